From an optimization exercise on the open Yosys and OpenROAD flow, aimed at a short achievable clock period and few clock cycles; shortcuts taken in it are not production practice. Where RTL was checked, it was by simulation tests only, not by an equivalence proof against the original. Order is by start time. A run may have started before the one above it ended, and the first run may already hold edits. Some runs may be left out. An edit can pass the tests and still lose a function that they never use. For runs 1 and 2, only the layout was checked, not whether the RTL still works. Power and IR drop assume default switching activity.

--- flow/constraint.sdc ---
create_clock -name core_clock -period 11.0 [get_ports {iCLK}]
set_input_delay 2.2000 -clock core_clock [delete_from_list [all_inputs] [get_ports {iCLK}]]
set_output_delay 2.2000 -clock core_clock [all_outputs]
set_load 0.01 [all_outputs]
--- flow/run.sh ---
#!/bin/bash
# synth_recipe.tcl (not shown) runs the flow's synth.tcl, then flattens the netlist and writes it again
# the make line also repeats each setting of config.mk as NAME=value (left out here)
make -C /OpenROAD-flow-scripts/flow DESIGN_CONFIG=/design/flow/config.mk WORK_HOME=/design/flow/orfs CLKGATE_MAP_FILE= SYNTH_SCRIPT=/design/flow/synth_recipe.tcl finish
--- flow/config.mk ---
export PLATFORM = sky130hd
export DESIGN_NAME = rvPipeCore
export DESIGN_NICKNAME = rvPipeCore
export VERILOG_FILES = /design/flow/design.v
export SDC_FILE = /design/flow/constraint.sdc
export NUM_CORES = 4
export LEC_CHECK = 0
export ABC_CLOCK_PERIOD_IN_PS = 3000
export CAP_MARGIN = 20
export CORE_MARGIN = 2
export CORE_UTILIZATION = 25
export PLACE_DENSITY = 0.4
export SETUP_SLACK_MARGIN = 5
export SLEW_MARGIN = 20
--- flow/design.v ---
`timescale 1ns/1ps
package rvPipePkg;
	localparam int xlen = 32;                  
	typedef logic [xlen-1:0] word_t;           
	typedef logic [4:0]      regAddr_t;        
	typedef logic [31:0]     instr_t;          
	typedef enum logic [3:0] {
		aluAdd, aluSub, aluAnd, aluOr,
		aluXor, aluSlt, aluSll, aluSrl
	} aluOp_t;
	typedef enum logic [1:0] {fwdFromReg, fwdFromEx, fwdFromMem, fwdFromWb} fwdSel_t;
	typedef enum logic [1:0] {wbFromAlu, wbFromPc4, wbFromLoad} wbSel_t;
	typedef enum logic [1:0] {pcSeq, pcBranch, pcJal} pcSel_t;
	localparam logic [6:0] opR      = 7'b0110011;
	localparam logic [6:0] opI      = 7'b0010011;
	localparam logic [6:0] opLoad   = 7'b0000011;
	localparam logic [6:0] opStore  = 7'b0100011;
	localparam logic [6:0] opBranch = 7'b1100011;
	localparam logic [6:0] opJal    = 7'b1101111;
	localparam instr_t nopInstr = 32'h0000_0013;    
	localparam word_t  resetPc  = 32'h0000_0000;
endpackage
`timescale 1ns/1ps
module regFile (
	input  logic        iCLK,
	input  logic        iRST,
	input  logic [4:0]  rs1,
	input  logic [4:0]  rs2,
	input  logic [4:0]  rd,
	input  logic [31:0] wdata,
	input  logic        we,              
	output logic [31:0] rdata1,
	output logic [31:0] rdata2
);
	logic [31:0] regs [0:31];
	logic [31:0] valid;
	always_ff @(posedge iCLK or posedge iRST)
	begin
		if (iRST)
			valid <= '0;
		else if (we)
			valid[rd] <= 1'b1;
	end
	always_ff @(posedge iCLK)
	begin
		if (we)
			regs[rd] <= wdata;
	end
	always_comb
	begin
		if (we && rd == rs1)
			rdata1 = wdata;
		else if (valid[rs1])
			rdata1 = regs[rs1];
		else
			rdata1 = 32'd0;
		if (we && rd == rs2)
			rdata2 = wdata;
		else if (valid[rs2])
			rdata2 = regs[rs2];
		else
			rdata2 = 32'd0;
	end
endmodule
`timescale 1ns/1ps
module rvPipeCore (
	input  logic        iCLK,
	input  logic        iRST,
	output logic [31:0] iAddr,
	input  logic [31:0] iData,
	output logic        dRead,
	output logic        dWrite,
	output logic [31:0] dAddr,
	output logic [31:0] dWdata,
	input  logic [31:0] dRdata
);
	localparam logic [6:0] opR      = 7'b0110011;
	localparam logic [6:0] opI      = 7'b0010011;
	localparam logic [6:0] opLoad   = 7'b0000011;
	localparam logic [6:0] opStore  = 7'b0100011;
	localparam logic [6:0] opBranch = 7'b1100011;
	localparam logic [6:0] opJal    = 7'b1101111;
	localparam int selAdd = 0, selSub = 1, selAnd = 2, selOr = 3, selXor = 4,
		selSlt = 5, selSll = 6, selSrl = 7;
	logic [31:0] pc;
	logic        idValid;
	logic [31:0] idInstr, idPc;
	logic        exWe, exLd, exSt, exBr, exPred, exBrInv;
	logic [4:0]  exRd;
	logic [31:0] exA, exB, exSd, exAlt;
	logic        exAMem, exAWb, exBMem, exBWb, exSdMem, exSdWb;
	logic [7:0]  exOp;
	logic        memWe, memLd, memSt;
	logic [4:0]  memRd;
	logic [31:0] memRes, memSd;
	logic        wbWe;
	logic [4:0]  wbRd;
	logic [31:0] wbRes;
	logic [6:0]  opcode;
	logic [2:0]  funct3;
	logic [4:0]  rs1, rs2, rd;
	logic        isR, isI, isLd, isSt, isBr, isJal;
	logic        useRs1, useRs2, writes;
	logic [31:0] immI, immS, immB, immJ;
	logic [31:0] rdata1, rdata2;
	logic [31:0] idTarget, idPc4;
	logic        predTaken;
	logic        stall, idRedirect;
	logic [7:0]  aluSel;
	logic        exMispredict;
	assign opcode = idInstr[6:0];
	assign funct3 = idInstr[14:12];
	assign rd     = idInstr[11:7];
	assign rs1    = idInstr[19:15];
	assign rs2    = idInstr[24:20];
	assign isR   = idValid && opcode == opR;
	assign isI   = idValid && opcode == opI;
	assign isLd  = idValid && opcode == opLoad;
	assign isSt  = idValid && opcode == opStore;
	assign isBr  = idValid && opcode == opBranch;
	assign isJal = idValid && opcode == opJal;
	assign useRs1 = (isR || isI || isLd || isSt || isBr) && rs1 != 5'd0;
	assign useRs2 = (isR || isSt || isBr) && rs2 != 5'd0;
	assign writes = (isR || isI || isLd || isJal) && rd != 5'd0;
	assign immI = {{20{idInstr[31]}}, idInstr[31:20]};
	assign immS = {{20{idInstr[31]}}, idInstr[31:25], idInstr[11:7]};
	assign immB = {{19{idInstr[31]}}, idInstr[31], idInstr[7], idInstr[30:25],
		idInstr[11:8], 1'b0};
	assign immJ = {{11{idInstr[31]}}, idInstr[31], idInstr[19:12], idInstr[20],
		idInstr[30:21], 1'b0};
	assign idTarget = idPc + (isJal ? immJ : immB);
	assign idPc4    = idPc + 32'd4;
	assign predTaken = isJal || (isBr && (idInstr[31] || (rs1 == rs2 && !funct3[0])));
	regFile uRegs (.iCLK, .iRST, .rs1, .rs2, .rd(wbRd), .wdata(wbRes), .we(wbWe),
		.rdata1, .rdata2);
	assign stall = exLd && ((useRs1 && rs1 == exRd) || (useRs2 && rs2 == exRd));
	assign idRedirect = predTaken && !stall;
	always_comb
	begin
		aluSel = 8'd0;
		if (isR || isI)
		begin
			case (funct3)
				3'b000:  aluSel[(isR && idInstr[30]) ? selSub : selAdd] = 1'b1;
				3'b001:  aluSel[selSll] = 1'b1;
				3'b010:  aluSel[selSlt] = 1'b1;
				3'b011:  aluSel[selAdd] = 1'b1;
				3'b100:  aluSel[selXor] = 1'b1;
				3'b101:  aluSel[selSrl] = 1'b1;
				3'b110:  aluSel[selOr]  = 1'b1;
				default: aluSel[selAnd] = 1'b1;
			endcase
		end
		else
			aluSel[selAdd] = 1'b1;         
	end
	logic [31:0] opA, opB, sdFwd;
	logic [31:0] sum, diff, aluOut;
	logic        brTaken;
	assign opA   = exAMem ? memRes : (exAWb ? wbRes : exA);
	assign opB   = exBMem ? memRes : (exBWb ? wbRes : exB);
	assign sdFwd = exSdMem ? memRes : (exSdWb ? wbRes : exSd);
	assign sum  = opA + opB;
	assign diff = opA - opB;
	always_comb
	begin
		aluOut = 32'd0;
		if (exOp[selAdd]) aluOut = aluOut | sum;
		if (exOp[selSub]) aluOut = aluOut | diff;
		if (exOp[selAnd]) aluOut = aluOut | (opA & opB);
		if (exOp[selOr])  aluOut = aluOut | (opA | opB);
		if (exOp[selXor]) aluOut = aluOut | (opA ^ opB);
		if (exOp[selSlt]) aluOut = aluOut | {31'd0, (opA[31] ^ opB[31]) ? opA[31] : diff[31]};
		if (exOp[selSll]) aluOut = aluOut | (opA << opB[4:0]);
		if (exOp[selSrl]) aluOut = aluOut | (opA >> opB[4:0]);
	end
	assign brTaken      = (opA == opB) ^ exBrInv;
	assign exMispredict = exBr && (brTaken != exPred);
	always_ff @(posedge iCLK or posedge iRST)
	begin
		if (iRST)
		begin
			pc      <= 32'd0;
			idValid <= 1'b0;
		end
		else
		begin
			if (exMispredict)
			begin
				pc      <= exAlt;
				idValid <= 1'b0;
			end
			else if (!stall)
			begin
				pc      <= idRedirect ? idTarget : pc + 32'd4;
				idValid <= !idRedirect;
			end
		end
	end
	always_ff @(posedge iCLK)
	begin
		if (!stall)
		begin
			idInstr <= iData;
			idPc    <= pc;
		end
	end
	assign iAddr = pc;
	always_ff @(posedge iCLK or posedge iRST)
	begin
		if (iRST)
		begin
			exWe <= 1'b0;
			exLd <= 1'b0;
			exSt <= 1'b0;
			exBr <= 1'b0;
		end
		else
		begin
			exWe <= writes && !stall && !exMispredict;
			exLd <= isLd && !stall && !exMispredict;
			exSt <= isSt && !stall && !exMispredict;
			exBr <= isBr && !stall && !exMispredict;
		end
	end
	always_ff @(posedge iCLK)
	begin
		exRd    <= rd;
		exOp    <= aluSel;
		exPred  <= predTaken;
		exBrInv <= funct3[0];
		exAlt   <= predTaken ? idPc4 : idTarget;
		exA     <= isJal ? idPc : rdata1;
		exB     <= (isI || isLd) ? immI : (isSt ? immS : (isJal ? 32'd4 : rdata2));
		exSd    <= rdata2;
		exAMem  <= useRs1 && exWe && exRd == rs1;
		exAWb   <= useRs1 && memWe && memRd == rs1;
		exBMem  <= useRs2 && !isSt && exWe && exRd == rs2;
		exBWb   <= useRs2 && !isSt && memWe && memRd == rs2;
		exSdMem <= useRs2 && exWe && exRd == rs2;
		exSdWb  <= useRs2 && memWe && memRd == rs2;
	end
	always_ff @(posedge iCLK or posedge iRST)
	begin
		if (iRST)
		begin
			memWe <= 1'b0;
			memLd <= 1'b0;
			memSt <= 1'b0;
		end
		else
		begin
			memWe <= exWe;
			memLd <= exLd;
			memSt <= exSt;
		end
	end
	always_ff @(posedge iCLK)
	begin
		memRd  <= exRd;
		memRes <= aluOut;
		memSd  <= sdFwd;
	end
	assign dRead  = memLd;
	assign dWrite = memSt;
	assign dAddr  = memRes;
	assign dWdata = memSd;
	always_ff @(posedge iCLK or posedge iRST)
	begin
		if (iRST)
			wbWe <= 1'b0;
		else
			wbWe <= memWe;
	end
	always_ff @(posedge iCLK)
	begin
		wbRd  <= memRd;
		wbRes <= memLd ? dRdata : memRes;
	end
endmodule
==> results of run 1 <==
## kinds of logic after synthesis
family / share of synthesized area, %
flops: 54.37
compound gates: 8.513
simple gates: 5.842
mux: 24.90
xor+xnor: 1.268
fa+ha+maj: 2.365
buf+inv: 2.738
## cell usage after synthesis (all sizes together), types with 8 or more instances
master and n:
a211o 8, a211oi 27, a21o 67, a21oi 222
a221o 20, a221oi 18, a22o 9, a22oi 21
a2bb2oi 8, a31oi 27, and2 22, and3 29
and4 9, buf 158, clkbuf 201, dfrtp 73
dfxtp 265, edfxtp 1088, ha 132, inv 117
mux2 54, mux2i 286, mux4 654, nand2 407
nand2b 18, nand3 63, nand4 24, nor2 263
nor2b 13, nor3 47, nor4 16, o2111ai 12
o211ai 38, o21a 62, o21ai 222, o21bai 56
o221a 9, o221ai 23, o22ai 24, o31ai 12
or2 11, or3 13, xnor2 54, xor2 52
## through the flow
stage	instance area, µm²	setup WS, ps	cells	hold WS [ps]	util (%)
2_1_floorplan	73210	6159	5042	331.2	-
3_3_place_gp	79690	5436	8889	382.4	27.38
3_5_place_dp	79720	5486	8890	383.2	27.38
4_1_cts	85090	5512	9197	394.0	29.23
5_1_grt	85100	5221	9200	394.6	29.23
6_report	85110	5416	9203	392.2	29.24
## worst reg2reg max path, cell delays in order (launching register included)
cell	delay, ps
dfxtp_2	310
buf_4	500
mux2i_1	280
o21a_2	140
buf_4	610
ha_1	500
or3_4	390
o221ai_4	220
a221oi_2	180
o211ai_2	340
a21oi_1	150
o41a_1	440
o22ai_1	210
o22ai_1	170
fa_1	490
nand2_1	90
o2111ai_1	110
a221oi_1	230
o21ai_0	130
## layout make-up
type / instances / area (µm²) / share of cell area (%)
Multi-Input combinational cell: 3137 / 31690 / 37.24
Clock inverter: 87 / 737.0 / 0.8659
Clock buffer: 220 / 4638 / 5.450
Antenna cell: 6 / 15.01 / 0.01764
Sequential cell: 1426 / 39850 / 46.83
Inverter: 120 / 454.2 / 0.5337
Timing Repair Buffer: 307 / 2838 / 3.334
Tap cell: 3900 / 4880 / 5.734
## metal layers
layer	global-route usage (%)	vias up	part of all wire (%)
met5	0	-	0.0069
met4	6.378	2	3.5
met1	25.56	25430	44
met3	2.532	396	4.9
met2	31.60	1633	48
li1	-	20310	-
## power by group through the flow
| stage | Clock [W] | Combinational [W] | Sequential, W |
|---|---|---|---|
| global placement | 0 | 0.00222 | 0.00662 |
| finish | 0.00559 | 0.00223 | 0.00651 |
| detailed placement | 0 | 0.00221 | 0.00662 |
| CTS | 0.00575 | 0.00222 | 0.00651 |
| global route | 0.00594 | 0.00240 | 0.00654 |
| floorplan | 0 | 0.00132 | 0.00647 |
## how the worst max path moves through the flow
stage,startpoint,to,cells past startpoint
floorplan,exBWb,memRes[0],22
global placement,exBWb,memRes[0],18
detailed placement,exBWb,memRes[0],18
CTS,exBWb,memRes[0],18
global route,exBWb,memRes[0],18
finish,exBWb,memRes[0],18
==> flow_summary.ini, run 1 <==
[critical_path]
cp.buffers_inverters = 2
critPathArrivalTime_ps = 6300
cp_slowest_stage_delay_ps = 610
required_ps = 11720
crit_family = compound AO/OA/AOI/OAI gates
regToRegStartpoint = exBWb
crit_path_end_kind = flop
worstPathMaxFanout = 60
reg2reg_depth = 18
slowest_stage = buf_4
startpoint_type = flop
rr_endpoint = memRes[0]
worstPathCellList = buf_4 > mux2i_1 > o21a_2 > buf_4 > ha_1 > or3_4 > o221ai_4 > a221oi_2 > o211ai_2 > a21oi_1 > o41a_1 > o22ai_1 > o22ai_1 > fa_1 > nand2_1 > o2111ai_1 > a221oi_1 > o21ai_0
timing_worst_setup_path_type = reg2reg
rrSetupSlack_ps = 5420

[route]
wl_per_cell_um = 31.56
ant_nets = 0
wl_um = 290400
drt_iter0_drc = 4547
drc_errors = 0
dr.pass1.iters = 9
routed_via_density = 5.190
vias = 47770

[pwr]
switching_share_pct = 28.59
leakagePower_nw = 28.89
pwr-share-clk_pct = 39.0
total_power_w = 0.01433
p_per_area_nw_per_um2 = 168.4
seq_power_share_pct = 45.5
internal-power_w = 0.01023
power_frac_comb_pct = 15.5
ir_worst_vdd_mv = 0.1150
p_sw_w = 0.004096

[placed_design]
portBuffers = 163
hpwlAfterDp_um = 186300
gp_congestion = 0.9314

[yosys]
yosysSeqAreaShare_pct = 54.37
avgSynthCellArea_um2 = 14.52
synth_edf_count = 1088
synth_area_leaders = edfxtp_1 45%, mux4_2 20%, dfxtp_1 7.2%, mux2i_1 3.9%, dfrtp_1 2.5%
yosysTopAreaCellShare_pct = 44.63
synth_top_area_cell = edfxtp_1
syn-num-nets = 5244
synthFlopType = edfxtp_1
ys_types = 95
synthArstFlopShare_pct = 5.119
ys_seq_elements = 1426
netlist_area_um2 = 73210
syn-instance-count = 5042
synth_warnings = 2

[die]
ios = 164
start_util_pct = 25.15
core_um2 = 291100
num_rows = 198
die_area_um2 = 297200
fp.dieH_um = 545.1
die_x_um = 545.1

[global_routing]
grt_max_degree = 100
antenna_found_initial = 11
grt.total_usage_pct = 19.05
overflow = 0
grt_pass1_vias = 48730
grt_first_pass_wirelength_um = 403400

[final_layout]
syn_to_final_growth_pct = 16.26
final_cell_mix = 1,088 x edfxtp_1, 654 x mux4_2, 406 x nand2_1, 283 x mux2i_1, 247 x dfxtp_1
largest_reg_flops = 1024
regMostFlops = uRegs.regs
drive_gt1_share_pct = 22.62
n_fill_cell = 29120
nets = 5367
layout_commonest_cell = edfxtp_1

[run_status]
status = timing/DRC/antenna clean

[min_path]
min_path_type = reg2reg
hp-start = exRd[2]
whs_endpoint = memRd[2]
hold_depth = 0

[clocking]
cts_buffer_depth = 4
clockRootBuffer = clkbuf_16
post_cts_resized = 0
cts.sinks = 1426
tritoncts = done
cts_made_buffers = 173
clk_pin_slew_worst_paths_ps = 60
h-tree-depth = 4
post_cts_buffers = 0
worst_skew_pair.late_latency_ps = 860
ctsHoldBuffers = 0

[timing]
fin_crit_sh_pct = 50.76
relSlewSlack_pct = 23.61
final-max-slew-violation-count = 0
grt_setup_unrepaired = no
fin_skew_ps = 67.37
period_minus_slack_ps = 5584
fmax_mhz = 179.1
setup_viol = 0
finalHoldViolCount = 0
tightest_slew_ps = 1142
setup_tns_ps = 0

[run]
cap_violations = 0
==> inputs of run 2 (changes only) <==
--- a/flow/design.v
+++ b/flow/design.v
@@ -48,17 +48,4 @@
 	end
-	always_comb
-	begin
-		if (we && rd == rs1)
-			rdata1 = wdata;
-		else if (valid[rs1])
-			rdata1 = regs[rs1];
-		else
-			rdata1 = 32'd0;
-		if (we && rd == rs2)
-			rdata2 = wdata;
-		else if (valid[rs2])
-			rdata2 = regs[rs2];
-		else
-			rdata2 = 32'd0;
-	end
+	assign rdata1 = valid[rs1] ? regs[rs1] : 32'd0;
+	assign rdata2 = valid[rs2] ? regs[rs2] : 32'd0;
 endmodule
@@ -82,2 +69,3 @@
 	localparam logic [6:0] opJal    = 7'b1101111;
+	localparam int nBtb = 4;
 	localparam int selAdd = 0, selSub = 1, selAnd = 2, selOr = 3, selXor = 4,
@@ -85,8 +73,18 @@
 	logic [31:0] pc;
-	logic        idValid;
+	logic [nBtb-1:0] btbValid;
+	logic [31:2]     btbTag [0:nBtb-1];
+	logic [31:0]     btbTgt [0:nBtb-1];
+	logic [1:0]      btbNext;                     
+	logic        updIns, updInv;                  
+	logic [1:0]  updIdx;
+	logic [31:2] updTag;
+	logic [31:0] updTgt;
+	logic        idValid, idHit;
+	logic [1:0]  idHitIdx;
 	logic [31:0] idInstr, idPc;
-	logic        exWe, exLd, exSt, exBr, exPred, exBrInv;
+	logic        exWe, exLd, exSt, exBr, exJal, exPred, exBrInv, exHit;
+	logic [1:0]  exHitIdx;
 	logic [4:0]  exRd;
-	logic [31:0] exA, exB, exSd, exAlt;
-	logic        exAMem, exAWb, exBMem, exBWb, exSdMem, exSdWb;
+	logic [31:0] exA, exB, exCA, exCB, exSh, exSd, exAlt, exPc, exTgt;
+	logic [4:0]  exSll, exSrl;
 	logic [7:0]  exOp;
@@ -95,5 +93,21 @@
 	logic [31:0] memRes, memSd;
-	logic        wbWe;
-	logic [4:0]  wbRd;
-	logic [31:0] wbRes;
+	logic [nBtb-1:0] hitVec;
+	logic            hit;
+	logic [1:0]      hitIdx;
+	logic [31:0]     hitTgt;
+	always_comb
+	begin
+		hitTgt = 32'd0;
+		hitIdx = 2'd0;
+		for (int i = 0; i < nBtb; i++)
+		begin
+			hitVec[i] = btbValid[i] && btbTag[i] == pc[31:2];
+			if (hitVec[i])
+			begin
+				hitTgt = hitTgt | btbTgt[i];
+				hitIdx = hitIdx | 2'(i);
+			end
+		end
+		hit = |hitVec;
+	end
 	logic [6:0]  opcode;
@@ -101,8 +115,9 @@
 	logic [4:0]  rs1, rs2, rd;
-	logic        isR, isI, isLd, isSt, isBr, isJal;
+	logic        isR, isI, isLd, isSt, isBr, isJal, jal4, isShl, isShr;
 	logic        useRs1, useRs2, writes;
 	logic [31:0] immI, immS, immB, immJ;
-	logic [31:0] rdata1, rdata2;
-	logic [31:0] idTarget, idPc4;
-	logic        predTaken;
+	logic [31:0] rdata1, rdata2, memVal, aluOut;
+	logic [31:0] fwd1, fwd2, opB;
+	logic [31:0] idTarget, idPc4, idRedirPc;
+	logic        predTaken, staticTaken, hitWrong;
 	logic        stall, idRedirect;
@@ -119,4 +134,7 @@
 	assign isSt  = idValid && opcode == opStore;
-	assign isBr  = idValid && opcode == opBranch;
+	assign isBr  = idValid && opcode == opBranch && immB != 32'd4;
 	assign isJal = idValid && opcode == opJal;
+	assign jal4  = immJ == 32'd4;              
+	assign isShl = (isR || isI) && funct3 == 3'b001;
+	assign isShr = (isR || isI) && funct3 == 3'b101;
 	assign useRs1 = (isR || isI || isLd || isSt || isBr) && rs1 != 5'd0;
@@ -132,7 +150,27 @@
 	assign idPc4    = idPc + 32'd4;
-	assign predTaken = isJal || (isBr && (idInstr[31] || (rs1 == rs2 && !funct3[0])));
-	regFile uRegs (.iCLK, .iRST, .rs1, .rs2, .rd(wbRd), .wdata(wbRes), .we(wbWe),
+	assign staticTaken = (isJal && !jal4) || (isBr && (idInstr[31] || (rs1 == rs2 && !funct3[0])));
+	assign hitWrong    = idValid && idHit && !(isJal && !jal4) && !isBr;
+	assign predTaken   = idHit ? !hitWrong : staticTaken;
+	assign idRedirPc   = idHit ? idPc4 : idTarget;
+	assign memVal = memLd ? dRdata : memRes;
+	regFile uRegs (.iCLK, .iRST, .rs1, .rs2, .rd(memRd), .wdata(memVal), .we(memWe),
 		.rdata1, .rdata2);
+	always_comb
+	begin
+		if (exWe && exRd == rs1)
+			fwd1 = aluOut;
+		else if (memWe && memRd == rs1)
+			fwd1 = memVal;
+		else
+			fwd1 = rdata1;
+		if (exWe && exRd == rs2)
+			fwd2 = aluOut;
+		else if (memWe && memRd == rs2)
+			fwd2 = memVal;
+		else
+			fwd2 = rdata2;
+	end
+	assign opB = (isI || isLd) ? immI : (isSt ? immS : (isJal ? 32'd4 : fwd2));
 	assign stall = exLd && ((useRs1 && rs1 == exRd) || (useRs2 && rs2 == exRd));
-	assign idRedirect = predTaken && !stall;
+	assign idRedirect = ((staticTaken && !idHit) || hitWrong) && !stall;
 	always_comb
@@ -156,10 +194,6 @@
 	end
-	logic [31:0] opA, opB, sdFwd;
-	logic [31:0] sum, diff, aluOut;
+	logic [31:0] sum, diff;
 	logic        brTaken;
-	assign opA   = exAMem ? memRes : (exAWb ? wbRes : exA);
-	assign opB   = exBMem ? memRes : (exBWb ? wbRes : exB);
-	assign sdFwd = exSdMem ? memRes : (exSdWb ? wbRes : exSd);
-	assign sum  = opA + opB;
-	assign diff = opA - opB;
+	assign sum  = exA + exB;
+	assign diff = exA - exB;
 	always_comb
@@ -169,10 +203,10 @@
 		if (exOp[selSub]) aluOut = aluOut | diff;
-		if (exOp[selAnd]) aluOut = aluOut | (opA & opB);
-		if (exOp[selOr])  aluOut = aluOut | (opA | opB);
-		if (exOp[selXor]) aluOut = aluOut | (opA ^ opB);
-		if (exOp[selSlt]) aluOut = aluOut | {31'd0, (opA[31] ^ opB[31]) ? opA[31] : diff[31]};
-		if (exOp[selSll]) aluOut = aluOut | (opA << opB[4:0]);
-		if (exOp[selSrl]) aluOut = aluOut | (opA >> opB[4:0]);
+		if (exOp[selAnd]) aluOut = aluOut | (exA & exB);
+		if (exOp[selOr])  aluOut = aluOut | (exA | exB);
+		if (exOp[selXor]) aluOut = aluOut | (exA ^ exB);
+		if (exOp[selSlt]) aluOut = aluOut | {31'd0, (exA[31] ^ exB[31]) ? exA[31] : diff[31]};
+		if (exOp[selSll]) aluOut = aluOut | (exSh << exSll);
+		if (exOp[selSrl]) aluOut = aluOut | (exSh >> exSrl);
 	end
-	assign brTaken      = (opA == opB) ^ exBrInv;
+	assign brTaken      = (exCA == exCB) ^ exBrInv;
 	assign exMispredict = exBr && (brTaken != exPred);
@@ -194,3 +228,3 @@
 			begin
-				pc      <= idRedirect ? idTarget : pc + 32'd4;
+				pc      <= idRedirect ? idRedirPc : (hit ? hitTgt : pc + 32'd4);
 				idValid <= !idRedirect;
@@ -203,4 +237,6 @@
 		begin
-			idInstr <= iData;
-			idPc    <= pc;
+			idInstr  <= iData;
+			idPc     <= pc;
+			idHit    <= hit;
+			idHitIdx <= hitIdx;
 		end
@@ -212,6 +248,40 @@
 		begin
-			exWe <= 1'b0;
-			exLd <= 1'b0;
-			exSt <= 1'b0;
-			exBr <= 1'b0;
+			btbValid <= '0;
+			btbNext  <= 2'd0;
+			updIns   <= 1'b0;
+			updInv   <= 1'b0;
+		end
+		else
+		begin
+			updIns <= (exJal || (exBr && brTaken)) && !exHit;
+			updInv <= exBr && exHit && !brTaken;
+			if (updIns)
+			begin
+				btbValid[btbNext] <= 1'b1;
+				btbNext           <= btbNext + 2'd1;
+			end
+			if (updInv)
+				btbValid[updIdx] <= 1'b0;
+		end
+	end
+	always_ff @(posedge iCLK)
+	begin
+		updIdx <= exHitIdx;
+		updTag <= exPc[31:2];
+		updTgt <= exTgt;
+		if (updIns)
+		begin
+			btbTag[btbNext] <= updTag;
+			btbTgt[btbNext] <= updTgt;
+		end
+	end
+	always_ff @(posedge iCLK or posedge iRST)
+	begin
+		if (iRST)
+		begin
+			exWe  <= 1'b0;
+			exLd  <= 1'b0;
+			exSt  <= 1'b0;
+			exBr  <= 1'b0;
+			exJal <= 1'b0;
 		end
@@ -219,6 +289,7 @@
 		begin
-			exWe <= writes && !stall && !exMispredict;
-			exLd <= isLd && !stall && !exMispredict;
-			exSt <= isSt && !stall && !exMispredict;
-			exBr <= isBr && !stall && !exMispredict;
+			exWe  <= writes && !stall && !exMispredict;
+			exLd  <= isLd && !stall && !exMispredict;
+			exSt  <= isSt && !stall && !exMispredict;
+			exBr  <= isBr && !stall && !exMispredict;
+			exJal <= isJal && !jal4 && !stall && !exMispredict;
 		end
@@ -227,16 +298,19 @@
 	begin
-		exRd    <= rd;
-		exOp    <= aluSel;
-		exPred  <= predTaken;
-		exBrInv <= funct3[0];
-		exAlt   <= predTaken ? idPc4 : idTarget;
-		exA     <= isJal ? idPc : rdata1;
-		exB     <= (isI || isLd) ? immI : (isSt ? immS : (isJal ? 32'd4 : rdata2));
-		exSd    <= rdata2;
-		exAMem  <= useRs1 && exWe && exRd == rs1;
-		exAWb   <= useRs1 && memWe && memRd == rs1;
-		exBMem  <= useRs2 && !isSt && exWe && exRd == rs2;
-		exBWb   <= useRs2 && !isSt && memWe && memRd == rs2;
-		exSdMem <= useRs2 && exWe && exRd == rs2;
-		exSdWb  <= useRs2 && memWe && memRd == rs2;
+		exRd     <= rd;
+		exOp     <= aluSel;
+		exPred   <= predTaken;
+		exHit    <= idHit;
+		exHitIdx <= idHitIdx;
+		exBrInv  <= funct3[0];
+		exAlt    <= predTaken ? idPc4 : idTarget;
+		exPc     <= idPc;
+		exTgt    <= idTarget;
+		exA      <= isJal ? idPc : fwd1;
+		exB      <= opB;
+		exCA     <= isBr ? fwd1 : 32'd0;
+		exCB     <= isBr ? fwd2 : 32'd0;
+		exSh     <= (isShl || isShr) ? fwd1 : 32'd0;
+		exSll    <= isShl ? opB[4:0] : 5'd0;
+		exSrl    <= isShr ? opB[4:0] : 5'd0;
+		exSd     <= fwd2;
 	end
@@ -261,3 +335,3 @@
 		memRes <= aluOut;
-		memSd  <= sdFwd;
+		memSd  <= exSd;
 	end
@@ -267,14 +341,2 @@
 	assign dWdata = memSd;
-	always_ff @(posedge iCLK or posedge iRST)
-	begin
-		if (iRST)
-			wbWe <= 1'b0;
-		else
-			wbWe <= memWe;
-	end
-	always_ff @(posedge iCLK)
-	begin
-		wbRd  <= memRd;
-		wbRes <= memLd ? dRdata : memRes;
-	end
 endmodule
==> flow/flow/run.sh (new file) <==
#!/bin/bash
# Standard layout, with repair_timing aiming below the clock period: the
# setup margin makes the resizer keep improving paths past zero slack.
set -euo pipefail
MARGIN=$(cat flow/margin.txt)
bash standard.sh SETUP_SLACK_MARGIN=$MARGIN finish > flow_make.log 2>&1
==> flow/flow/margin.txt (new file) <==
7
==> flow/standard.sh (new file) <==
#!/bin/bash
# synth_recipe.tcl (not shown) runs the flow's synth.tcl, then flattens the netlist and writes it again
# the make line also repeats each setting of config.mk as NAME=value (left out here)
make -C /OpenROAD-flow-scripts/flow DESIGN_CONFIG=/design/flow/config.mk WORK_HOME=/design/flow/orfs CLKGATE_MAP_FILE= SYNTH_SCRIPT=/design/flow/synth_recipe.tcl "${@:-finish}"
--- a/flow/config.mk
+++ b/flow/config.mk
@@ -10,5 +10,4 @@
 export CORE_MARGIN = 2
-export CORE_UTILIZATION = 25
-export PLACE_DENSITY = 0.4
-export SETUP_SLACK_MARGIN = 5
+export CORE_UTILIZATION = 40
+export PLACE_DENSITY = 0.6
 export SLEW_MARGIN = 20
removed: flow/run.sh
==> run 2 against run 1 <==
Against the previous run:
- still clean on timing, DRC and antenna
- die area is 25% lower
- non-clock buffer count is 96 higher
- sequential power is 35% higher
- combinational power is 46% higher
- cell area is 20% higher
- first-iteration DRC count is 58% higher
- sequential cell count is 450 higher
- core utilization is 18 points higher
- synthesized cell count is 16% higher
- total power is 32% higher
- via count is 20% higher
- final cell count is 1.4% lower
- largest power group unchanged
==> flow_summary.ini, run 2 <==
[clocking]
cts_made_buffers = 197
clockRootBuffer = clkbuf_16
h-tree-depth = 4
cts_buffer_depth = 3
worst_skew_pair.late_latency_ps = 880
tritoncts = done
cts.sinks = 1876
clk_pin_slew_worst_paths_ps = 60

[route]
drt_iter0_drc = 7203
wl_um = 302800
wl_per_cell_um = 33.38
drc_errors = 0
vias = 57300
routed_via_density = 6.317
dr.pass1.iters = 6
ant_nets = 0

[timing]
fmax_mhz = 244.6
fin_hold_ws_ps = 317.2
fin_skew_ps = 94.93
period_minus_slack_ps = 4088
finalHoldViolCount = 0
grt_setup_unrepaired = yes
final-max-slew-violation-count = 0
setup_viol = 0
setup_tns_ps = 0
fin_crit_sh_pct = 37.16
tightest_slew_ps = 1218
relSlewSlack_pct = 17.17
timing.final.ws_setup_ps = 6912

[yosys]
synth_warnings = 2
ys_seq_elements = 1876
synthFlopType = edfxtp_1
synthTopCellsByCount = 1,339 x edfxtp_1, 697 x mux4_2, 456 x dfxtp_1
netlist_area_um2 = 87570
syn-instance-count = 5825
yosysSeqAreaShare_pct = 58.66
synth_top_area_cell = edfxtp_1
synth_area_leaders = edfxtp_1 46%, mux4_2 18%, dfxtp_1 10%, dfrtp_1 2.3%, mux2i_1 2.1%
syn-num-nets = 6034
avgSynthCellArea_um2 = 15.03
yosysTopAreaCellShare_pct = 45.92
ys_types = 87
synthArstFlopShare_pct = 4.318
synth_edf_count = 1339
yosysMostFrequentCell = edfxtp_1

[final_layout]
multi_input_area_um2 = 35290
n_fill_cell = 18630
final_cell_mix = 1,339 x edfxtp_1, 697 x mux4_2, 419 x dfxtp_1, 277 x nor2_1, 273 x nand2_1
top_regs = uRegs.regs: 1024 flops, btbTgt: 128 flops, btbTag: 120 flops
regMostFlops = uRegs.regs
layout_commonest_cell = edfxtp_1
largest_reg_flops = 1024
syn_to_final_growth_pct = 16.15
drive_gt1_share_pct = 26.11
regArea_um2 = 51510
nets = 6248

[pwr]
leakagePower_nw = 34.98
ir_worst_vdd_mv = 0.1485
p_per_area_nw_per_um2 = 186.0

[critical_path]
startpoint_type = flop
critPathArrivalTime_ps = 4850
regToRegStartpoint = idInstr[4]
rrSetupSlack_ps = 6910
worstPathMaxFanout = 5
timing_worst_setup_path_type = reg2reg
rr_endpoint = pc[29]
reg2reg_depth = 17
required_ps = 11760
crit_path_end_kind = flop

[die]
die_area_um2 = 222700
start_util_pct = 40.28
core_um2 = 217400
ios = 164
die_x_um = 471.9
num_rows = 171
fp.dieH_um = 471.9

[min_path]
hold_depth = 0
whs_endpoint = updTag[20]
min_path_type = reg2reg
hp-start = exPc[20]

[global_routing]
grt.total_usage_pct = 26.63
grt_max_degree = 70
grt_first_pass_wirelength_um = 423500
overflow = 0
grt_pass1_vias = 55690
antenna_found_initial = 27

[placed_design]
place_ws_ps = 5567
portBuffers = 163
hpwlAfterDp_um = 193300
gp_congestion = 0.9686

[run_status]
status = timing/DRC/antenna clean

[run]
cap_violations = 0
==> run 2: cell count changes in the layout (fill, tap and decap cells not counted), moves of 84 or more <==
cell | previous run | this run
xnor2_1 | 54 | 164
dfxtp_1 | 247 | 419
clkdlybuf4s50_1 | 163 | 79
nand2_1 | 406 | 273
edfxtp_1 | 1088 | 1339
mux2i_1 | 283 | 152
==> run 2: worst max-delay path by stage <==
stage / from / endpoint / slack [ps] / cells past startpoint
after floorplan: idInstr[4] / pc[29] / 7010 / 17
after global placement: idInstr[4] / pc[26] / 5680 / 15
after detailed placement: exA[1] / exB[31] / 5570 / 20
after CTS: exB[24] / exB[31] / 6920 / 17
after global routing: idInstr[4] / pc[29] / 6770 / 17
final: idInstr[4] / pc[29] / 6910 / 17
==> run 2: repair_timing <==
action                                  CTS  global route
pin swaps                                27            43
setup buffers                            62            31
endpoints found under the setup margin  403           158
hold buffers                              0             0
gates resized for setup                 339           132
cloned                                    5             3
==> run 2: layout make-up <==
| type | instances | area share (%) |
|---|---|---|
| multi-input cells | 3347 | 34.70 |
| well taps | 2854 | 3.511 |
| flip-flops and latches | 1876 | 50.65 |
| clock inverters | 120 | 1.441 |
| repair buffers | 403 | 3.689 |
| diodes | 5 | 0.01230 |
| clock buffers | 252 | 5.189 |
| repair inverters | 1 | 0.008611 |
| inverters | 213 | 0.8045 |
==> run 2: worst max-delay path, stage by stage, from the launching register on <==
cell      delay (ps)
edfxtp_1         400
and3b_2          260
nand4_1          130
buf_6            170
mux2_2           290
ha_4             190
fa_2             390
a211oi_4         230
o21bai_2         120
o21ai_2          250
nand2_2          130
a211oi_4         310
buf_4            170
a311oi_4         100
a21oi_2          170
xor2_1           110
or3_4            340
a221oi_2         220
==> run 2: cells by family after synthesis <==
kind of cell             count (synthesis)  synth area share [%]
flip-flops                            1876                 58.66
AND/OR/NAND/NOR                       1013                 5.470
AO/OA/AOI/OAI                          990                 7.596
multiplexers                           932                 20.76
buffers and inverters                  603                 2.761
XOR/XNOR                               268                 2.681
adder cells (fa/ha/maj)                143                 2.078
==> run 2: through the flow <==
| step | std cells | area [µm²] | util, % | power (W) |
|---|---|---|---|---|
| 2_1_floorplan | 5825 | 87590 | - | 0.01044 |
| 3_3_place_gp | 8593 | 92600 | 42.60 | 0.01171 |
| 3_5_place_dp | 8593 | 92600 | 42.60 | 0.01174 |
| 4_1_cts | 9032 | 100800 | 46.37 | 0.01878 |
| 5_1_grt | 9069 | 101700 | 46.79 | 0.01950 |
| 6_report | 9071 | 101700 | 46.79 | 0.01892 |
==> run 2: metal layers <==
metal	share of wire (%)	GRT usage, %	wire length [µm]
met2	46	41.91	140800
met4	5.2	11.86	15880
met5	0.013	0	38
met1	39	35.93	118100
met3	9.2	5.145	27980
==> run 2: where the power goes <==
part           leakage [nW]  switching [W]  internal [W]
Combinational          14.5        0.00197       0.00128
Clock                  3.26        0.00293       0.00397
Sequential             17.2       0.000516       0.00826
==> inputs of run 3 (changes only) <==
--- a/flow/design.v
+++ b/flow/design.v
@@ -83,3 +83,3 @@
 	logic [1:0]  idHitIdx;
-	logic [31:0] idInstr, idPc;
+	logic [31:0] idInstr, idPc, idImm;
 	logic        exWe, exLd, exSt, exBr, exJal, exPred, exBrInv, exHit;
@@ -87,8 +87,10 @@
 	logic [4:0]  exRd;
-	logic [31:0] exA, exB, exCA, exCB, exSh, exSd, exAlt, exPc, exTgt;
+	logic [31:0] exP, exG, exCA, exCB, exSh, exSd, exAlt, exPc, exTgt;
+	logic        exCin, exA31, exB31;
 	logic [4:0]  exSll, exSrl;
 	logic [7:0]  exOp;
-	logic        memWe, memLd, memSt;
+	logic        memWe, memLd, memSt, memLdWe;
 	logic [4:0]  memRd;
 	logic [31:0] memRes, memSd;
+	logic [31:0] iAddrQ, dAddrQ;
 	logic [nBtb-1:0] hitVec;
@@ -120,3 +122,3 @@
 	logic [31:0] fwd1, fwd2, opB;
-	logic [31:0] idTarget, idPc4, idRedirPc;
+	logic [31:0] idTarget, idPc4;
 	logic        predTaken, staticTaken, hitWrong;
@@ -148,3 +150,3 @@
 		idInstr[30:21], 1'b0};
-	assign idTarget = idPc + (isJal ? immJ : immB);
+	assign idTarget = idPc + idImm;
 	assign idPc4    = idPc + 32'd4;
@@ -153,4 +155,3 @@
 	assign predTaken   = idHit ? !hitWrong : staticTaken;
-	assign idRedirPc   = idHit ? idPc4 : idTarget;
-	assign memVal = memLd ? dRdata : memRes;
+	assign memVal = memLdWe ? dRdata : memRes;
 	regFile uRegs (.iCLK, .iRST, .rs1, .rs2, .rd(memRd), .wdata(memVal), .we(memWe),
@@ -173,2 +174,7 @@
 	assign opB = (isI || isLd) ? immI : (isSt ? immS : (isJal ? 32'd4 : fwd2));
+	logic [31:0] aIn, bInv;
+	logic        subIn;
+	assign aIn   = isJal ? idPc : fwd1;
+	assign subIn = aluSel[selSub] || aluSel[selSlt];
+	assign bInv  = opB ^ {32{subIn}};
 	assign stall = exLd && ((useRs1 && rs1 == exRd) || (useRs2 && rs2 == exRd));
@@ -194,6 +200,26 @@
 	end
-	logic [31:0] sum, diff;
+	logic [31:0] sum;
 	logic        brTaken;
-	assign sum  = exA + exB;
-	assign diff = exA - exB;
+	logic [31:0] pg [0:5];
+	logic [31:0] gg [0:5];
+	logic [31:0] carry;
+	always_comb
+	begin
+		pg[0] = exP;
+		gg[0] = exG;
+		for (int l = 0; l < 5; l++)
+			for (int i = 0; i < 32; i++)
+				if (i >= (1 << l))
+				begin
+					gg[l+1][i] = gg[l][i] | (pg[l][i] & gg[l][i - (1 << l)]);
+					pg[l+1][i] = pg[l][i] & pg[l][i - (1 << l)];
+				end
+				else
+				begin
+					gg[l+1][i] = gg[l][i];
+					pg[l+1][i] = pg[l][i];
+				end
+		carry = {gg[5][30:0], exCin};               
+	end
+	assign sum = exP ^ carry;
 	always_comb
@@ -201,8 +227,7 @@
 		aluOut = 32'd0;
-		if (exOp[selAdd]) aluOut = aluOut | sum;
-		if (exOp[selSub]) aluOut = aluOut | diff;
-		if (exOp[selAnd]) aluOut = aluOut | (exA & exB);
-		if (exOp[selOr])  aluOut = aluOut | (exA | exB);
-		if (exOp[selXor]) aluOut = aluOut | (exA ^ exB);
-		if (exOp[selSlt]) aluOut = aluOut | {31'd0, (exA[31] ^ exB[31]) ? exA[31] : diff[31]};
+		if (exOp[selAdd] || exOp[selSub]) aluOut = aluOut | sum;
+		if (exOp[selAnd]) aluOut = aluOut | exG;
+		if (exOp[selOr])  aluOut = aluOut | (exG | exP);
+		if (exOp[selXor]) aluOut = aluOut | exP;
+		if (exOp[selSlt]) aluOut = aluOut | {31'd0, (exA31 ^ exB31) ? exA31 : sum[31]};
 		if (exOp[selSll]) aluOut = aluOut | (exSh << exSll);
@@ -212,2 +237,9 @@
 	assign exMispredict = exBr && (brTaken != exPred);
+	logic [31:0] pcNext, pcOther;
+	logic        takeTarget;
+	assign takeTarget = staticTaken && !idHit;
+	assign pcOther    = hitWrong ? idPc4 : (hit ? hitTgt : pc + 32'd4);
+	assign pcNext     = takeTarget ? idTarget : pcOther;
+	logic [31:0] pcD;
+	assign pcD = exMispredict ? exAlt : (stall ? pc : pcNext);
 	always_ff @(posedge iCLK or posedge iRST)
@@ -221,12 +253,7 @@
 		begin
+			pc <= pcD;
 			if (exMispredict)
-			begin
-				pc      <= exAlt;
 				idValid <= 1'b0;
-			end
 			else if (!stall)
-			begin
-				pc      <= idRedirect ? idRedirPc : (hit ? hitTgt : pc + 32'd4);
 				idValid <= !idRedirect;
-			end
 		end
@@ -234,2 +261,4 @@
 	always_ff @(posedge iCLK)
+		iAddrQ <= iRST ? 32'd0 : pcD;
+	always_ff @(posedge iCLK)
 	begin
@@ -238,2 +267,5 @@
 			idInstr  <= iData;
+			idImm    <= iData[3] ? {{11{iData[31]}}, iData[31], iData[19:12], iData[20],
+				iData[30:21], 1'b0} : {{19{iData[31]}}, iData[31], iData[7], iData[30:25],
+				iData[11:8], 1'b0};
 			idPc     <= pc;
@@ -243,3 +275,3 @@
 	end
-	assign iAddr = pc;
+	assign iAddr = iAddrQ;
 	always_ff @(posedge iCLK or posedge iRST)
@@ -307,4 +339,7 @@
 		exTgt    <= idTarget;
-		exA      <= isJal ? idPc : fwd1;
-		exB      <= opB;
+		exP      <= aIn ^ bInv;
+		exG      <= {aIn[31:1] & bInv[31:1], (aIn[0] & bInv[0]) | ((aIn[0] ^ bInv[0]) & subIn)};
+		exCin    <= subIn;
+		exA31    <= aIn[31];
+		exB31    <= opB[31];
 		exCA     <= isBr ? fwd1 : 32'd0;
@@ -320,5 +355,6 @@
 		begin
-			memWe <= 1'b0;
-			memLd <= 1'b0;
-			memSt <= 1'b0;
+			memWe   <= 1'b0;
+			memLd   <= 1'b0;
+			memSt   <= 1'b0;
+			memLdWe <= 1'b0;
 		end
@@ -326,5 +362,6 @@
 		begin
-			memWe <= exWe;
-			memLd <= exLd;
-			memSt <= exSt;
+			memWe   <= exWe;
+			memLd   <= exLd;
+			memSt   <= exSt;
+			memLdWe <= exLd && exWe;       
 		end
@@ -336,2 +373,3 @@
 		memSd  <= exSd;
+		dAddrQ <= (exLd || exSt) ? aluOut : 32'd0;    
 	end
@@ -339,3 +377,3 @@
 	assign dWrite = memSt;
-	assign dAddr  = memRes;
+	assign dAddr  = dAddrQ;
 	assign dWdata = memSd;
==> flow/flow/margin.txt (replaced) <==
7.6
--- a/flow/config.mk
+++ b/flow/config.mk
@@ -10,4 +10,4 @@
 export CORE_MARGIN = 2
-export CORE_UTILIZATION = 40
-export PLACE_DENSITY = 0.6
+export CORE_UTILIZATION = 55
+export PLACE_DENSITY = 0.7
 export SLEW_MARGIN = 20
==> run 3 against run 2 <==
Against the previous run:
- critical path type is now in2reg
- critical endpoint is now exP[28]
- wire length fell by 1.8%
- still clean
- sequential share of layout area grew 1.0 points
- global-route usage rose by 9.5 points
- first-iteration DRC count grew 29%
- sequential cell count rose by 81
==> flow_summary.ini, run 3 <==
[critical_path]
timing_worst_setup_path_type = in2reg
required_ps = 11730
regToRegStartpoint = idInstr[21]
slowest_stage = clkdlybuf4s50_1
worstPathMaxFanout = 4
startpoint_type = input port
rrSetupSlack_ps = 7330
reg2reg_depth = 16
cp.buffers_inverters = 1
worstPathCellList = clkdlybuf4s50_1 > mux2i_4 > o221ai_2 > o31ai_4 > o21ai_1 > xnor2_1 > ha_1
rr_endpoint = exP[15]
crit_path_end_kind = flop
cp_slowest_stage_delay_ps = 690
crit_family = compound AO/OA/AOI/OAI gates
critPathArrivalTime_ps = 4450

[final_layout]
nets = 6104
final_cell_mix = 1,352 x edfxtp_1, 723 x mux4_2, 452 x dfxtp_1, 299 x nor2_1, 275 x nand2_1
top_regs = uRegs.regs: 1024 flops, btbTgt: 128 flops, btbTag: 120 flops
syn_to_final_growth_pct = 17.42
layout_commonest_cell = edfxtp_1
regMostFlops = uRegs.regs
n_fill_cell = 10830
largest_reg_flops = 1024
drive_gt1_share_pct = 31.86

[placed_design]
portBuffers = 163
hpwlAfterDp_um = 176900
gp_congestion = 0.9829

[timing]
fin_crit_sh_pct = 33.80
setup_tns_ps = 0
fin_skew_ps = 79.95
setup_viol = 0
grt_setup_unrepaired = yes
relSlewSlack_pct = 30.17
fmax_mhz = 268.9
final-max-slew-violation-count = 0
tightest_slew_ps = 1047
period_minus_slack_ps = 3719
finalHoldViolCount = 0

[clocking]
clockRootBuffer = clkbuf_16
cts_made_buffers = 194
cts_buffer_depth = 3
worst_skew_pair.late_latency_ps = 870
ctsHoldBuffers = 0
clk_pin_slew_worst_paths_ps = 70
tritoncts = done
h-tree-depth = 4
cts.sinks = 1957

[yosys]
synth_area_leaders = edfxtp_1 46%, mux4_2 19%, dfxtp_1 12%, dfrtp_1 2.3%, xnor2_1 2.0%
yosysTopAreaCellShare_pct = 46.22
yosysMostFrequentCell = edfxtp_1
synthTopCellsByCount = 1,352 x edfxtp_1, 723 x mux4_2, 523 x dfxtp_1
yosysSeqAreaShare_pct = 60.48
synth_warnings = 4
syn-num-nets = 5800
ys_seq_elements = 1957
avgSynthCellArea_um2 = 15.53
synthArstFlopShare_pct = 4.190
syn-instance-count = 5657
synth_top_area_cell = edfxtp_1
synthFlopType = edfxtp_1
ys_types = 89
netlist_area_um2 = 87830
synth_edf_count = 1352

[pwr]
pwr-share-clk_pct = 35.4
ir_worst_vdd_mv = 0.1810
p_sw_w = 0.005338
leakagePower_nw = 35.86
p_per_area_nw_per_um2 = 183.9
internal-power_w = 0.01362
power_frac_comb_pct = 15.5
total_power_w = 0.01896
switching_share_pct = 28.15
seq_power_share_pct = 49.1

[route]
vias = 58670
dr.pass1.iters = 9
ant_nets = 0
wl_um = 297300
drt_iter0_drc = 9257
drc_errors = 0
routed_via_density = 7.153
wl_per_cell_um = 36.24

[min_path]
hp-start = exPc[31]
min_path_type = reg2reg
hold_depth = 0
whs_endpoint = updTag[31]

[global_routing]
grt_max_degree = 74
antenna_found_initial = 14
grt_pass1_vias = 56250
grt.total_usage_pct = 36.15
overflow = 0
grt_first_pass_wirelength_um = 415800

[run_status]
status = timing/DRC/antenna clean

[run]
cap_violations = 0

[die]
die_area_um2 = 162900
core_um2 = 158600
start_util_pct = 55.39
ios = 164
die_x_um = 403.6
num_rows = 146
fp.dieH_um = 403.6
==> run 3: changes by cell type in the layout (fill, tap and decap cells not counted), moves of 58 or more <==
| cell | before | now |
|---|---|---|
| a21oi_1 | 198 | 126 |
| dlygate4sd2_1 | 83 | 0 |
| buf_6 | 5 | 72 |
| a22oi_1 | 64 | 6 |
| inv_1 | 197 | 115 |
| o21ai_0 | 180 | 121 |
==> run 3: through the flow <==
| stage | hold WS [ps] | instance area [µm²] | instances | util (%) | worst slack [ps] |
|---|---|---|---|---|---|
| global placement | 311.1 | 92040 | 7645 | 58.04 | 5842 |
| floorplan | 309.6 | 87980 | 5657 | - | 7131 |
| finish | 292.4 | 103100 | 8202 | 65.04 | 7281 |
| global route | 299.3 | 103100 | 8198 | 65.03 | 7238 |
| CTS | 288.1 | 101700 | 8141 | 64.12 | 7367 |
| detailed placement | 312.1 | 92040 | 7645 | 58.04 | 5807 |
==> run 3: how the worst max path moves through the flow <==
stage | slack (ps) | from | endpoint | cells after the start
CTS | 7370 | idInstr[20] | exP[4] | 14
global placement | 5840 | flop | exP[2] | 10
global route | 7240 | idInstr[21] | exP[4] | 16
floorplan | 7130 | idInstr[31] | iAddrQ[18] | 8
finish | 7280 | dRdata[28] | exP[28] | 7
detailed placement | 5810 | flop | exP[2] | 10
==> run 3: final cells by class <==
type / instances / area, µm² / share of cell area [%]
flip-flops and latches: 1957 / 53280 / 51.67
multi-input cells: 3192 / 35000 / 33.94
clock buffers: 250 / 5343 / 5.181
repair buffers: 488 / 5219 / 5.061
well taps: 2072 / 2592 / 2.514
clock inverters: 109 / 1167 / 1.132
inverters: 125 / 489.2 / 0.4744
repair inverters: 3 / 22.52 / 0.02184
diodes: 6 / 15.01 / 0.01456
==> run 3: cells by family after synthesis <==
logic type,after synthesis,share of synthesized area [%]
DFF,1957,60.48
buffers and inverters,509,2.329
muxes,924,20.90
AOI/OAI and AO/OA,795,6.291
and+or+nand+nor,1104,5.992
xor gates and xnor gates,291,2.902
adders and majority gates,77,1.105
==> run 3: what timing repair did <==
item | 4_1_cts | 5_1_grt
setup buffers | 122 | 48
setup endpoints to repair | 508 | 428
resized for setup | 831 | 210
pin swaps | 52 | 51
cloned | 15 | 5
==> run 3: power by group through the flow <==
| stage | Clock (W) | Sequential, W | Combinational [W] |
|---|---|---|---|
| floorplan | 0 | 0.00899 | 0.00172 |
| global placement | 0 | 0.00941 | 0.00239 |
| detailed placement | 0 | 0.00944 | 0.00242 |
| CTS | 0.00675 | 0.00927 | 0.00271 |
| global route | 0.00705 | 0.00932 | 0.00310 |
| finish | 0.00671 | 0.00930 | 0.00294 |
==> run 3: layer usage <==
layer  GRT usage (%)  vias to the layer above  part of all wire (%)
met1           49.18                    30090                    36
li1                -                    23140                     -
met4           18.74                       10                   5.9
met2           52.70                     4581                    44
met5               0                        -                 0.020
met3           11.26                      849                    14
==> run 3: worst reg2reg max path: stages (launching register included) <==
cell and delay, ps:
edfxtp_1 420, buf_12 170, buf_4 190, xor2_1 140, nor4_1 80, nand3_2 80, clkbuf_8 430, nand2_4 170
buf_12 200, buf_4 170, buf_4 160, o22ai_1 330, nor2_1 70, a21o_1 200, buf_4 160, a311oi_1 280
ha_1 270
Testbench counts for the RTL of run 3, summed over its fixed seeds: cycles 60,048.
==> inputs of run 4 (changes only) <==
==> flow/flow/margin.txt (replaced) <==
7.4
--- a/flow/config.mk
+++ b/flow/config.mk
@@ -10,4 +10,4 @@
 export CORE_MARGIN = 2
-export CORE_UTILIZATION = 55
-export PLACE_DENSITY = 0.7
+export CORE_UTILIZATION = 45
+export PLACE_DENSITY = 0.65
 export SLEW_MARGIN = 20
==> run 4 against run 3 <==
Against the previous run:
- hold slack better by 26 ps
- via count is 3.1% lower
- sequential cell count stayed put
==> flow_summary.ini, run 4 <==
[run_status]
status = timing/DRC/antenna clean

[clocking]
cts.sinks = 1957
clockRootBuffer = clkbuf_16
worst_skew_pair.late_latency_ps = 880
clk_pin_slew_worst_paths_ps = 70
cts_made_buffers = 198
cts_buffer_depth = 3
ctsHoldBuffers = 0
tritoncts = done
h-tree-depth = 4

[route]
wl_per_cell_um = 34.60
vias = 56860
wl_um = 298600
drc_errors = 0
routed_via_density = 6.591
drt_iter0_drc = 8290
dr.pass1.iters = 10
ant_nets = 0

[timing]
fin_crit_sh_pct = 32.93
tightest_slew_ps = 1108
setup_viol = 0
fin_skew_ps = 71.57
period_minus_slack_ps = 3622
grt_setup_unrepaired = yes
fmax_mhz = 276.1
finalHoldViolCount = 0
final-max-slew-violation-count = 0
setup_tns_ps = 0
relSlewSlack_pct = 26.10

[critical_path]
worstPathCellList = buf_12 > mux4_2 > mux4_2 > mux2_2 > a221oi_2 > o21ai_0 > buf_4 > o21ai_4 > o21ai_0 > ha_1
rrSetupSlack_ps = 7380
reg2reg_depth = 10
worstPathMaxFanout = 9
rr_endpoint = exP[26]
required_ps = 11770
cp-startpoint = exSll[0]
critPathArrivalTime_ps = 4390
crit_path_end = exP[26]
cp_slowest_stage_delay_ps = 610
timing_worst_setup_path_type = reg2reg
crit_path_end_kind = flop
startpoint_type = flop
slowest_stage = mux4_2
regToRegStartpoint = exSll[0]

[pwr]
p_per_area_nw_per_um2 = 186.7
leakagePower_nw = 35.35
ir_worst_vdd_mv = 0.1506

[placed_design]
dp_cells = 8119
gp_congestion = 0.9900
hpwlAfterDp_um = 186200
portBuffers = 163

[yosys]
ys_seq_elements = 1957
synthFlopType = edfxtp_1
syn-num-nets = 5800
avgSynthCellArea_um2 = 15.53
netlist_area_um2 = 87830
synth_warnings = 4
yosysMostFrequentCell = edfxtp_1
ys_types = 89
syn-instance-count = 5657
synth_area_leaders = edfxtp_1 46%, mux4_2 19%, dfxtp_1 12%, dfrtp_1 2.3%, xnor2_1 2.0%
synthTopCellsByCount = 1,352 x edfxtp_1, 723 x mux4_2, 523 x dfxtp_1
synth_edf_count = 1352
yosysSeqAreaShare_pct = 60.48
synth_top_area_cell = edfxtp_1
synthArstFlopShare_pct = 4.190
yosysTopAreaCellShare_pct = 46.22

[global_routing]
top_usage_layer = met2
grt_pass1_vias = 54960
use_met3_pct = 5.063
grt_use_met2_pct = 47.38
overflow = 0
grt_use_met1_pct = 37.65
grt_max_degree = 73
antenna_found_initial = 11
grt.total_usage_pct = 29.43
grt_first_pass_wirelength_um = 413400

[final_layout]
nets = 6048
drive_gt1_share_pct = 28.89
largest_reg_flops = 1024
final_cell_mix = 1,352 x edfxtp_1, 723 x mux4_2, 498 x dfxtp_1, 303 x nor2_1, 275 x nand2_1
syn_to_final_growth_pct = 16.32
final_cells = 8628
top_regs = uRegs.regs: 1024 flops, btbTgt: 128 flops, btbTag: 120 flops
regMostFlops = uRegs.regs
layout_commonest_cell = edfxtp_1
n_fill_cell = 15540

[die]
die_area_um2 = 198700
ios = 164
die_x_um = 445.8
start_util_pct = 45.18
fp.dieH_um = 445.8
core_um2 = 194400
num_rows = 162

[min_path]
min_path_type = reg2reg

[run]
cap_violations = 0
## run 4: worst min path at each step
stage / startpoint / endpoint / slack, ps / depth (start not counted)
2_1_floorplan: exSd[0] / memSd[0] / 310 / 0
3_3_place_gp: exPc[3] / updTag[3] / 310 / 0
3_5_place_dp: exPc[25] / updTag[25] / 310 / 0
4_1_cts: exPc[6] / updTag[6] / 320 / 0
5_1_grt: exTgt[10] / updTgt[10] / 320 / 0
6_report: exTgt[16] / updTgt[16] / 320 / 0
## run 4: critical path: cells and delay by family (launching register included)
kind	cells	cell delay, ps
fa+ha+maj	1	310
flops	1	430
mux	3	1420
compound gates	4	930
buf+inv	2	410
## run 4: layout make-up
class,instances,area (µm²),area share (%)
timing repair inverter,1,5.005,0.004899
sequential,1957,53210,52.08
clock buffer,263,5518,5.401
timing repair buffer,430,4212,4.122
inverter,125,479.2,0.4691
clock inverter,104,1197,1.172
antenna,14,35.03,0.03429
tap,2542,3181,3.113
multi-input combinational,3192,34320,33.60
## run 4: cell families after synthesis
group           count (synthesis)  synth area share (%)
compound gates                795                 6.291
simple gates                 1104                 5.992
flops                        1957                 60.48
buf+inv                       509                 2.329
mux                           924                 20.90
fa+ha+maj                      77                 1.105
xor+xnor                      291                 2.902
## run 4: what timing repair did
| item | CTS | global route |
|---|---|---|
| pin swaps | 11 | 19 |
| setup buffers | 58 | 45 |
| setup endpoints to repair | 378 | 159 |
| resized for setup | 623 | 132 |
| cloned | 10 | 13 |
## run 4: layer usage
layer,wire [µm],vias to the layer above
met1,106500,29450
met4,19140,4
met5,27,-
met3,29260,741
li1,-,23040
met2,143700,3626
## run 4: metrics by stage
stage / utilization (%) / worst slack (ps) / power, W / hold WS, ps / area, µm²
final: 52.56 / 7378 / 0.01908 / 318.1 / 102200
after global routing: 52.55 / 7345 / 0.01961 / 321.1 / 102100
after CTS: 51.86 / 7252 / 0.01896 / 319.4 / 100800
after detailed placement: 47.65 / 6003 / 0.01195 / 312.1 / 92620
after global placement: 47.64 / 5525 / 0.01190 / 309.6 / 92610
after floorplan: - / 7128 / 0.01071 / 309.6 / 87920
## run 4: power by group
| group | total [W] | switching, W | internal (W) |
|---|---|---|---|
| combinational | 0.00285 | 0.00173 | 0.00112 |
| clock | 0.00696 | 0.00301 | 0.00395 |
| sequential | 0.00926 | 0.000647 | 0.00861 |
==> inputs of run 5 (changes only) <==
--- a/flow/design.v
+++ b/flow/design.v
@@ -26,4 +26,4 @@
 	input  logic        iRST,
-	input  logic [4:0]  rs1,
-	input  logic [4:0]  rs2,
+	input  logic [31:0] sel1,            
+	input  logic [31:0] sel2,
 	input  logic [4:0]  rd,
@@ -34,4 +34,4 @@
 );
-	logic [31:0] regs [0:31];
-	logic [31:0] valid;
+	logic [31:0] regs [1:31];
+	logic [31:1] valid;
 	always_ff @(posedge iCLK or posedge iRST)
@@ -48,4 +48,12 @@
 	end
-	assign rdata1 = valid[rs1] ? regs[rs1] : 32'd0;
-	assign rdata2 = valid[rs2] ? regs[rs2] : 32'd0;
+	always_comb
+	begin
+		rdata1 = 32'd0;
+		rdata2 = 32'd0;
+		for (int i = 1; i < 32; i++)
+		begin
+			rdata1 = rdata1 | (regs[i] & {32{sel1[i] && valid[i]}});
+			rdata2 = rdata2 | (regs[i] & {32{sel2[i] && valid[i]}});
+		end
+	end
 endmodule
@@ -125,2 +133,4 @@
 	logic        stall, idRedirect;
+	logic        idFwdEx1, idFwdEx2, idFwdMem1, idFwdMem2;
+	logic [31:0] idSel1, idSel2;
 	logic [7:0]  aluSel;
@@ -156,9 +166,9 @@
 	assign memVal = memLdWe ? dRdata : memRes;
-	regFile uRegs (.iCLK, .iRST, .rs1, .rs2, .rd(memRd), .wdata(memVal), .we(memWe),
-		.rdata1, .rdata2);
+	regFile uRegs (.iCLK, .iRST, .sel1(idSel1), .sel2(idSel2), .rd(memRd), .wdata(memVal),
+		.we(memWe), .rdata1, .rdata2);
 	always_comb
 	begin
-		if (exWe && exRd == rs1)
+		if (idFwdEx1)
 			fwd1 = aluOut;
-		else if (memWe && memRd == rs1)
+		else if (idFwdMem1)
 			fwd1 = memVal;
@@ -166,5 +176,5 @@
 			fwd1 = rdata1;
-		if (exWe && exRd == rs2)
+		if (idFwdEx2)
 			fwd2 = aluOut;
-		else if (memWe && memRd == rs2)
+		else if (idFwdMem2)
 			fwd2 = memVal;
@@ -179,3 +189,44 @@
 	assign bInv  = opB ^ {32{subIn}};
-	assign stall = exLd && ((useRs1 && rs1 == exRd) || (useRs2 && rs2 == exRd));
+	logic [6:0]  fOp;
+	logic [4:0]  fRs1, fRs2;
+	logic        fBr, fUse1, fUse2, fIdValid;
+	assign fOp   = iData[6:0];
+	assign fRs1  = iData[19:15];
+	assign fRs2  = iData[24:20];
+	assign fBr   = fOp == opBranch && {iData[31], iData[7], iData[30:25], iData[11:8]} != 12'd2;
+	assign fUse1 = (fOp == opR || fOp == opI || fOp == opLoad || fOp == opStore || fBr) &&
+		fRs1 != 5'd0;
+	assign fUse2 = (fOp == opR || fOp == opStore || fBr) && fRs2 != 5'd0;
+	assign fIdValid = !exMispredict && !idRedirect;
+	always_ff @(posedge iCLK or posedge iRST)
+	begin
+		if (iRST)
+		begin
+			stall     <= 1'b0;
+			idFwdEx1  <= 1'b0;
+			idFwdEx2  <= 1'b0;
+			idFwdMem1 <= 1'b0;
+			idFwdMem2 <= 1'b0;
+		end
+		else if (stall)
+		begin
+			stall     <= 1'b0;                
+			idFwdEx1  <= 1'b0;
+			idFwdEx2  <= 1'b0;
+			idFwdMem1 <= exWe && exRd == rs1;
+			idFwdMem2 <= exWe && exRd == rs2;
+		end
+		else
+		begin
+			stall     <= fIdValid && isLd && writes &&
+				((fUse1 && fRs1 == rd) || (fUse2 && fRs2 == rd));
+			idFwdEx1  <= writes && !exMispredict && rd == fRs1;
+			idFwdEx2  <= writes && !exMispredict && rd == fRs2;
+			idFwdMem1 <= exWe && exRd == fRs1;
+			idFwdMem2 <= exWe && exRd == fRs2;
+		end
+	end
+	function automatic logic [31:0] oneHot(logic [4:0] r);
+		oneHot = 32'd1 << r;
+	endfunction
 	assign idRedirect = ((staticTaken && !idHit) || hitWrong) && !stall;
@@ -267,2 +318,4 @@
 			idInstr  <= iData;
+			idSel1   <= oneHot(iData[19:15]);
+			idSel2   <= oneHot(iData[24:20]);
 			idImm    <= iData[3] ? {{11{iData[31]}}, iData[31], iData[19:12], iData[20],
==> flow/flow/margin.txt (replaced) <==
7.5
==> run 5 against run 4 <==
Against the previous run:
- still clean
- cell area shrank 3.1%
- first-iteration DRC count up 61%
- fmax fell by 1.1%
- critical path type is now reg2out
- largest power group unchanged
- highest routed layer unchanged
==> flow_summary.ini, run 5 <==
[run_status]
status = timing/DRC/antenna clean

[final_layout]
regMostFlops = uRegs.regs
syn_to_final_growth_pct = 15.80
top_regs = uRegs.regs: 992 flops, btbTgt: 128 flops, btbTag: 120 flops
final_cells = 9402
drive_gt1_share_pct = 18.29
layout_commonest_cell = edfxtp_1
largest_reg_flops = 992
final_cell_mix = 1,382 x edfxtp_1, 437 x dfxtp_1, 408 x a22oi_1, 314 x nor2_1, 274 x a22o_1
nets = 6873

[clocking]
cts_made_buffers = 197
clockRootBuffer = clkbuf_16
h-tree-depth = 4
cts_buffer_depth = 3
tritoncts = done
worst_skew_pair.late_latency_ps = 920
clk_pin_slew_worst_paths_ps = 70
ctsHoldBuffers = 0
cts.sinks = 1981

[pwr]
p_per_area_nw_per_um2 = 187.8
ir_worst_vdd_mv = 0.1826
leakagePower_nw = 34.26
internal-power_w = 0.01338
switching_share_pct = 28.01
pwr-share-clk_pct = 38.0
seq_power_share_pct = 49.2
p_sw_w = 0.005208
power_frac_comb_pct = 12.8

[critical_path]
crit_family = flip-flops
startpoint_type = flop
slowest_stage = dfrtp_1
critPathArrivalTime_ps = 1460
cp.buffers_inverters = 1
reg2reg_depth = 10
cp_num_cells = 1
regToRegStartpoint = uRegs.valid[15]
required_ps = 8800
cp-startpoint = memLd
crit_path_end_kind = output pin
rr_endpoint = exP[22]
worstPathCellList = buf_6
timing_worst_setup_path_type = reg2out
worstPathMaxFanout = 1
cp_slowest_stage_delay_ps = 410
crit_path_end = dRead
rrSetupSlack_ps = 7380

[die]
start_util_pct = 45.43
ios = 164
die_area_um2 = 193500
core_um2 = 188200
die_x_um = 439.9
fp.dieH_um = 439.9
num_rows = 159

[timing]
grt_setup_unrepaired = yes
timing.final.ws_setup_ps = 7339
tightest_slew_ps = 1134
fin_crit_sh_pct = 33.28
setup_tns_ps = 0
fmax_mhz = 273.2
fin_skew_ps = 79.53
finalHoldViolCount = 0
final-max-slew-violation-count = 0
relSlewSlack_pct = 23.43
period_minus_slack_ps = 3661
setup_viol = 0

[placed_design]
portBuffers = 163
gp_congestion = 1.013
dp_cells = 8926
place_ws_ps = 6406
hpwlAfterDp_um = 230500

[yosys]
synth_top_area_cell = edfxtp_1
synth_edf_count = 1382
yosysSeqAreaShare_pct = 63.07
synthArstFlopShare_pct = 4.341
synthTopCellsByCount = 1,382 x edfxtp_1, 513 x dfxtp_1, 411 x a22oi_1
synthFlopType = edfxtp_1
ys_types = 120
avgSynthCellArea_um2 = 13.06
syn-instance-count = 6549
syn-num-nets = 6700
yosysMostFrequentCell = edfxtp_1
netlist_area_um2 = 85500
yosysTopAreaCellShare_pct = 48.54
synth_warnings = 4
ys_seq_elements = 1981
synth_area_leaders = edfxtp_1 49%, dfxtp_1 12%, a22oi_1 3.6%, a22o_1 2.8%, a221oi_1 2.8%

[global_routing]
overflow = 0
antenna_found_initial = 11
grt_first_pass_wirelength_um = 514400
grt.total_usage_pct = 38.18
grt_max_degree = 75
grt_pass1_vias = 64380

[route]
drt_iter0_drc = 13360
routed_via_density = 7.282
vias = 68470
wl_um = 380800
ant_nets = 0
dr.pass1.iters = 13
wl_per_cell_um = 40.50
drc_errors = 0

[run]
cap_violations = 0

[min_path]
hold_depth = 0
min_path_type = reg2reg
run 5: timing repair:
action / in CTS / in global routing
cloned: 2 / 3
pin swaps: 10 / 37
setup buffers: 48 / 39
setup endpoints to repair: 349 / 237
gates resized for setup: 606 / 227
run 5: power groups by stage:
stage | logic, W | clock network [W] | registers [W]
floorplan | 0.00132 | 0 | 0.00897
finish | 0.00239 | 0.00706 | 0.00914
global route | 0.00250 | 0.00735 | 0.00917
CTS | 0.00224 | 0.00706 | 0.00912
global placement | 0.00195 | 0 | 0.00936
detailed placement | 0.00197 | 0 | 0.00938
run 5: through the flow:
stage	hold slack (ps)	area (µm²)	utilization (%)	total power, W
2_1_floorplan	309.6	85530	-	0.01029
3_3_place_gp	310.2	90030	47.84	0.01131
3_5_place_dp	312.1	90040	47.84	0.01135
4_1_cts	305.1	97720	51.92	0.01843
5_1_grt	321.3	98980	52.60	0.01902
6_report	299.7	99010	52.61	0.01859
run 5: worst min path at each step:
stage                          from          to  slack (ps)
after floorplan             exSd[0]    memSd[0]         310
after global placement    exTgt[17]  updTgt[17]         310
after detailed placement   exPc[20]  updTag[20]         310
after CTS                 exTgt[30]  updTgt[30]         310
after global routing      exTgt[21]  updTgt[21]         320
final                     exTgt[30]  updTgt[30]         300
run 5: kinds of logic (layout without fill, tap and decap cells):
logic type	after synthesis	in the layout	synth area share [%]
buf+inv	590	935	2.886
xor+xnor	293	293	3.026
simple gates	1591	1593	9.686
compound gates	1779	1779	16.09
fa+ha+maj	85	85	1.253
mux	230	230	3.986
flops	1981	1981	63.07
other cells	0	11	0
run 5: routing by layer:
layer,vias up,wire length (µm),part of all wire [%],track usage (%)
met3,2112,58420,15,15.80
met4,12,37360,9.8,29.51
met1,33240,122000,32,43.71
met2,6702,162800,43,56.74
met5,-,186,0.049,0.1241
li1,26400,-,-,-
run 5: area by class of cell:
class	instances	area (µm²)
fill	15870	89190
sequential	1981	54070
multi-input combinational	3980	30450
clock buffer	252	5361
timing repair buffer	433	4009
tap	2495	3122
clock inverter	121	1471
inverter	129	498.0
antenna	11	27.53
Testbench counts for the RTL of run 5, summed over its fixed seeds: cycles 60,048.
==> inputs of run 6 (changes only) <==
--- a/flow/design.v
+++ b/flow/design.v
@@ -101,2 +101,5 @@
 	logic [4:0]  memRd;
+	logic        wbWe;                            
+	logic [4:0]  wbRd;
+	logic [31:0] wbRes;
 	logic [31:0] memRes, memSd;
@@ -133,3 +136,3 @@
 	logic        stall, idRedirect;
-	logic        idFwdEx1, idFwdEx2, idFwdMem1, idFwdMem2;
+	logic        idFwdEx1, idFwdEx2, idFwdMem1, idFwdMem2, idFwdWb1, idFwdWb2;
 	logic [31:0] idSel1, idSel2;
@@ -166,4 +169,4 @@
 	assign memVal = memLdWe ? dRdata : memRes;
-	regFile uRegs (.iCLK, .iRST, .sel1(idSel1), .sel2(idSel2), .rd(memRd), .wdata(memVal),
-		.we(memWe), .rdata1, .rdata2);
+	regFile uRegs (.iCLK, .iRST, .sel1(idSel1), .sel2(idSel2), .rd(wbRd), .wdata(wbRes),
+		.we(wbWe), .rdata1, .rdata2);
 	always_comb
@@ -174,2 +177,4 @@
 			fwd1 = memVal;
+		else if (idFwdWb1)
+			fwd1 = wbRes;
 		else
@@ -180,2 +185,4 @@
 			fwd2 = memVal;
+		else if (idFwdWb2)
+			fwd2 = wbRes;
 		else
@@ -209,2 +216,4 @@
 			idFwdMem2 <= 1'b0;
+			idFwdWb1  <= 1'b0;
+			idFwdWb2  <= 1'b0;
 		end
@@ -217,2 +226,4 @@
 			idFwdMem2 <= exWe && exRd == rs2;
+			idFwdWb1  <= memWe && memRd == rs1;
+			idFwdWb2  <= memWe && memRd == rs2;
 		end
@@ -226,2 +237,4 @@
 			idFwdMem2 <= exWe && exRd == fRs2;
+			idFwdWb1  <= memWe && memRd == fRs1;
+			idFwdWb2  <= memWe && memRd == fRs2;
 		end
@@ -428,2 +441,14 @@
 	end
+	always_ff @(posedge iCLK or posedge iRST)
+	begin
+		if (iRST)
+			wbWe <= 1'b0;
+		else
+			wbWe <= memWe;
+	end
+	always_ff @(posedge iCLK)
+	begin
+		wbRd  <= memRd;
+		wbRes <= memVal;
+	end
 	assign dRead  = memLd;
==> run 6 against run 5 <==
Against the previous run:
- hold slack lost 1.9 ps
- synthesized area decreased by 0.81%
- sequential share of layout area increased by 0.29 points
- first-iteration DRC count up 14%
- total power rose by 1.5%
- clock skew is 22 ps higher
- non-clock buffer count rose by 33
- via count fell by 0.96%
- register-to-register slack lost 20 ps
- synthesized cell count shrank 1.3%
- largest cell class unchanged
- largest power group unchanged
- highest routed layer unchanged
==> flow_summary.ini, run 6 <==
[run_status]
status = timing/DRC/antenna clean

[yosys]
avgSynthCellArea_um2 = 13.12
synthFlopType = edfxtp_1
yosysMostFrequentCell = edfxtp_1
yosysSeqAreaShare_pct = 64.54
ys_seq_elements = 2021
syn-instance-count = 6463
synthTopCellsByCount = 1,382 x edfxtp_1, 550 x dfxtp_1, 392 x clkbuf_1
synthArstFlopShare_pct = 4.404
syn-num-nets = 6614
netlist_area_um2 = 84810
synth_top_area_cell = edfxtp_1
synth_area_leaders = edfxtp_1 49%, dfxtp_1 13%, a221oi_1 3.5%, a22o_1 3.3%, a22oi_1 3.0%
synth_edf_count = 1382
synth_warnings = 4
yosysTopAreaCellShare_pct = 48.93
ys_types = 89

[route]
drc_errors = 0
routed_via_density = 7.255
wl_per_cell_um = 39.48
ant_nets = 0
wl_um = 369000
vias = 67810
dr.pass1.iters = 14
drt_iter0_drc = 15160

[critical_path]
cp_slowest_stage_delay_ps = 490
crit_path_end_kind = output pin
timing_worst_setup_path_type = reg2out
cp.buffers_inverters = 1
crit_family = flip-flops
startpoint_type = flop
worstPathCellList = buf_6
required_ps = 8800
worstPathMaxFanout = 1
critPathArrivalTime_ps = 1480
slowest_stage = dfrtp_2

[placed_design]
place_ws_ps = 5936
hpwlAfterDp_um = 212400
post_dp_cell_area_um2 = 89520
gp_congestion = 0.9815
portBuffers = 163
dp_cells = 8819

[final_layout]
layout_commonest_cell = edfxtp_1
multi_input_area_um2 = 29930
largest_reg_flops = 992
top_regs = uRegs.regs: 992 flops, btbTgt: 128 flops, btbTag: 120 flops
finalInstanceArea_um2 = 100100
regArea_um2 = 54930
drive_gt1_share_pct = 19.50
syn_to_final_growth_pct = 17.98
n_fill_cell = 15420
final_cell_mix = 1,382 x edfxtp_1, 453 x dfxtp_1, 350 x nand2_1, 334 x a22oi_1, 327 x a221oi_1
nets = 6812
final_cells = 9346
regMostFlops = uRegs.regs

[timing]
final-max-slew-violation-count = 0
fin_skew_ps = 101.3
period_minus_slack_ps = 3677
relSlewSlack_pct = 20.60
setup_tns_ps = 0
fin_crit_sh_pct = 33.42
tightest_slew_ps = 1188
finalHoldViolCount = 0
timing.final.ws_setup_ps = 7323
setup_viol = 0
fmax_mhz = 272.0
grt_setup_unrepaired = yes

[clocking]
cts.sinks = 2021
tritoncts = done
clockRootBuffer = clkbuf_16
h-tree-depth = 4
cts_buffer_depth = 3
ctsHoldBuffers = 0
worst_skew_pair.late_latency_ps = 920
cts_made_buffers = 199
clk_pin_slew_worst_paths_ps = 60

[global_routing]
grt.total_usage_pct = 36.67
overflow = 0
grt_use_met2_pct = 53.09
use_met3_pct = 15.60
grt_first_pass_wirelength_um = 493200
grt_max_degree = 76
grt_pass1_vias = 62520
antenna_found_initial = 26
grt_use_met1_pct = 44.33
top_usage_layer = met2

[pwr]
leakagePower_nw = 35.17
p_per_area_nw_per_um2 = 188.6
ir_worst_vdd_mv = 0.1720

[run]
cap_violations = 0

[min_path]
min_path_type = reg2reg

[die]
die_area_um2 = 191900
core_um2 = 187600
die_x_um = 438.1
ios = 164
fp.dieH_um = 438.1
start_util_pct = 45.21
num_rows = 159
## run 6: cell types whose count changed in the layout (fill, tap and decap cells not counted), sizes merged, moves of 60 or more
cell / delta
a221oi: +61
a22oi: -75
nand4: -85
o32ai: +60
nor2b: +64
nand3: -92
nand2: +83
## run 6: where the power goes
part           switching (W)  internal, W  total (W)
Sequential          0.000665      0.00879    0.00945
Clock                0.00313      0.00430    0.00743
Combinational        0.00117     0.000818    0.00199
Total                0.00496       0.0139     0.0189
## run 6: per-stage QoR
step	util [%]	power (W)	hold WS (ps)
2_1_floorplan	-	0.01034	309.6
3_3_place_gp	47.71	0.01124	309.7
3_5_place_dp	47.72	0.01127	312.1
4_1_cts	52.39	0.01864	295.3
5_1_grt	53.32	0.01929	302.8
6_report	53.33	0.01887	297.8
## run 6: timing repair
action,in CTS,in global routing
pin swaps,34,81
setup buffers,53,70
resized for setup,752,274
endpoints found under the setup margin,419,276
gates cloned,5,8
## run 6: path summary, 6_finish.rpt
path	slack, ps	startpoint	cells past startpoint	end
max	7320	memSt	1	dWrite
max in group asynchronous	8160	iRST	4	idFwdWb2
min in group asynchronous	1930	iRST	3	pc[10]
min	300	exTgt[13]	0	updTgt[13]
max reg2reg	7360	uRegs.valid[5]	12	exP[20]
min reg2reg	300	exTgt[13]	0	updTgt[13]
## run 6: kinds of logic after synthesis
group / share of synthesized area, %
simple gates: 8.523
compound gates: 16.35
mux: 3.424
flops: 64.54
xor+xnor: 3.342
fa+ha+maj: 1.263
buf+inv: 2.557
## run 6: cell type report
class                           count  area share (%)
Inverter                           87          0.3601
Timing Repair Buffer              466           4.497
Clock inverter                    120           1.732
Clock buffer                      256           5.423
Sequential cell                  2021           54.90
Timing Repair inverter              2         0.01250
Multi-Input combinational cell   3884           29.91
Tap cell                         2495           3.120
Antenna cell                       15         0.03751
## run 6: layer usage
metal	wire, µm	part of all wire [%]
met5	577	0.16
met4	33050	9.0
met3	60040	16
met2	153800	42
met1	121500	33
Testbench counts for the RTL of run 6, summed over its fixed seeds: cycles 60,048.
==> inputs of run 7 (changes only) <==
--- a/flow/design.v
+++ b/flow/design.v
@@ -32,3 +32,4 @@
 	output logic [31:0] rdata1,
-	output logic [31:0] rdata2
+	output logic [31:0] rdata2,
+	output logic [31:0] validNext        
 );
@@ -48,2 +49,3 @@
 	end
+	assign validNext = {valid, 1'b0} | (we ? 32'd1 << rd : 32'd0);
 	always_comb
@@ -54,4 +56,4 @@
 		begin
-			rdata1 = rdata1 | (regs[i] & {32{sel1[i] && valid[i]}});
-			rdata2 = rdata2 | (regs[i] & {32{sel2[i] && valid[i]}});
+			rdata1 = rdata1 | (regs[i] & {32{sel1[i]}});
+			rdata2 = rdata2 | (regs[i] & {32{sel2[i]}});
 		end
@@ -137,3 +139,3 @@
 	logic        idFwdEx1, idFwdEx2, idFwdMem1, idFwdMem2, idFwdWb1, idFwdWb2;
-	logic [31:0] idSel1, idSel2;
+	logic [31:0] idSel1, idSel2, idRaw1, idRaw2, validNext;
 	logic [7:0]  aluSel;
@@ -170,3 +172,3 @@
 	regFile uRegs (.iCLK, .iRST, .sel1(idSel1), .sel2(idSel2), .rd(wbRd), .wdata(wbRes),
-		.we(wbWe), .rdata1, .rdata2);
+		.we(wbWe), .rdata1, .rdata2, .validNext);
 	always_comb
@@ -244,2 +246,7 @@
 	endfunction
+	always_ff @(posedge iCLK)
+	begin
+		idSel1 <= (stall ? idRaw1 : oneHot(iData[19:15])) & validNext;
+		idSel2 <= (stall ? idRaw2 : oneHot(iData[24:20])) & validNext;
+	end
 	assign idRedirect = ((staticTaken && !idHit) || hitWrong) && !stall;
@@ -331,4 +338,4 @@
 			idInstr  <= iData;
-			idSel1   <= oneHot(iData[19:15]);
-			idSel2   <= oneHot(iData[24:20]);
+			idRaw1   <= oneHot(iData[19:15]);
+			idRaw2   <= oneHot(iData[24:20]);
 			idImm    <= iData[3] ? {{11{iData[31]}}, iData[31], iData[19:12], iData[20],
--- a/flow/config.mk
+++ b/flow/config.mk
@@ -10,4 +10,4 @@
 export CORE_MARGIN = 2
-export CORE_UTILIZATION = 45
-export PLACE_DENSITY = 0.65
+export CORE_UTILIZATION = 40
+export PLACE_DENSITY = 0.6
 export SLEW_MARGIN = 20
==> run 7 against run 6 <==
Against the previous run:
- combinational power is 12% higher
- synthesized cell count rose by 0.74%
- clock power is 2% lower
- total power up 1.3%
- core utilization down 5.8 points
- worst setup slack lost 33 ps
- critical path type unchanged
==> flow_summary.ini, run 7 <==
[route]
vias = 67740
drt_iter0_drc = 13830
dr.pass1.iters = 9
wl_um = 382900
drc_errors = 0
wl_per_cell_um = 39.11
routed_via_density = 6.919
ant_nets = 0

[min_path]
min_path_type = reg2reg
hp-start = exTgt[17]
hold_depth = 0

[yosys]
yosysTopAreaCellShare_pct = 46.30
synth_edf_count = 1320
yosysMostFrequentCell = edfxtp_1
ys_types = 94
syn-instance-count = 6511
synth_warnings = 4
synth_area_leaders = edfxtp_1 46%, dfxtp_1 16%, a22o_1 3.9%, a221oi_1 3.6%, a22oi_1 3.3%
synthArstFlopShare_pct = 4.273
avgSynthCellArea_um2 = 13.15
synthFlopType = edfxtp_1
synthTopCellsByCount = 1,320 x edfxtp_1, 674 x dfxtp_1, 382 x a22o_1
syn-num-nets = 6663
synth_top_area_cell = edfxtp_1
yosysSeqAreaShare_pct = 64.67
ys_seq_elements = 2083
netlist_area_um2 = 85600

[timing]
final-max-slew-violation-count = 0
fin_crit_sh_pct = 33.73
relSlewSlack_pct = 19.02
fmax_mhz = 269.5
timing.final.ws_setup_ps = 7290
tightest_slew_ps = 1215
period_minus_slack_ps = 3710
fin_skew_ps = 73.47
setup_viol = 0
grt_setup_unrepaired = yes
finalHoldViolCount = 0
setup_tns_ps = 0

[placed_design]
portBuffers = 163
place_ws_ps = 6127
hpwlAfterDp_um = 218200
gp_congestion = 0.9557

[clocking]
clockRootBuffer = clkbuf_16
h-tree-depth = 4
clk_pin_slew_worst_paths_ps = 60
tritoncts = done
worst_skew_pair.late_latency_ps = 920
cts.sinks = 2083
cts_buffer_depth = 3
cts_made_buffers = 210

[critical_path]
startpoint_type = flop
cp-startpoint = memSt
crit_family = flip-flops
required_ps = 8800
regToRegStartpoint = idSel1[18]
cp_slowest_stage_delay_ps = 480
timing_worst_setup_path_type = reg2out
cp.buffers_inverters = 1
cp_num_cells = 1
slowest_stage = dfrtp_2
worstPathCellList = buf_6
worstPathMaxFanout = 1
crit_path_end_kind = output pin
critPathArrivalTime_ps = 1510
reg2reg_depth = 10

[final_layout]
largest_reg_flops = 992
final_cell_mix = 1,320 x edfxtp_1, 515 x dfxtp_1, 382 x a22o_1, 373 x a22oi_1, 340 x a221oi_1
syn_to_final_growth_pct = 18.06
top_regs = uRegs.regs: 992 flops, btbTgt: 128 flops, btbTag: 120 flops
drive_gt1_share_pct = 18.99
regMostFlops = uRegs.regs
layout_commonest_cell = edfxtp_1
nets = 6920

[die]
fp.dieH_um = 466.6
core_um2 = 212500
ios = 164
die_area_um2 = 217700
die_x_um = 466.6
start_util_pct = 40.28
num_rows = 169

[global_routing]
grt.total_usage_pct = 33.55
grt_first_pass_wirelength_um = 510500
overflow = 0
grt_pass1_vias = 62950
antenna_found_initial = 26
grt_max_degree = 77

[pwr]
p_per_area_nw_per_um2 = 189.2
ir_worst_vdd_mv = 0.1710
leakagePower_nw = 35.35

[run_status]
status = timing/DRC/antenna clean

[run]
cap_violations = 0
[run 7: cell types whose count changed in the layout (fill, tap and decap cells not counted), sizes merged, moves of 60 or more]
cell	delta
nand2	-79
dfxtp	+124
edfxtp	-62
nor2	-63
o21a	+66
a22o	+62
and2	-60
[run 7: stage by stage]
stage	hold slack, ps	instance area, µm²	total power [W]	cells	util (%)
after floorplan	309.6	85630	0.01064	6511	-
after global placement	309.7	90850	0.01164	9244	42.75
after detailed placement	312.1	90870	0.01167	9244	42.76
after CTS	316.7	99290	0.01893	9691	46.72
after global routing	327.6	101000	0.01961	9770	47.53
final	315.9	101100	0.01912	9790	47.56
[run 7: worst paths after layout]
path,to,slack (ps)
setup reg to reg,exP[27],7420
hold reg to reg,updTgt[17],320
setup / recovery,dWrite,7290
hold / removal,updTgt[17],320
min in group asynchronous,pc[19],1660
max in group asynchronous,uRegs.valid[26],8530
[run 7: kinds of logic after synthesis]
logic type      count (synthesis)  synth area share, %
simple gates                 1274                7.568
buf+inv                       524                2.439
flops                        2083                64.67
mux                           200                2.945
compound gates               2019                17.77
fa+ha+maj                      86                1.266
xor+xnor                      325                3.341
[run 7: layer usage]
| metal | vias up | wire [µm] | GRT usage, % |
|---|---|---|---|
| li1 | 26280 | - | - |
| met1 | 33300 | 134700 | 41.77 |
| met2 | 6374 | 163900 | 49.85 |
| met3 | 1761 | 56550 | 12.80 |
| met4 | 22 | 27530 | 19.00 |
| met5 | - | 219 | 0.1318 |
[run 7: power by group]
part           switching [W]  total (W)  internal, W
registers           0.000618    0.00961      0.00899
clock network        0.00322    0.00729      0.00407
logic                0.00135    0.00223     0.000876
[run 7: cell type report]
| class | count | area (µm²) |
|---|---|---|
| inverters | 91 | 376.6 |
| repair buffers | 475 | 4507 |
| well taps | 2821 | 3530 |
| multi-input cells | 3907 | 29930 |
| clock inverters | 109 | 1122 |
| flip-flops and latches | 2083 | 55710 |
| clock buffers | 281 | 5831 |
| diodes | 23 | 57.56 |
| fillers | 18460 | 111400 |
[run 7: timing repair]
action | 4_1_cts | 5_1_grt
cloned | 4 | 5
hold buffers | 0 | 0
gates resized for setup | 768 | 219
endpoints found under the setup margin | 450 | 230
setup buffers | 53 | 70
pin swaps | 31 | 58
Testbench counts for the RTL of run 7, summed over its fixed seeds: cycles 60,048.
==> inputs of run 8 (changes only) <==
--- a/flow/design.v
+++ b/flow/design.v
@@ -429,4 +429,2 @@
 			memWe   <= 1'b0;
-			memLd   <= 1'b0;
-			memSt   <= 1'b0;
 			memLdWe <= 1'b0;
@@ -436,4 +434,2 @@
 			memWe   <= exWe;
-			memLd   <= exLd;
-			memSt   <= exSt;
 			memLdWe <= exLd && exWe;       
@@ -460,2 +456,7 @@
 	end
+	always_ff @(posedge iCLK)
+	begin
+		memLd <= exLd && !iRST;
+		memSt <= exSt && !iRST;
+	end
 	assign dRead  = memLd;
==> flow/flow/margin.txt (replaced) <==
7.6
--- a/flow/config.mk
+++ b/flow/config.mk
@@ -10,4 +10,4 @@
 export CORE_MARGIN = 2
-export CORE_UTILIZATION = 40
-export PLACE_DENSITY = 0.6
+export CORE_UTILIZATION = 45
+export PLACE_DENSITY = 0.65
 export SLEW_MARGIN = 20
==> run 8 against run 7 <==
Against the previous run:
- first-iteration DRC count shrank 0.70%
- core utilization grew 6.2 points
- critical path depth is the same
- worst setup slack gained 110 ps
- final cell count shrank 3.4%
- highest routed layer unchanged
- critical endpoint is now iAddr[30]
- critical path type unchanged
- still clean
- sequential cell count is the same
- synthesized area grew 0.27%
- register-to-register slack gained 60 ps
- wire length shrank 3.9%
- via count grew 0.60%
==> flow_summary.ini, run 8 <==
[run_status]
status = timing/DRC/antenna clean

[min_path]
whs_endpoint = updTgt[1]
hold_depth = 0
min_path_type = reg2reg
hp-start = exTgt[1]

[final_layout]
top_regs = uRegs.regs: 992 flops, btbTgt: 128 flops, btbTag: 120 flops
regMostFlops = uRegs.regs
nets = 6902
syn_to_final_growth_pct = 18.89
layout_commonest_cell = edfxtp_1
drive_gt1_share_pct = 21.04
final_cell_mix = 1,320 x edfxtp_1, 506 x dfxtp_1, 375 x a22o_1, 341 x a22oi_1, 330 x a221oi_1
finalInstanceArea_um2 = 102100
largest_reg_flops = 992

[yosys]
synthTopCellsByCount = 1,320 x edfxtp_1, 676 x dfxtp_1, 376 x a22o_1
yosysSeqAreaShare_pct = 64.48
synth_warnings = 4
ys_seq_elements = 2083
synth_top_area_cell = edfxtp_1
ys_types = 97
yosysTopAreaCellShare_pct = 46.18
netlist_area_um2 = 85840
synthFlopType = edfxtp_1
synthArstFlopShare_pct = 4.177
syn-instance-count = 6501
synth_area_leaders = edfxtp_1 46%, dfxtp_1 16%, a22o_1 3.8%, a221oi_1 3.4%, a22oi_1 3.0%
syn-num-nets = 6654
synth_edf_count = 1320
yosysMostFrequentCell = edfxtp_1
avgSynthCellArea_um2 = 13.20

[timing]
fin_crit_sh_pct = 32.73
period_minus_slack_ps = 3600
setup_viol = 0
tightest_slew_ps = 1166
relSlewSlack_pct = 22.18
setup_tns_ps = 0
timing.final.ws_setup_ps = 7400
fmax_mhz = 277.8
finalHoldViolCount = 0
fin_hold_ws_ps = 286.4
final-max-slew-violation-count = 0
fin_skew_ps = 96.63
grt_setup_unrepaired = yes

[die]
core_um2 = 189800
fp.dieH_um = 440.7
ios = 164
num_rows = 160
die_x_um = 440.7
start_util_pct = 45.23
die_area_um2 = 194300

[global_routing]
grt_max_degree = 83
overflow = 0
antenna_found_initial = 24
grt_pass1_vias = 63550
grt_first_pass_wirelength_um = 498600
grt.total_usage_pct = 36.62

[critical_path]
regToRegStartpoint = idFwdWb1
worstPathMaxFanout = 1
required_ps = 8800
cp_slowest_stage_delay_ps = 390
crit_path_end_kind = output pin
reg2reg_depth = 9
rrSetupSlack_ps = 7480
timing_worst_setup_path_type = reg2out
crit_family = flip-flops
slowest_stage = dfxtp_4
rr_endpoint = exP[26]
startpoint_type = flop
cp.buffers_inverters = 1
critPathArrivalTime_ps = 1400
worstPathCellList = buf_6

[placed_design]
gp_congestion = 0.9809
portBuffers = 163
post_dp_cell_area_um2 = 90790
place_ws_ps = 6370
hpwlAfterDp_um = 211400

[route]
vias = 68140
wl_per_cell_um = 38.89
wl_um = 367800
drt_iter0_drc = 13730
ant_nets = 0
routed_via_density = 7.205
drc_errors = 0
dr.pass1.iters = 9

[clocking]
worst_skew_pair.late_latency_ps = 900
clockRootBuffer = clkbuf_16
cts.sinks = 2083
cts_buffer_depth = 3
cts_made_buffers = 204
ctsHoldBuffers = 0
h-tree-depth = 4
tritoncts = done
clk_pin_slew_worst_paths_ps = 70

[run]
cap_violations = 0

[pwr]
p_per_area_nw_per_um2 = 185.8
ir_worst_vdd_mv = 0.1651
leakagePower_nw = 35.81
[run 8: cell types whose count changed after synthesis, sizes merged, moves of 27 or more]
cell / previous run / this run
buf: 103 / 70
clkbuf: 330 / 364
o21ai: 169 / 139
a222oi: 16 / 47
a22oi: 373 / 342
a21o: 32 / 60
mux4: 33 / 61
mux2i: 82 / 54
o21bai: 36 / 9
[run 8: per-stage QoR]
step,util (%),total power [W],instances
2_1_floorplan,-,0.01045,6501
3_3_place_gp,47.82,0.01134,8900
3_5_place_dp,47.84,0.01137,8902
4_1_cts,52.68,0.01879,9372
5_1_grt,53.76,0.01941,9446
6_report,53.77,0.01897,9458
[run 8: worst max path at each step]
stage	slack, ps	end	startpoint	depth (start not counted)
2_1_floorplan	7370	exP[1]	dRdata[1]	9
3_3_place_gp	6380	exG[0]	dRdata[0]	7
3_5_place_dp	6370	exG[0]	dRdata[0]	7
4_1_cts	7370	iAddr[30]	iAddrQ[30]	1
5_1_grt	7370	iAddr[30]	iAddrQ[30]	1
6_report	7400	iAddr[30]	iAddrQ[30]	1
[run 8: report_power, final]
part           leakage [nW]  switching (W)  internal (W)  total [W]
Clock                  3.49        0.00322       0.00423    0.00746
Sequential             18.9       0.000593       0.00893    0.00952
Combinational          13.5        0.00120      0.000788    0.00199
Total                  35.8        0.00502        0.0139     0.0190
[run 8: layout make-up]
cell class / count / area (µm²)
Sequential cell: 2083 / 55730
Clock buffer: 273 / 5756
Timing Repair Buffer: 475 / 4521
Tap cell: 2511 / 3142
Multi-Input combinational cell: 3889 / 31060
Antenna cell: 14 / 35.03
Fill cell: 15580 / 87730
Inverter: 96 / 389.1
Clock inverter: 117 / 1425
[run 8: worst reg2reg max path: stages, from the launching register on]
cell      delay, ps
dfrtp_2         400
buf_4           440
clkinv_4        510
buf_4           530
o32ai_2         390
nor2_1          130
a211oi_2        270
a21oi_1         170
mux2_2          380
ha_1            280
[run 8: what timing repair did]
| action | CTS | global route |
|---|---|---|
| gates resized for setup | 795 | 310 |
| setup buffers | 73 | 68 |
| hold endpoints to repair | 0 | 0 |
| cloned | 7 | 2 |
| pin swaps | 41 | 83 |
| endpoints found under the setup margin | 443 | 270 |
[run 8: kinds of logic (layout without fill, tap and decap cells)]
logic type	Yosys count	count (layout)	synth area share (%)
XOR/XNOR	319	319	3.287
other	0	14	0
AO/OA/AOI/OAI	1978	1978	17.53
AND/OR/NAND/NOR	1300	1301	7.647
buffers and inverters	530	961	2.369
adder cells (fa/ha/maj)	88	88	1.289
flip-flops	2083	2083	64.48
multiplexers	203	203	3.393
[run 8: routing by layer]
metal,routed length [µm],up-vias,track usage (%),part of all wire (%)
li1,-,26300,-,-
met1,122800,33070,44.22,33
met2,156500,6758,53.86,43
met3,55920,2001,14.37,15
met4,32320,19,24.97,8.8
met5,343,-,0.2233,0.093
Testbench counts for the RTL of run 8, summed over its fixed seeds: cycles 60,048.

[re-timing with driven ports]
How much do the figures lean on ideal ports? The routed layouts below were timed once more, with nothing changed but the port constraints. Step 1 sets driving cells, clkbuf_16 on the clock port and buf_2 on the other inputs (assumed; they add their load-dependent delay and slew). Step 2 adds t to the input delays and takes it off the output delays; t is the mean of the earliest and latest rising clock arrival at the registers after step 1. Input paths then give back, and output paths get back, about the clock's delay inside the block. Slacks: ideal ports / drivers / drivers and shift; pairs: ideal ports / drivers.
| run | t, ns | setup WS [ns] | worst setup path after step 2 | latest minus earliest clock arrival (ns) |
|---|---|---|---|---|
| run 1 | 0.930 | 5.416 / 5.416 / 5.416 | register to register | 0.093 / 0.093 |
| run 2 | 0.926 | 6.912 / 6.912 / 6.131 | input to register | 0.096 / 0.096 |
| run 3 | 0.904 | 7.281 / 7.327 / 6.435 | input to register | 0.081 / 0.081 |
| run 4 | 0.929 | 7.378 / 7.309 / 6.515 | input to register | 0.072 / 0.071 |
| run 5 | 0.970 | 7.339 / 7.250 / 6.612 | input to register | 0.080 / 0.081 |
| run 6 | 0.951 | 7.323 / 7.236 / 6.606 | input to register | 0.103 / 0.104 |
| run 7 | 0.963 | 7.290 / 7.208 / 6.547 | input to register | 0.075 / 0.075 |
| run 8 | 0.942 | 7.400 / 7.311 / 6.702 | input to register | 0.101 / 0.101 |
After both steps setup and hold are still met in every run listed. The setup slack of run 4, which loses most, moves by -0.069 ns with the drivers and by -0.863 ns with both steps.
